This is an optimization exercise on Yosys and OpenROAD, whose aim is small area, a short achievable clock period and few clock cycles, not a production implementation. Function was checked by simulation only, so behaviour that the tests miss may differ from the original. Runs are listed by start time; runs that overlapped did not see each other's results, and the first one shown may already differ from the original design. Some runs may be left out. An edit can pass the tests and still lose a function that they never use. No activity file was given, so power comes from the tool's default toggle rates.

## config.mk

```make
export PLATFORM = sky130hd
export DESIGN_NAME = cpu_top
export DESIGN_NICKNAME = cpu_top
export VERILOG_FILES = /design/flow/design.v
export SDC_FILE = /design/flow/constraint.sdc
export NUM_CORES = 4
export LEC_CHECK = 0
export CAP_MARGIN = 20
export CORE_MARGIN = 2
export CORE_UTILIZATION = 40
export SLEW_MARGIN = 20
```

## constraint.sdc

```tcl
create_clock -name core_clock -period 12.0 [get_ports {clk}]
set_input_delay 2.4000 -clock core_clock [delete_from_list [all_inputs] [get_ports {clk}]]
set_output_delay 2.4000 -clock core_clock [all_outputs]
set_load 0.01 [all_outputs]
```

## design.v

```verilog
package cpu_pkg;
    typedef logic [16-1:0] addr_t;
    typedef logic [8-1:0] data_t;
    typedef logic [7:0] instr_t;
    typedef logic [3:0] flags_t;     
    localparam int FLAG_Z = 0;
    localparam int FLAG_C = 1;
    localparam int FLAG_N = 2;
    localparam int FLAG_V = 3;
    typedef enum logic [3:0] {
        ALU_ADD,  ALU_ADC, ALU_SUB, ALU_SBC,
        ALU_AND,  ALU_OR,  ALU_XOR, ALU_PASS,
        ALU_INC,  ALU_DEC, ALU_SHL, ALU_SHR,
        ALU_ROL,  ALU_ROR, ALU_NOT, ALU_CMP
    } alu_op_e;
    typedef enum logic [1:0] {
        ST_FETCH, ST_DECODE, ST_EXEC, ST_WB
    } ctrl_state_e;
    typedef enum logic [1:0] {
        REG_ZA, REG_B, REG_PL, REG_PH
    } reg_sel_e;
    typedef struct packed {
        logic     we_a;
        logic     we_b;
        logic     we_pl;         
        logic     we_ph;
        reg_sel_e src_sel;
        logic     wr_from_mem;   
        logic     we_flags;
    } dp_ctrl_t;
    typedef struct packed {
        logic ip_inc;
        logic swap_p;
        logic addr_dp;           
    } ptr_ctrl_t;
    typedef struct packed {
        addr_t addr;
        data_t data;
    } trace_t;
endpackage
`timescale 1ns/100ps
module cpu_control (
    input  logic      clk,
    input  logic      rst,
    input  logic      run,
    input  cpu_pkg::data_t     rdata,
    input  cpu_pkg::flags_t    flags,
    output cpu_pkg::dp_ctrl_t  dp_ctrl,
    output cpu_pkg::ptr_ctrl_t ptr_ctrl,
    output cpu_pkg::alu_op_e   alu_op,
    output logic      dir,
    output logic      mem_we,
    output logic      retire,
    output logic      store_valid
);
    cpu_pkg::ctrl_state_e state, state_nx;
    cpu_pkg::instr_t      ir;
    logic        is_alu, is_ld, is_ldi, is_st, is_jmp, is_cmp;
    logic        two_step;       
    logic        take;
    cpu_pkg::reg_sel_e    dst;
    cpu_pkg::reg_sel_e    wr_sel;
    logic        wr_en;
    assign is_alu   = ~ir[7];
    assign is_ld    = ir[7:4] == 4'b1000;
    assign is_ldi   = ir[7:4] == 4'b1010;
    assign is_st    = ir[7:4] == 4'b1011;
    assign is_jmp   = ir[7:6] == 2'b11;    
    assign is_cmp   = is_alu && (alu_op == cpu_pkg::ALU_CMP);
    assign two_step = is_ld | is_ldi;
    assign dst      = cpu_pkg::reg_sel_e'(ir[1:0]);
    assign take = ir[3] | (ir[2] ^ flags[ir[1:0]]);
    always_ff @(posedge clk or negedge rst) begin
        if (!rst) begin
            state <= cpu_pkg::ST_FETCH;
            ir    <= '0;
        end else begin
            state <= state_nx;
            if (state == cpu_pkg::ST_DECODE)
                ir <= rdata;       
        end
    end
    always_comb begin
        case (state)
            cpu_pkg::ST_FETCH:  state_nx = run ? cpu_pkg::ST_DECODE : cpu_pkg::ST_FETCH;
            cpu_pkg::ST_DECODE: state_nx = cpu_pkg::ST_EXEC;
            cpu_pkg::ST_EXEC:   state_nx = two_step ? cpu_pkg::ST_WB : cpu_pkg::ST_FETCH;
            default:   state_nx = cpu_pkg::ST_FETCH;
        endcase
    end
    assign alu_op      = cpu_pkg::alu_op_e'(ir[6:3]);
    assign dir         = ir[2];
    assign retire      = ((state == cpu_pkg::ST_EXEC) && !two_step) || (state == cpu_pkg::ST_WB);
    assign store_valid = (state == cpu_pkg::ST_EXEC) && is_st;
    assign mem_we      = store_valid;
    always_comb begin
        dp_ctrl         = '0;
        dp_ctrl.src_sel = dst;
        ptr_ctrl        = '0;
        wr_en           = 1'b0;
        wr_sel          = dst;
        case (state)
            cpu_pkg::ST_DECODE: begin
                ptr_ctrl.ip_inc = rdata[7:4] == 4'b1010;
            end
            cpu_pkg::ST_EXEC: begin
                ptr_ctrl.addr_dp = is_ld | is_st;
                if (is_jmp && take) begin
                    ptr_ctrl.swap_p = 1'b1;
                    dp_ctrl.we_pl   = 1'b1;    
                    dp_ctrl.we_ph   = 1'b1;
                end else if (!two_step) begin
                    ptr_ctrl.ip_inc = 1'b1;
                end
                if (is_st)
                    dp_ctrl.src_sel = ir[0] ? cpu_pkg::REG_B : cpu_pkg::REG_ZA;
                if (is_alu) begin
                    dp_ctrl.we_flags = 1'b1;
                    wr_en  = !is_cmp;          
                    wr_sel = dir ? dst : cpu_pkg::REG_ZA;
                end
            end
            cpu_pkg::ST_WB: begin
                ptr_ctrl.ip_inc     = 1'b1;
                dp_ctrl.wr_from_mem = 1'b1;
                wr_en               = 1'b1;
            end
            default: ;
        endcase
        dp_ctrl.we_a  = wr_en && (wr_sel == cpu_pkg::REG_ZA);
        dp_ctrl.we_b  = wr_en && (wr_sel == cpu_pkg::REG_B);
        dp_ctrl.we_pl = dp_ctrl.we_pl | (wr_en && (wr_sel == cpu_pkg::REG_PL));
        dp_ctrl.we_ph = dp_ctrl.we_ph | (wr_en && (wr_sel == cpu_pkg::REG_PH));
    end
endmodule
`timescale 1ns/100ps
module cpu_alu (
    input  cpu_pkg::alu_op_e op,
    input  cpu_pkg::data_t   x,
    input  cpu_pkg::data_t   y,
    input  logic    carry_in,
    output cpu_pkg::data_t   result,
    output cpu_pkg::flags_t  flags_out
);
    localparam int W = 8;
    logic [W:0] sum;         
    cpu_pkg::data_t      val;         
    logic       c, v;
    always_comb begin
        sum    = '0;
        val    = '0;
        c      = 1'b0;
        v      = 1'b0;
        result = '0;
        case (op)
            cpu_pkg::ALU_ADD, cpu_pkg::ALU_ADC: begin
                sum = {1'b0, x} + {1'b0, y} + {{W{1'b0}}, carry_in & (op == cpu_pkg::ALU_ADC)};
                c   = sum[W];
                v   = (x[W-1] == y[W-1]) && (sum[W-1] != x[W-1]);
                val = sum[W-1:0];
            end
            cpu_pkg::ALU_SUB, cpu_pkg::ALU_SBC, cpu_pkg::ALU_CMP: begin
                sum = {1'b0, x} - {1'b0, y} - {{W{1'b0}}, carry_in & (op == cpu_pkg::ALU_SBC)};
                c   = sum[W];              
                v   = (x[W-1] != y[W-1]) && (sum[W-1] != x[W-1]);
                val = sum[W-1:0];
            end
            cpu_pkg::ALU_INC: begin
                sum = {1'b0, x} + 1'b1;
                c   = sum[W];
                v   = ~x[W-1] & sum[W-1];
                val = sum[W-1:0];
            end
            cpu_pkg::ALU_DEC: begin
                sum = {1'b0, x} - 1'b1;
                c   = sum[W];
                v   = x[W-1] & ~sum[W-1];
                val = sum[W-1:0];
            end
            cpu_pkg::ALU_AND:  val = x & y;
            cpu_pkg::ALU_OR:   val = x | y;
            cpu_pkg::ALU_XOR:  val = x ^ y;
            cpu_pkg::ALU_PASS: val = y;                  
            cpu_pkg::ALU_NOT:  val = ~x;
            cpu_pkg::ALU_SHL:  begin val = {x[W-2:0], 1'b0};    c = x[W-1]; end
            cpu_pkg::ALU_SHR:  begin val = {1'b0, x[W-1:1]};    c = x[0];   end
            cpu_pkg::ALU_ROL:  begin val = {x[W-2:0], x[W-1]};  c = x[W-1]; end
            cpu_pkg::ALU_ROR:  begin val = {x[0], x[W-1:1]};    c = x[0];   end
            default: ;
        endcase
        result = (op == cpu_pkg::ALU_CMP) ? x : val;    
        flags_out         = '0;
        flags_out[cpu_pkg::FLAG_Z] = val == '0;
        flags_out[cpu_pkg::FLAG_C] = c;
        flags_out[cpu_pkg::FLAG_N] = val[W-1];
        flags_out[cpu_pkg::FLAG_V] = v;
    end
endmodule
`timescale 1ns/100ps
module cpu_regs (
    input  logic     clk,
    input  logic     rst,
    input  cpu_pkg::dp_ctrl_t ctrl,
    input  logic     dir,
    input  cpu_pkg::data_t    mem_data,
    input  cpu_pkg::data_t    alu_result,
    input  cpu_pkg::flags_t   alu_flags,
    input  cpu_pkg::addr_t    ip,           
    output cpu_pkg::data_t    alu_x,
    output cpu_pkg::data_t    alu_y,
    output cpu_pkg::data_t    store_data,
    output cpu_pkg::flags_t   flags,
    output cpu_pkg::addr_t    dp
);
    cpu_pkg::data_t a, b, pl, ph;
    cpu_pkg::data_t sel_val;
    cpu_pkg::data_t wr_data;
    logic  pair_wr;
    always_comb begin
        case (ctrl.src_sel)
            cpu_pkg::REG_B:   sel_val = b;
            cpu_pkg::REG_PL:  sel_val = pl;
            cpu_pkg::REG_PH:  sel_val = ph;
            default: sel_val = '0;    
        endcase
    end
    assign alu_x      = dir ? sel_val : a;
    assign alu_y      = dir ? a : sel_val;
    assign store_data = (ctrl.src_sel == cpu_pkg::REG_B) ? b : a;
    assign wr_data    = ctrl.wr_from_mem ? mem_data : alu_result;
    assign pair_wr    = ctrl.we_pl & ctrl.we_ph & ~ctrl.wr_from_mem;
    assign dp         = {ph, pl};
    always_ff @(posedge clk or negedge rst) begin
        if (!rst) begin
            a     <= '0;
            b     <= '0;
            pl    <= '0;
            ph    <= '0;
            flags <= '0;
        end else begin
            if (ctrl.we_a) a <= wr_data;
            if (ctrl.we_b) b <= wr_data;
            if (pair_wr) begin
                {ph, pl} <= ip;       
            end else begin
                if (ctrl.we_pl) pl <= wr_data;
                if (ctrl.we_ph) ph <= wr_data;
            end
            if (ctrl.we_flags) flags <= alu_flags;
        end
    end
endmodule
`timescale 1ns/100ps
module cpu_pointers (
    input  logic      clk,
    input  logic      rst,
    input  cpu_pkg::ptr_ctrl_t ctrl,
    input  cpu_pkg::addr_t     dp,
    output cpu_pkg::addr_t     addr,
    output cpu_pkg::addr_t     ip
);
    cpu_pkg::addr_t ip_nx;
    always_comb begin
        ip_nx = ip;
        if (ctrl.swap_p)
            ip_nx = dp;
        else if (ctrl.ip_inc)
            ip_nx = ip + 1'b1;
    end
    always_ff @(posedge clk or negedge rst) begin
        if (!rst)
            ip <= '0;        
        else
            ip <= ip_nx;
    end
    assign addr = ctrl.addr_dp ? dp : ip;    
endmodule
`timescale 1ns/100ps
module cpu_memory (
    input  logic  clk,
    input  logic  run,
    input  cpu_pkg::addr_t addr,
    input  logic  we,
    input  cpu_pkg::data_t wdata,
    input  logic  prog_we,
    input  cpu_pkg::addr_t prog_addr,
    input  cpu_pkg::data_t prog_data,
    output cpu_pkg::data_t rdata
);
    localparam int IDX_W = $clog2(256);
    cpu_pkg::data_t            ram [256];
    logic [IDX_W-1:0] idx;
    logic [IDX_W-1:0] prog_idx;
    logic             load_wr;
    assign idx      = addr[IDX_W-1:0];
    assign prog_idx = prog_addr[IDX_W-1:0];
    assign load_wr  = prog_we & ~run;    
    always_ff @(posedge clk) begin
        if (load_wr)
            ram[prog_idx] <= prog_data;
        else if (we)
            ram[idx] <= wdata;
        rdata <= ram[idx];   
    end
endmodule
`timescale 1ns/100ps
module cpu_top (
    input  logic   clk,
    input  logic   rst,
    input  logic   run,
    input  logic   prog_we,
    input  cpu_pkg::addr_t  prog_addr,
    input  cpu_pkg::data_t  prog_data,
    output logic   retire,
    output cpu_pkg::addr_t  retire_ip,
    output logic   store_valid,
    output cpu_pkg::trace_t store_trace
);
    cpu_pkg::dp_ctrl_t  dp_ctrl;
    cpu_pkg::ptr_ctrl_t ptr_ctrl;
    cpu_pkg::alu_op_e   alu_op;
    logic      dir;
    logic      mem_we;
    logic      retire_d;
    cpu_pkg::flags_t    flags, alu_flags;
    cpu_pkg::data_t     alu_x, alu_y, alu_result;
    cpu_pkg::data_t     store_data, rdata;
    cpu_pkg::addr_t     dp, ip, addr;
    cpu_control u_control (
        .clk         (clk),
        .rst         (rst),
        .run         (run),
        .rdata       (rdata),
        .flags       (flags),
        .dp_ctrl     (dp_ctrl),
        .ptr_ctrl    (ptr_ctrl),
        .alu_op      (alu_op),
        .dir         (dir),
        .mem_we      (mem_we),
        .retire      (retire),
        .store_valid (store_valid)
    );
    cpu_alu u_alu (
        .op        (alu_op),
        .x         (alu_x),
        .y         (alu_y),
        .carry_in  (flags[cpu_pkg::FLAG_C]),
        .result    (alu_result),
        .flags_out (alu_flags)
    );
    cpu_regs u_regs (
        .clk        (clk),
        .rst        (rst),
        .ctrl       (dp_ctrl),
        .dir        (dir),
        .mem_data   (rdata),
        .alu_result (alu_result),
        .alu_flags  (alu_flags),
        .ip         (ip),
        .alu_x      (alu_x),
        .alu_y      (alu_y),
        .store_data (store_data),
        .flags      (flags),
        .dp         (dp)
    );
    cpu_pointers u_pointers (
        .clk  (clk),
        .rst  (rst),
        .ctrl (ptr_ctrl),
        .dp   (dp),
        .addr (addr),
        .ip   (ip)
    );
    cpu_memory u_memory (
        .clk       (clk),
        .run       (run),
        .addr      (addr),
        .we        (mem_we),
        .wdata     (store_data),
        .prog_we   (prog_we),
        .prog_addr (prog_addr),
        .prog_data (prog_data),
        .rdata     (rdata)
    );
    always_ff @(posedge clk or negedge rst) begin
        if (!rst) begin
            retire_d  <= 1'b0;
            retire_ip <= '0;
        end else begin
            retire_d <= retire;
            if (retire_d)
                retire_ip <= ip;    
        end
    end
    assign store_trace.addr = addr;         
    assign store_trace.data = store_data;
endmodule
```

## run.sh

```bash
#!/bin/bash
# synth_recipe.tcl (not shown) runs the flow's synth.tcl, then flattens the netlist and writes it again
# the make line also repeats each setting of config.mk as NAME=value (left out here)
make -C /OpenROAD-flow-scripts/flow DESIGN_CONFIG=/design/flow/config.mk WORK_HOME=/design/flow/orfs CLKGATE_MAP_FILE= SYNTH_SCRIPT=/design/flow/synth_recipe.tcl finish
```

==> metrics.md, run 1 <==
| Metric | Value |
|---|---|
| Int Pwr | 0.0145 W |
| Worst Path Max Fanout | 94 |
| Clock share of power | 0.274 |
| Flop-to-flop setup slack | 5.37 ns |
| Post-CTS Setup Inserts | 0 |
| Core area | 220000 um^2 |
| Synth Register Bits | 2135 |
| Die W | 474 um |
| Via/cell ratio | 5.75 |
| Port buffer count | 61 |
| Most used DFF post-synth | edfxtp_1 |
| Syn avg cell area | between 10 and 15 um^2 |
| Synthesis Warnings | 6 |
| DRT Pass-1 Iters | 6 |
| Fraction of layout instances using a drive strength above 1 | 0.0753 |
| Most common cell after layout, fill and taps aside | edfxtp_1 |
| CTS Hold Bufs | 0 |
| Clk sinks | 2135 |
| Largest net degree at the start of global routing | 176 |
| MaxCap Viol Count | 0 |
| Global route overflow | 0 |
| Syn Inst Count | 6766 |
| Post-DP HPWL | about 140000 um |
| Slew of the pin with the lowest slew margin | 1.23 ns |
| Vias | 55.8k |
| Crit-path leading delay family | buffers and inverters |
| Net Sw Frac | 0.387 |
| Worst vdd rail ir drop | 0.191 mV |
| Cell variety after synth | 92 |
| CTS tree | built |
| Mapped Nets | between 6k and 7k |
| HP Class | reg -> reg |
| # resized after CTS | 0 |
| CP Buf/Inv Count | 4 |
| # setup viols final | 0 |
| # H-tree levels | 4 |
| RSZ-0062 raised after global routing | no |
| Filler cell count | 19.4k |
| Max-slew headroom | 0.181 |
| Seq/Total Area, Yosys | 0.721 |
| Die Y | 474 um |
| Max Freq | 0.131 GHz |
| Commonest non-fill, non-tap cells in the layout | 2048 x edfxtp_1, 1752 x nand2_1, 441 x nand3_1, 325 x nor2_1, 212 x clkbuf_16 |
| Worst-Skew Late Latency | 0.86 ns |
| Die ar. | roughly 220000 um^2 |
| Leak Pwr | 32.5 nW |
| Global-route wire length before repair | 356000 um |
| Slew Limit Fails | 0 |
| P&R area growth vs syn | 11.0% |
| CTS Buffer Depth | 3 |
| Critical Path Source Type | register |
| Sequential Power Share | 0.365 |
| GR Util All Layers | 0.211 |
| Critical path class | reg -> out |
| Nets | 6716 |
| Wirelength per Cell | 24.9 um |
| Vias in the first global route | 53.4k |
| Status | finished clean |
| Crit path time final | 7.62 ns |
| Worst stage delay on the critical path | 0.76 ns |
| Ranking of synthesized cells by area | edfxtp_1 70%, nand2_1 7.5%, nand3_1 2.5% |
| CP Data Arrival Time | 5.22 ns |
| Asr flop ratio synth | 0.0370 |
| Pwr dens | 241 nW/um^2 |
| DRC viols | 0 |
| CP max-delay cell | and4bb_1 |
| Routed Antenna Nets | 0 |
| Final core utilization | 0.447 |
| Clock root cell | clkbuf_16 |
| CTS clk-pin slew, worst paths | 0.07 ns |
| Post-Syn Area | approximately 90000 um^2 |
| IO Count | 70 |
| Setup TNS | 0 ns |
| Crit path cell chain | and4bb_1 > nand2_4 > mux2i_4 > buf_12 > inv_2 > buf_4 > clkdlybuf4s50_1 |
| DRT iter0 DRCs | around 6.9k |
| Hold Vio Cnt, Final | 0 |
| FP Rows | 172 |
| Initial antenna violation count | 7 |
| Fin crit share | 0.635 |
| Combinational share of power | 0.361 |
| Switch Pwr | 0.00914 W |
| Register Area | 63600 um^2 |
| Initial Utilization | 0.402 |
| Crit path required time | ~9.6 ns |
| Detailed Route WL | ~240000 um |
| Setup Skew | 0.0391 ns |
| CTS buffer count | around 210 |
| Largest area contributor in the netlist | edfxtp_1 |
| GP Congestion | about 0.90 |
| Post-synth top area share | 0.696 |
| Worst setup EP type | primary output |
| Area of the multi-input gates | 22500 um^2 |
| EDFF count, synth | 2048 |
## registers in the layout (all words and copies together) (netlist names)
| name | count |
|---|---|
| retire_d | 1 |
| retire_ip | 16 |
| u_control.ir | 8 |
| u_control.state | 2 |
| u_memory.ram | 2048 |
| u_memory.rdata | 8 |
| u_pointers.ip | 16 |
| u_regs.a | 8 |
| u_regs.b | 8 |
| u_regs.flags | 4 |
| u_regs.ph | 8 |
| u_regs.pl | 8 |
## per-layer routing
| metal | global-route usage | up-vias | share of wire |
|---|---|---|---|
| met4 | 0.0690 | 2 | 0.031 |
| met5 | 0 | - | 0.000041 |
| met3 | 0.0365 | 346 | 0.080 |
| met1 | 0.298 | 28100 | 0.43 |
| met2 | 0.332 | 2269 | 0.46 |
| li1 | - | 25100 | - |
## Yosys cell counts (6+ instances only)
| cell | instances |
|---|---|
| buf_1 | 32 |
| o22ai_1 | 11 |
| xnor2_1 | 19 |
| buf_4 | 52 |
| o311ai_1 | 8 |
| a32oi_1 | 153 |
| edfxtp_1 | 2048 |
| o21ai_0 | 61 |
| o21ai_1 | 9 |
| buf_6 | 19 |
| or3_1 | 17 |
| inv_2 | 10 |
| nor3_1 | 136 |
| nor4_1 | 12 |
| a21oi_1 | 48 |
| o2111ai_1 | 26 |
| nand3_1 | 441 |
| a22o_1 | 9 |
| inv_1 | 39 |
| nand4_1 | 89 |
| and2_1 | 7 |
| a211oi_1 | 45 |
| a311oi_1 | 160 |
| nand3b_1 | 9 |
| nor2b_1 | 16 |
| nand2_1 | 1765 |
| ha_1 | 34 |
| mux2_2 | 51 |
| mux2i_1 | 163 |
| nand2b_1 | 8 |
| xor2_1 | 6 |
| o211ai_1 | 8 |
| dfrtp_1 | 79 |
| a221o_1 | 7 |
| o31ai_1 | 21 |
| and3_1 | 164 |
| nor2_1 | 327 |
| dfxtp_1 | 8 |
| a22oi_1 | 15 |
| buf_2 | 137 |
| clkbuf_1 | 233 |
| a31oi_1 | 168 |
## metrics by stage
stage,instance area (um^2),power [W],setup slack (ns),instances,hold WS (ns)
finish,98000,0.0236,4.38,9704,0.490
global route,98000,0.0246,4.27,9699,0.528
CTS,98000,0.0236,4.50,9699,0.496
detailed placement,91300,0.0172,5.10,9309,0.483
global placement,91300,0.0171,5.10,9308,0.484
floorplan,88300,0.0143,6.18,6766,0.433
## worst paths after layout
check,from,end,cells past startpoint
setup / recovery,u_control.ir[6]$_DFFE_PN0P_,store_trace[10],7
hold / removal,u_regs.flags[3]$_DFFE_PN0P_,u_regs.flags[3]$_DFFE_PN0P_,2
setup reg to reg,u_control.ir[4]$_DFFE_PN0P_,u_memory.rdata[5]$_DFF_P_,14
hold reg to reg,u_regs.flags[3]$_DFFE_PN0P_,u_regs.flags[3]$_DFFE_PN0P_,2
max in group asynchronous,rst,u_regs.flags[1]$_DFFE_PN0P_,1
min in group asynchronous,rst,retire_ip[12]$_DFFE_PN0P_,1
## power by group through the flow
stage | Sequential [W] | Clock (W) | Combinational, W
2_1_floorplan | 0.00861 | 0 | 0.00573
3_3_place_gp | 0.00877 | 0 | 0.00835
3_5_place_dp | 0.00878 | 0 | 0.00842
4_1_cts | 0.00862 | 0.00655 | 0.00845
5_1_grt | 0.00864 | 0.00682 | 0.00915
6_report | 0.00863 | 0.00647 | 0.00852
## logic make-up after synthesis
group                    synth area share
XOR/XNOR                          0.00266
flip-flops                          0.721
multiplexers                       0.0260
AO/OA/AOI/OAI                      0.0702
AND/OR/NAND/NOR                     0.147
buffers and inverters              0.0281
adder cells (fa/ha/maj)           0.00550
## area by class of cell
class                      instances  share of cell area
timing repair buffer             145              0.0142
clock inverter                   121              0.0117
sequential                      2135               0.649
tap                             2871              0.0366
inverter                          51             0.00212
antenna                            5            0.000128
multi-input combinational       4107               0.229
clock buffer                     269              0.0568
## worst reg2reg max path: stages (launching register included)
cell and delay, ns:
dfrtp_1 1.01, xnor2_2 0.35, nand2_4 0.46, mux2i_4 0.33, buf_12 0.49, inv_2 0.50, buf_4 0.44, nor2_4 0.25
buf_4 0.47, a32oi_1 0.25, a31oi_1 0.46, o2111ai_1 0.48, or3_1 0.64, o311ai_1 0.21, o31ai_1 0.13
Testbench counts, summed over its fixed seeds: cycles 72,924.
==> run 2: changes to the inputs <==
==> design.v (replaced) <==
package cpu_pkg;
    typedef logic [16-1:0] addr_t;
    typedef logic [8-1:0] data_t;
    typedef logic [7:0] instr_t;
    typedef logic [3:0] flags_t;     
    localparam int FLAG_Z = 0;
    localparam int FLAG_C = 1;
    localparam int FLAG_N = 2;
    localparam int FLAG_V = 3;
    typedef enum logic [3:0] {
        ALU_ADD,  ALU_ADC, ALU_SUB, ALU_SBC,
        ALU_AND,  ALU_OR,  ALU_XOR, ALU_PASS,
        ALU_INC,  ALU_DEC, ALU_SHL, ALU_SHR,
        ALU_ROL,  ALU_ROR, ALU_NOT, ALU_CMP
    } alu_op_e;
    typedef enum logic [1:0] {
        ST_FETCH, ST_DECODE, ST_EXEC, ST_WB
    } ctrl_state_e;
    typedef enum logic [1:0] {
        REG_ZA, REG_B, REG_PL, REG_PH
    } reg_sel_e;
    typedef struct packed {
        logic     we_a;
        logic     we_b;
        logic     we_pl;         
        logic     we_ph;
        reg_sel_e src_sel;
        logic     wr_from_mem;   
        logic     we_flags;
    } dp_ctrl_t;
    typedef struct packed {
        logic ip_inc;
        logic swap_p;
        logic addr_dp;           
    } ptr_ctrl_t;
    typedef struct packed {
        addr_t addr;
        data_t data;
    } trace_t;
endpackage
`timescale 1ns/100ps
module cpu_alu (
    input  cpu_pkg::alu_op_e op,
    input  cpu_pkg::data_t   x,
    input  cpu_pkg::data_t   y,
    input  logic    carry_in,
    output cpu_pkg::data_t   result,
    output cpu_pkg::flags_t  flags_out
);
    localparam int W = 8;
    logic [W:0] sum;         
    cpu_pkg::data_t      val;         
    logic       c, v;
    always_comb begin
        sum    = '0;
        val    = '0;
        c      = 1'b0;
        v      = 1'b0;
        result = '0;
        case (op)
            cpu_pkg::ALU_ADD, cpu_pkg::ALU_ADC: begin
                sum = {1'b0, x} + {1'b0, y} + {{W{1'b0}}, carry_in & (op == cpu_pkg::ALU_ADC)};
                c   = sum[W];
                v   = (x[W-1] == y[W-1]) && (sum[W-1] != x[W-1]);
                val = sum[W-1:0];
            end
            cpu_pkg::ALU_SUB, cpu_pkg::ALU_SBC, cpu_pkg::ALU_CMP: begin
                sum = {1'b0, x} - {1'b0, y} - {{W{1'b0}}, carry_in & (op == cpu_pkg::ALU_SBC)};
                c   = sum[W];              
                v   = (x[W-1] != y[W-1]) && (sum[W-1] != x[W-1]);
                val = sum[W-1:0];
            end
            cpu_pkg::ALU_INC: begin
                sum = {1'b0, x} + 1'b1;
                c   = sum[W];
                v   = ~x[W-1] & sum[W-1];
                val = sum[W-1:0];
            end
            cpu_pkg::ALU_DEC: begin
                sum = {1'b0, x} - 1'b1;
                c   = sum[W];
                v   = x[W-1] & ~sum[W-1];
                val = sum[W-1:0];
            end
            cpu_pkg::ALU_AND:  val = x & y;
            cpu_pkg::ALU_OR:   val = x | y;
            cpu_pkg::ALU_XOR:  val = x ^ y;
            cpu_pkg::ALU_PASS: val = y;                  
            cpu_pkg::ALU_NOT:  val = ~x;
            cpu_pkg::ALU_SHL:  begin val = {x[W-2:0], 1'b0};    c = x[W-1]; end
            cpu_pkg::ALU_SHR:  begin val = {1'b0, x[W-1:1]};    c = x[0];   end
            cpu_pkg::ALU_ROL:  begin val = {x[W-2:0], x[W-1]};  c = x[W-1]; end
            cpu_pkg::ALU_ROR:  begin val = {x[0], x[W-1:1]};    c = x[0];   end
            default: ;
        endcase
        result = (op == cpu_pkg::ALU_CMP) ? x : val;    
        flags_out         = '0;
        flags_out[cpu_pkg::FLAG_Z] = val == '0;
        flags_out[cpu_pkg::FLAG_C] = c;
        flags_out[cpu_pkg::FLAG_N] = val[W-1];
        flags_out[cpu_pkg::FLAG_V] = v;
    end
endmodule
`timescale 1ns/100ps
module cpu_memory (
    input  logic       clk,
    input  logic [6:0] ridx_e,      
    input  logic [6:0] ridx_o,      
    input  logic       rodd,        
    input  logic       we,
    input  logic [7:0] waddr,
    input  logic [7:0] wdata,
    output logic [7:0] rdata0,      
    output logic [7:0] rdata1       
);
    logic [7:0] ram_e [128];
    logic [7:0] ram_o [128];
    logic [7:0] de, dq;
    always_ff @(posedge clk) begin
        if (we && !waddr[0])
            ram_e[waddr[7:1]] <= wdata;
        if (we && waddr[0])
            ram_o[waddr[7:1]] <= wdata;
    end
    assign de     = ram_e[ridx_e];
    assign dq     = ram_o[ridx_o];
    assign rdata0 = rodd ? dq : de;
    assign rdata1 = rodd ? de : dq;
endmodule
`timescale 1ns/100ps
module cpu_top (
    input  logic   clk,
    input  logic   rst,
    input  logic   run,
    input  logic   prog_we,
    input  cpu_pkg::addr_t  prog_addr,
    input  cpu_pkg::data_t  prog_data,
    output logic   retire,
    output cpu_pkg::addr_t  retire_ip,
    output logic   store_valid,
    output cpu_pkg::trace_t store_trace
);
    logic        run_q;
    logic        ld_v;               
    logic [7:0]  ld_addr, ld_data;
    logic [15:0] ip_f;               
    logic [6:0]  ra_e, ra_o;         
    logic        ra_odd;
    logic        f_ld;               
    logic        e_valid;
    logic [7:0]  e_ir, e_imm;
    logic [15:0] e_ip;
    logic        e_st;
    logic [7:0]  a, b, pl, ph;
    logic [3:0]  flags;              
    logic [7:0] byte0, byte1;
    logic       mem_we;
    logic [7:0] mem_waddr, mem_wdata;
    logic [7:0] st_data;
    cpu_memory u_memory (
        .clk    (clk),
        .ridx_e (ra_e),
        .ridx_o (ra_o),
        .rodd   (ra_odd),
        .we     (mem_we),
        .waddr  (mem_waddr),
        .wdata  (mem_wdata),
        .rdata0 (byte0),
        .rdata1 (byte1)
    );
    assign st_data   = e_ir[0] ? b : a;
    assign mem_we    = ld_v | e_st;
    assign mem_waddr = ld_v ? ld_addr : pl;
    assign mem_wdata = ld_v ? ld_data : st_data;
    logic       e_alu, e_ldm, e_ldi, e_cmp;
    logic [1:0] e_rr;
    logic [7:0] sel_val, alu_x, alu_y, alu_res, imm_val, wr_data;
    logic [3:0] alu_flags;
    logic       e_wr;                
    logic [1:0] e_dst;
    logic       e_fwd;               
    logic [7:0] fwd_val;
    logic [7:0] pl_fwd, ph_fwd;
    logic [3:0] flags_fwd;
    assign e_alu = e_valid & ~e_ir[7];
    assign e_ldm = e_valid & (e_ir[7:4] == 4'b1000);
    assign e_ldi = e_valid & (e_ir[7:4] == 4'b1010);
    assign e_cmp = e_ir[6:3] == 4'hf;
    assign e_rr  = e_ir[1:0];
    always_comb begin
        case (e_rr)
            2'd1:    sel_val = b;
            2'd2:    sel_val = pl;
            2'd3:    sel_val = ph;
            default: sel_val = 8'h00;
        endcase
    end
    assign alu_x = e_ir[2] ? sel_val : a;
    assign alu_y = e_ir[2] ? a : sel_val;
    cpu_alu u_alu (
        .op        (cpu_pkg::alu_op_e'(e_ir[6:3])),
        .x         (alu_x),
        .y         (alu_y),
        .carry_in  (flags[cpu_pkg::FLAG_C]),
        .result    (alu_res),
        .flags_out (alu_flags)
    );
    assign e_dst   = e_alu ? (e_ir[2] ? e_rr : 2'd0) : e_rr;
    assign e_fwd   = (e_alu & ~e_cmp) | e_ldi;
    assign e_wr    = e_fwd | e_ldm;
    assign fwd_val = e_ldi ? e_imm : alu_res;
    assign wr_data = e_ldm ? byte0 : fwd_val;
    assign pl_fwd    = (e_fwd && e_dst == 2'd2) ? fwd_val : pl;
    assign ph_fwd    = (e_fwd && e_dst == 2'd3) ? fwd_val : ph;
    assign flags_fwd = e_alu ? alu_flags : flags;
    logic        hazard, go;
    logic        is_ld, is_ldi, is_st, take;
    logic [7:0]  ip1_lo;
    logic [15:0] ip_p1, ip_p2, ip_seq, ip_nx;
    logic [7:0]  ra_nx;
    logic [6:0]  ra_e_seq, ra_e_dp, ra_e_hold;
    assign ip_p1  = ip_f + 16'd1;
    assign ip_p2  = ip_f + 16'd2;
    assign ip1_lo = ip_p1[7:0];
    assign hazard = e_st & ((pl == ip_f[7:0]) | (pl == ip1_lo));
    assign go     = run_q & ~f_ld & ~hazard;
    assign is_ld  = byte0[7:4] == 4'b1000;
    assign is_ldi = byte0[7:4] == 4'b1010;
    assign is_st  = byte0[7:4] == 4'b1011;
    assign take   = byte0[7] & byte0[6] & (byte0[3] | (byte0[2] ^ flags_fwd[byte0[1:0]]));
    assign ip_seq = is_ldi ? ip_p2 : ip_p1;
    assign ip_nx  = take ? {ph_fwd, pl_fwd} : ip_seq;
    logic [7:0] seq_lo;
    logic [6:0] seq_e, p1_e, p2_e, dp_e;
    assign p1_e   = ip_p1[7:1] + {6'd0, ip_p1[0]};
    assign p2_e   = ip_p2[7:1] + {6'd0, ip_p2[0]};
    assign dp_e   = pl_fwd[7:1] + {6'd0, pl_fwd[0]};
    assign seq_lo = is_ldi ? ip_p2[7:0] : ip_p1[7:0];
    assign seq_e  = is_ldi ? p2_e : p1_e;
    assign ra_e_hold = ip_f[7:1] + {6'd0, ip_f[0]};
    always_ff @(posedge clk or negedge rst) begin
        if (!rst) begin
            run_q   <= 1'b0;
            ld_v    <= 1'b0;
            ld_addr <= '0;
            ld_data <= '0;
            ip_f    <= '0;
            ra_e    <= '0;
            ra_o    <= '0;
            ra_odd  <= 1'b0;
            f_ld    <= 1'b0;
            e_valid <= 1'b0;
            e_st    <= 1'b0;
            e_ir    <= '0;
            e_imm   <= '0;
            e_ip    <= '0;
            a       <= '0;
            b       <= '0;
            pl      <= '0;
            ph      <= '0;
            flags   <= '0;
        end else begin
            run_q   <= run;
            ld_v    <= prog_we & ~run;
            ld_addr <= prog_addr[7:0];
            ld_data <= prog_data;
            if (e_wr && e_dst == 2'd0) a <= wr_data;
            if (e_wr && e_dst == 2'd1) b <= wr_data;
            if (e_wr && e_dst == 2'd2) pl <= wr_data;
            if (e_wr && e_dst == 2'd3) ph <= wr_data;
            if (e_alu) flags <= alu_flags;
            e_valid <= go;
            e_st    <= go & is_st;
            f_ld    <= go & is_ld;
            if (go) begin
                e_ir  <= byte0;
                e_imm <= byte1;
                e_ip  <= ip_f;
                ip_f  <= ip_nx;
                if (take) begin
                    {ph, pl} <= ip_f;    
                    ra_o   <= pl_fwd[7:1];
                    ra_e   <= dp_e;
                    ra_odd <= pl_fwd[0];
                end else if (is_ld) begin
                    ra_o   <= pl_fwd[7:1];
                    ra_e   <= dp_e;
                    ra_odd <= pl_fwd[0];
                end else begin
                    ra_o   <= seq_lo[7:1];
                    ra_e   <= seq_e;
                    ra_odd <= seq_lo[0];
                end
            end else begin
                ra_o   <= ip_f[7:1];
                ra_e   <= ra_e_hold;
                ra_odd <= ip_f[0];
            end
        end
    end
    assign retire            = e_valid;
    assign retire_ip         = e_ip;
    assign store_valid       = e_st;
    assign store_trace.addr  = {ph, pl};
    assign store_trace.data  = st_data;
endmodule
==> run 2 against run 1 <==
Die area increased by 4.0%. Critical path type is now reg -> reg. Highest routed layer unchanged. Setup slack gained 0.77 ns. Combinational power rose by 16%. Final cell count down 13%. Non-clock buffer count is 2 higher. Area after synthesis rose by 4.0%.
==> metrics.md, run 2 <==
| Metric | Value |
|---|---|
| Status | finished clean |
| Die ar. | between 200000 and 250000 um^2 |
| CTS buffer count | 209 |
| Leak Pwr | 32.2 nW |
| Vias in the first global route | just under 50k |
| # setup viols final | 0 |
| Global-route wire length before repair | 353000 um |
| Commonest non-fill, non-tap cells in the layout | 2048 x edfxtp_1, 408 x mux4_2, 395 x nor2_1, 347 x nand2_1, 250 x mux2i_1 |
| Clock root cell | clkbuf_16 |
| Slew Limit Fails | 0 |
| CP Buf/Inv Count | 3 |
| Most used DFF post-synth | edfxtp_1 |
| Core area | 228000 um^2 |
| Setup Skew | between 0.05 and 0.06 ns |
| Wirelength per Cell | a little under 30 um |
| Int Pwr | 0.0168 W |
| Switch Pwr | ~0.0099 W |
| CTS Hold Bufs | 0 |
| IO Count | 70 |
| Post-DP HPWL | 152000 um |
| Global route overflow | 0 |
| Mapped Nets | 5268 |
| Combinational share of power | 0.371 |
| CP max-delay cell | a221oi_1 |
| Port buffer count | 61 |
| Routed Antenna Nets | 0 |
| Worst Setup SP | pl[0]$_DFF_PN0_ |
| Worst-Skew Late Latency | 0.89 ns |
| Crit path time final | 6.85 ns |
| Critical Path Source Type | register |
| Setup TNS | 0 ns |
| Initial Utilization | 0.403 |
| Synth Register Bits | 2168 |
| DRC viols | 0 |
| Syn avg cell area | 17.7 um^2 |
| Max-slew headroom | 0.117 |
| Post-Syn Area | 91900 um^2 |
| Ranking of synthesized cells by area | edfxtp_1 67%, mux4_2 10%, dfrtp_1 3.3% |
| GP Congestion | 0.944 |
| Worst r2r src | pl[0]$_DFF_PN0_ |
| CTS tree | built |
| Hold_sp | e_ip[2]$_DFFE_PN0P_ |
| Cell variety after synth | 114 |
| MaxCap Viol Count | 0 |
| Worst Path Max Fanout | 39 |
| Most common cell in the synthesized netlist | edfxtp_1 |
| Non-filler instance count after layout | 8424 |
| Largest area contributor in the netlist | edfxtp_1 |
| Nets | ~5.3k |
| Slew of the pin with the lowest slew margin | between 1 and 1.5 ns |
| Die Y | 483 um |
| Fin crit share | 0.571 |
| Crit-path leading delay family | compound AO/OA/AOI/OAI gates |
| Net Sw Frac | 0.369 |
| DRT Pass-1 Iters | 6 |
| Syn Inst Count | 5196 |
| GR Util All Layers | 0.206 |
| Via/cell ratio | 5.90 |
| Vias | 49.7k |
| Fraction of layout instances using a drive strength above 1 | 0.180 |
| Worst stage delay on the critical path | 0.82 ns |
| Final core utilization | 0.446 |
| CTS clk-pin slew, worst paths | 0.06 ns |
| Initial antenna violation count | 4 |
| HP Class | reg -> reg |
| Max Freq | 0.146 GHz |
| Largest net degree at the start of global routing | 146 |
| DRT iter0 DRCs | 6203 |
| Critical path class | reg -> reg |
| Hold Vio Cnt, Final | 0 |
| Pwr dens | between 200 and 300 nW/um^2 |
| Asr flop ratio synth | 0.0554 |
| Seq/Total Area, Yosys | 0.702 |
| # H-tree levels | 4 |
| CP Data Arrival Time | 7.62 ns |
| Clock share of power | 0.251 |
| EDFF count, synth | 2048 |
| Post-CTS Setup Inserts | 0 |
| Die W | 483 um |
| Crit path required time | 12.77 ns |
| Synth cell count leaders | 2048 x edfxtp_1, 408 x mux4_2, 396 x nor2_1 |
| Post-synth top area share | 0.669 |
| RSZ-0062 raised after global routing | no |
| Most common cell after layout, fill and taps aside | edfxtp_1 |
| Worst setup EP type | register |
| Clk sinks | 2168 |
| Placed cell count | 8026 |
| P&R area growth vs syn | 10.7% |
| CTS Buffer Depth | 3 |
| FP Rows | 175 |
| Crit path cell chain | and3b_1 > a221oi_1 > inv_1 > ha_1 > a21o_1 > inv_1 > fa_1 > nand2b_1 > a2111o_1 > a21o_1 > a32oi_1 > nand3_1 > o32a_1 > or4_4 > o21ai_0 > a2111o_1 > nand3_1 > buf_4 > nor2_4 > mux2_2 |
| Detailed Route WL | between 200000 and 250000 um |
| Synthesis Warnings | 3 |
| Sequential Power Share | 0.377 |
| Worst vdd rail ir drop | 0.230 mV |
| # resized after CTS | 0 |
## run 2: cell types whose count changed in the layout (fill, tap and decap cells not counted), sizes merged, moves of 139 or more
cell	delta
nand2	-1415
mux4	+453
nand3	-339
a31oi	-158
a311oi	-157
a32oi	-145
and3	-139
## run 2: path summary, 6_finish.rpt
path                                  endpoint  slack (ns)  cells after the start
setup / recovery               ph[7]$_DFF_PN0_        5.15                     20
hold / removal             e_ip[2]$_DFFE_PN0P_        0.47                      2
setup reg to reg               ph[7]$_DFF_PN0_        5.15                     20
hold reg to reg            e_ip[2]$_DFFE_PN0P_        0.47                      2
max in group asynchronous    ra_e[2]$_DFF_PN0_        8.89                      2
min in group asynchronous     a[4]$_DFFE_PN0P_        1.55                      1
## run 2: worst min-delay path: cells and delay by family, from the launching register on
| family | cells | cell delay [ns] |
|---|---|---|
| flops | 1 | 0.33 |
| simple gates | 2 | 0.10 |
## run 2: area by class of cell
cell class                 count  area [um^2]
multi-input combinational   2646        24900
tap                         3009         3760
sequential                  2168        64500
inverter                      58          219
fill                       19400       126000
antenna                        2         5.00
clock buffer                 254         5500
timing repair buffer         147         1360
clock inverter               140         1470
## run 2: power groups by stage
stage / clock [W] / sequential, W / combinational, W
3_5_place_dp: 0 / 0.0102 / 0.00983
5_1_grt: 0.00709 / 0.0101 / 0.0105
2_1_floorplan: 0 / 0.00998 / 0.00681
6_report: 0.00670 / 0.0101 / 0.00991
3_3_place_gp: 0 / 0.0102 / 0.00971
4_1_cts: 0.00680 / 0.0101 / 0.00986
## run 2: metal layers
layer	global-route usage	routed length [um]	up-vias
li1	-	-	21000
met3	0.0319	17200	364
met2	0.323	115000	2120
met4	0.0641	7150	2
met5	0	13	-
met1	0.295	104000	26200
## run 2: cells by family after synthesis
family / count (synthesis) / synth area share
flip-flops: 2168 / 0.702
AND/OR/NAND/NOR: 1153 / 0.0587
multiplexers: 792 / 0.151
AO/OA/AOI/OAI: 608 / 0.0473
buffers and inverters: 382 / 0.0300
XOR/XNOR: 49 / 0.00467
adder cells (fa/ha/maj): 44 / 0.00616
## run 2: stage by stage
stage | total power [W] | hold slack, ns | setup WS, ns | cell area, um^2
2_1_floorplan | 0.0168 | 0.444 | 6.64 | 91900
3_3_place_gp | 0.0199 | 0.459 | 5.14 | 94600
3_5_place_dp | 0.0201 | 0.464 | 5.08 | 94600
4_1_cts | 0.0267 | 0.478 | 5.05 | 102000
5_1_grt | 0.0277 | 0.498 | 4.74 | 102000
6_report | 0.0267 | 0.472 | 5.15 | 102000
Testbench counts for the RTL of run 2, summed over its fixed seeds: cycles 24,569.
==> run 3: changes to the inputs <==
--- a/design.v
+++ b/design.v
@@ -122,8 +122,14 @@
         if (we && waddr[0])
             ram_o[waddr[7:1]] <= wdata;
     end
-    assign de     = ram_e[ridx_e];
-    assign dq     = ram_o[ridx_o];
+    always_comb begin
+        de = 8'h00;
+        dq = 8'h00;
+        for (int i = 0; i < 128; i++) begin
+            de = de | (ram_e[i] & {8{ridx_e == 7'(i)}});
+            dq = dq | (ram_o[i] & {8{ridx_o == 7'(i)}});
+        end
+    end
     assign rdata0 = rodd ? dq : de;
     assign rdata1 = rodd ? de : dq;
 endmodule
@@ -181,7 +187,6 @@
     logic       e_fwd;               
     logic [7:0] fwd_val;
     logic [7:0] pl_fwd, ph_fwd;
-    logic [3:0] flags_fwd;
     assign e_alu = e_valid & ~e_ir[7];
     assign e_ldm = e_valid & (e_ir[7:4] == 4'b1000);
     assign e_ldi = e_valid & (e_ir[7:4] == 4'b1010);
@@ -210,11 +215,10 @@
     assign e_wr    = e_fwd | e_ldm;
     assign fwd_val = e_ldi ? e_imm : alu_res;
     assign wr_data = e_ldm ? byte0 : fwd_val;
-    assign pl_fwd    = (e_fwd && e_dst == 2'd2) ? fwd_val : pl;
-    assign ph_fwd    = (e_fwd && e_dst == 2'd3) ? fwd_val : ph;
-    assign flags_fwd = e_alu ? alu_flags : flags;
-    logic        hazard, go;
-    logic        is_ld, is_ldi, is_st, take;
+    assign pl_fwd    = (e_ldi && e_rr == 2'd2) ? e_imm : pl;
+    assign ph_fwd    = (e_ldi && e_rr == 2'd3) ? e_imm : ph;
+    logic        hazard, go, e_wdp;
+    logic        is_ld, is_ldi, is_st, is_jmp, take;
     logic [7:0]  ip1_lo;
     logic [15:0] ip_p1, ip_p2, ip_seq, ip_nx;
     logic [7:0]  ra_nx;
@@ -223,11 +227,14 @@
     assign ip_p2  = ip_f + 16'd2;
     assign ip1_lo = ip_p1[7:0];
     assign hazard = e_st & ((pl == ip_f[7:0]) | (pl == ip1_lo));
-    assign go     = run_q & ~f_ld & ~hazard;
+    assign is_jmp = byte0[7] & byte0[6];
+    assign e_wdp  = e_alu & ~e_cmp & e_ir[2] & e_ir[1];
+    assign go     = run_q & ~f_ld & ~hazard
+                  & ~(e_alu & is_jmp & ~byte0[3]) & ~(e_wdp & (is_jmp | is_ld));
     assign is_ld  = byte0[7:4] == 4'b1000;
     assign is_ldi = byte0[7:4] == 4'b1010;
     assign is_st  = byte0[7:4] == 4'b1011;
-    assign take   = byte0[7] & byte0[6] & (byte0[3] | (byte0[2] ^ flags_fwd[byte0[1:0]]));
+    assign take   = is_jmp & (byte0[3] | (byte0[2] ^ flags[byte0[1:0]]));
     assign ip_seq = is_ldi ? ip_p2 : ip_p1;
     assign ip_nx  = take ? {ph_fwd, pl_fwd} : ip_seq;
     logic [7:0] seq_lo;
@@ -242,8 +249,6 @@
         if (!rst) begin
             run_q   <= 1'b0;
             ld_v    <= 1'b0;
-            ld_addr <= '0;
-            ld_data <= '0;
             ip_f    <= '0;
             ra_e    <= '0;
             ra_o    <= '0;
@@ -251,9 +256,6 @@
             f_ld    <= 1'b0;
             e_valid <= 1'b0;
             e_st    <= 1'b0;
-            e_ir    <= '0;
-            e_imm   <= '0;
-            e_ip    <= '0;
             a       <= '0;
             b       <= '0;
             pl      <= '0;
@@ -262,8 +264,6 @@
         end else begin
             run_q   <= run;
             ld_v    <= prog_we & ~run;
-            ld_addr <= prog_addr[7:0];
-            ld_data <= prog_data;
             if (e_wr && e_dst == 2'd0) a <= wr_data;
             if (e_wr && e_dst == 2'd1) b <= wr_data;
             if (e_wr && e_dst == 2'd2) pl <= wr_data;
@@ -272,11 +272,9 @@
             e_valid <= go;
             e_st    <= go & is_st;
             f_ld    <= go & is_ld;
-            if (go) begin
-                e_ir  <= byte0;
-                e_imm <= byte1;
-                e_ip  <= ip_f;
+            if (go)
                 ip_f  <= ip_nx;
+            if (go) begin
                 if (take) begin
                     {ph, pl} <= ip_f;    
                     ra_o   <= pl_fwd[7:1];
@@ -298,6 +296,15 @@
             end
         end
     end
+    always_ff @(posedge clk) begin
+        ld_addr <= prog_addr[7:0];
+        ld_data <= prog_data;
+        if (go) begin
+            e_ir  <= byte0;
+            e_imm <= byte1;
+            e_ip  <= ip_f;
+        end
+    end
     assign retire            = e_valid;
     assign retire_ip         = e_ip;
     assign store_valid       = e_st;
--- a/config.mk
+++ b/config.mk
@@ -5,7 +5,9 @@
 export SDC_FILE = /design/flow/constraint.sdc
 export NUM_CORES = 4
 export LEC_CHECK = 0
+export ABC_AREA = 1
 export CAP_MARGIN = 20
 export CORE_MARGIN = 2
 export CORE_UTILIZATION = 40
+export SETUP_SLACK_MARGIN = 5
 export SLEW_MARGIN = 20
==> run 3 against run 2 <==
Hold slack better by 0.016 ns. Sequential power decreased by 4%. Cell area is 0.98% higher. Still clean on timing, DRC and antenna. Total power fell by 13%. Count of clock-buffer cells in the layout increased by 15. Sequential cell count unchanged. Combinational power fell by 33%. First-iteration DRC count is 120% higher.
==> metrics.md, run 3 <==
| Metric | Value |
|---|---|
| P&R area growth vs syn | 14.6% |
| RSZ-0062 raised after global routing | no |
| Clock share of power | 0.293 |
| Vias in the first global route | between 60k and 70k |
| Switch Pwr | 0.00861 W |
| Worst stage delay on the critical path | 0.97 ns |
| CTS Buffer Depth | 3 |
| Global route overflow | 0 |
| CTS clk-pin slew, worst paths | roughly 0.060 ns |
| Combinational share of power | 0.288 |
| Max Freq | 0.147 GHz |
| CTS Hold Bufs | 0 |
| EDFF count, synth | around 2.1k |
| Die Y | 477 um |
| Leak Pwr | 40.0 nW |
| Post-synth top area share | 0.697 |
| # resized after CTS | 0 |
| Seq/Total Area, Yosys | 0.720 |
| Final core utilization | 0.462 |
| CP Data Arrival Time | 7.62 ns |
| Cell variety after synth | 45 |
| Total Power | 0.0232 W |
| Commonest non-fill, non-tap cells in the layout | 3875 x nand2_1, 2080 x edfxtp_1, 1121 x nor2_1, 238 x buf_4, 230 x inv_1 |
| Clock root cell | clkbuf_16 |
| HP Class | reg -> reg |
| Sequential Power Share | 0.419 |
| Crit path cell chain | nand2_1 > inv_2 > nand2_1 > nor2_1 > buf_4 > nand2_1 > nand2_1 > nor2_1 > nand2_1 > nor2_1 > nand2_1 > nor2_1 > nand3_1 > nand2_2 > a21oi_4 > buf_4 > nand2_1 > nand2_1 > nor2_8 > buf_4 > nand3_4 > inv_2 > nand2_1 > nand2_1 |
| Post-DP HPWL | 272000 um |
| Wirelength per Cell | 32.5 um |
| Int Pwr | 0.0146 W |
| Post-synthesis simple-gate area fraction | 0.240 |
| CTS tree | built |
| XOR/XNOR Fraction of Synth Area | 0.00459 |
| Worst Path Max Fanout | 69 |
| Compound-gate portion of the synthesized area | 0.0123 |
| Largest area contributor in the netlist | edfxtp_1 |
| Max-slew headroom | 0.106 |
| # H-tree levels | 4 |
| IO Count | 70 |
| Setup TNS | 0 ns |
| GP Congestion | 1.06 |
| Status | finished clean |
| Critical path class | reg -> reg |
| Setup Skew | 0.0432 ns |
| Detailed Route WL | 387000 um |
| Post-Syn Area | 89700 um^2 |
| Hold Vio Cnt, Final | 0 |
| FP Rows | ~170 |
| Syn Inst Count | 8357 |
| CTS buffer count | 215 |
| Filler cell count | 20.5k |
| Pwr dens | 226 nW/um^2 |
| Via/cell ratio | 5.71 |
| Ranking of synthesized cells by area | edfxtp_1 70%, nand2_1 16%, nor2_1 5.2% |
| DRC viols | 0 |
| Core area | 223000 um^2 |
| Most common cell in the synthesized netlist | nand2_1 |
| Mapped Nets | roughly 8.4k |
| Critical Path Source Type | register |
| GR Util All Layers | 0.330 |
| Syn avg cell area | around 11 um^2 |
| Slew Limit Fails | 0 |
| Adder-cell share of the synthesized area | 0.00662 |
| Global-route wire length before repair | 512000 um |
| Synth cell count leaders | 3884 x nand2_1, 2080 x edfxtp_1, 1242 x nor2_1 |
| Net Sw Frac | 0.372 |
| MaxCap Viol Count | 0 |
| Worst-Skew Late Latency | 0.90 ns |
| Crit path required time | 12.83 ns |
| Initial Utilization | 0.403 |
| Fraction of layout instances using a drive strength above 1 | 0.0810 |
| DRT iter0 DRCs | roughly 14k |
| Flop-to-flop setup slack | 5.21 ns |
| Routed Antenna Nets | 0 |
| Worst vdd rail ir drop | 0.198 mV |
| # setup viols final | 0 |
| Most common cell after layout, fill and taps aside | nand2_1 |
| Post-CTS Setup Inserts | 0 |
| Initial antenna violation count | 12 |
| Asr flop ratio synth | 0.0332 |
| Worst setup EP type | register |
| Post-synthesis mux area share | 0.000126 |
| Crit path time final | 6.79 ns |
| Main combinational cell family by area after synthesis | simple AND/OR/NAND/NOR gates |
| Fin crit share | 0.566 |
| CP max-delay cell | nand2_1 |
| Most used DFF post-synth | edfxtp_1 |
| Synth Register Bits | 2168 |
| Clk sinks | approximately 2.2k |
| Port buffer count | 61 |
| Synthesis Warnings | 3 |
| Nets | 8835 |
| Crit path top cell by count | nand2_1 |
| Die ar. | 228000 um^2 |
| DRT Pass-1 Iters | 7 |
| Vias | 68.0k |
| Slew of the pin with the lowest slew margin | between 1 and 1.5 ns |
| Largest net degree at the start of global routing | ~170 |
| Die W | 477 um |
-- run 3: through the flow --
stage | cell area, um^2 | instances | hold WS, ns | worst slack, ns
after detailed placement | 95700 | 11500 | 0.471 | 5.60
final | 103000 | 11900 | 0.488 | 5.21
after global routing | 103000 | 11900 | 0.514 | 5.21
after global placement | 95500 | 11500 | 0.468 | 5.62
after floorplan | 89700 | 8357 | 0.423 | 6.92
after CTS | 103000 | 11900 | 0.492 | 5.57
-- run 3: worst max-delay path: cells and delay by family, from the launching register on --
family	cells	cell delay, ns
AND/OR/NAND/NOR	18	4.38
flip-flops	1	0.57
AO/OA/AOI/OAI	1	0.04
buffers and inverters	5	1.63
-- run 3: path summary, 6_finish.rpt --
kind / endpoint / start / cells after the start
max: ph[5]$_DFF_PN0_ / ra_e[1]$_DFF_PN0_ / 24
min: b[3]$_DFFE_PN0P_ / b[3]$_DFFE_PN0P_ / 2
max reg2reg: ph[5]$_DFF_PN0_ / ra_e[1]$_DFF_PN0_ / 24
min reg2reg: b[3]$_DFFE_PN0P_ / b[3]$_DFFE_PN0P_ / 2
max in group asynchronous: ra_o[4]$_DFF_PN0_ / rst / 1
min in group asynchronous: ld_v$_DFF_PN0_ / rst / 1
-- run 3: area by class of cell --
cell class,count,area (um^2),area share
flip-flops and latches,2168,64600,0.629
multi-input cells,5826,24100,0.234
clock buffers,269,5630,0.0548
well taps,2975,3720,0.0362
repair buffers,305,2490,0.0242
clock inverters,125,1310,0.0127
inverters,246,923,0.00899
diodes,4,10.0,0.0000975
-- run 3: metal layers --
metal	track usage	routed length [um]
met1	0.438	141000
met2	0.477	162000
met3	0.119	59600
met4	0.166	24100
met5	0	67
-- run 3: cells by family after synthesis --
kind of cell,count (synthesis)
AO/OA/AOI/OAI,200
AND/OR/NAND/NOR,5533
buffers and inverters,363
flip-flops,2168
adder cells (fa/ha/maj),45
multiplexers,1
XOR/XNOR,47
-- run 3: power by group through the flow --
stage	Clock [W]	Combinational [W]	Sequential, W
2_1_floorplan	0	0.00356	0.00992
3_3_place_gp	0	0.00629	0.00984
3_5_place_dp	0	0.00638	0.00985
4_1_cts	0.00678	0.00641	0.00969
5_1_grt	0.00705	0.00699	0.00971
6_report	0.00680	0.00666	0.00971
Testbench counts for the RTL of run 3, summed over its fixed seeds: cycles 24,630.
==> run 4: changes to the inputs <==
==> flow/run.sh (new file) <==
#!/bin/bash
# The standard synthesis, then the standard layout with timing repair
# aiming for more setup slack than the constraint asks for.
set -euo pipefail
bash standard.sh synth > synth.log 2>&1
bash standard.sh SETUP_SLACK_MARGIN=8.5 finish > layout.log 2>&1
==> standard.sh (new file) <==
#!/bin/bash
# synth_recipe.tcl (not shown) runs the flow's synth.tcl, then flattens the netlist and writes it again
# the make line also repeats each setting of config.mk as NAME=value (left out here)
make -C /OpenROAD-flow-scripts/flow DESIGN_CONFIG=/design/flow/config.mk WORK_HOME=/design/flow/orfs CLKGATE_MAP_FILE= SYNTH_SCRIPT=/design/flow/synth_recipe.tcl "${@:-finish}"
--- a/config.mk
+++ b/config.mk
@@ -8,6 +8,5 @@
 export ABC_AREA = 1
 export CAP_MARGIN = 20
 export CORE_MARGIN = 2
-export CORE_UTILIZATION = 40
-export SETUP_SLACK_MARGIN = 5
+export CORE_UTILIZATION = 55
 export SLEW_MARGIN = 20
removed: run.sh
==> run 4 against run 3 <==
Still clean on timing, DRC and antenna. Via count grew 7.9%. Non-clock buffer count up 523. Global-route usage is 15 points higher. Largest cell class unchanged.
==> metrics.md, run 4 <==
| Metric | Value |
|---|---|
| Critical path class | reg -> out |
| Routed Antenna Nets | 0 |
| Asr flop ratio synth | 0.0332 |
| Clock root cell | clkbuf_16 |
| Die W | 408 um |
| Worst Path Max Fanout | 5 |
| Worst-Skew Late Latency | 0.89 ns |
| Worst r2r src | e_ir[0]$_DFFE_PN_ |
| CTS buffer count | 217 |
| DRT iter0 DRCs | between 10k and 15k |
| Via/cell ratio | 6.28 |
| R2R Path End | ph[5]$_DFF_PN0_ |
| CP Buf/Inv Count | 3 |
| Flop-to-flop setup slack | 7.79 ns |
| CP Data Arrival Time | 1.92 ns |
| Worst setup EP type | primary output |
| Setup Skew | between 0.06 and 0.07 ns |
| CP max-delay cell | edfxtp_1 |
| Global-route wire length before repair | 539000 um |
| Synth Register Bits | 2168 |
| Initial antenna violation count | 23 |
| Post-route cell area | 115000 um^2 |
| Global route overflow | 0 |
| Syn Inst Count | 8357 |
| FP Rows | 148 |
| Most common cell after layout, fill and taps aside | nand2_1 |
| Pwr dens | 249 nW/um^2 |
| Worst stage delay on the critical path | 0.50 ns |
| P&R area growth vs syn | 28.3% |
| Most common cell in the synthesized netlist | nand2_1 |
| Synthesis Warnings | 3 |
| Critical Path Source Type | register |
| Max Freq | 0.232 GHz |
| Synth cell count leaders | 3884 x nand2_1, 2080 x edfxtp_1, 1242 x nor2_1 |
| Largest net degree at the start of global routing | 180 |
| Crit path top cell by count | buf_6 |
| CTS tree | built |
| Clk sinks | around 2.2k |
| Hold Path End | a[7]$_DFFE_PN0P_ |
| Mapped Nets | approximately 8.4k |
| Area after DPL | approximately 95000 um^2 |
| Die Y | 408 um |
| Worst Hold Depth | 2 |
| Die ar. | 166000 um^2 |
| Filler cell count | approximately 12k |
| Detailed Route WL | a little over 400000 um |
| Max-slew headroom | 0.210 |
| Hold Vio Cnt, Final | 0 |
| Wirelength per Cell | 35.1 um |
| Nets | roughly 9.4k |
| DRT Pass-1 Iters | 8 |
| Post-DP HPWL | 269000 um |
| IO Count | 70 |
| CTS Buffer Depth | 3 |
| FF-to-FF path depth | 28 |
| Largest area contributor in the netlist | edfxtp_1 |
| Post-Place Setup Slack | 5.87 ns |
| Post-Syn Area | between 80000 and 90000 um^2 |
| Crit path time final | around 4.3 ns |
| Slew Limit Fails | 0 |
| DRC viols | 0 |
| EDFF count, synth | approximately 2.1k |
| Fraction of layout instances using a drive strength above 1 | 0.258 |
| Leak Pwr | roughly 45 nW |
| GP Congestion | approximately 1.1 |
| HP Class | reg -> reg |
| Worst vdd rail ir drop | roughly 0.35 mV |
| Vias | 73.3k |
| Crit path required time | between 9 and 10 ns |
| Cell variety after synth | 45 |
| Port buffer count | just over 60 |
| # setup viols final | 0 |
| Crit-path leading delay family | flip-flops |
| CTS clk-pin slew, worst paths | 0.06 ns |
| Setup TNS | 0 ns |
| Crit path cell chain | buf_6 > buf_6 > nand2_2 > o21ai_4 > buf_6 |
| GR Util All Layers | 0.482 |
| MaxCap Viol Count | 0 |
| Post-synth top area share | 0.697 |
| Status | finished clean |
| Initial Utilization | 0.552 |
| Final worst slack | 7.68 ns |
| Slew of the pin with the lowest slew margin | 1.19 ns |
| Seq/Total Area, Yosys | 0.720 |
| Commonest non-fill, non-tap cells in the layout | 3501 x nand2_1, 2080 x edfxtp_1, 585 x nor2_1, 482 x buf_4, 423 x nor2_4 |
| Ranking of synthesized cells by area | edfxtp_1 70%, nand2_1 16%, nor2_1 5.2% |
| Most used DFF post-synth | edfxtp_1 |
| Fin crit share | 0.360 |
| Syn avg cell area | approximately 11 um^2 |
| Core area | roughly 160000 um^2 |
| Hold_sp | a[7]$_DFFE_PN0P_ |
| RSZ-0062 raised after global routing | yes |
| Vias in the first global route | 65.8k |
| # H-tree levels | 4 |
## run 4: changes by cell type in the layout (fill, tap and decap cells not counted), sizes merged, moves of 2 or more
cell           change
clkdlybuf4s50     -42
nand3              +7
bufinv             -2
nand2              +6
bufbuf             +6
clkinv             +7
buf              +558
diode              +3
clkinvlp           +6
## run 4: logic make-up (layout without fill, tap and decap cells)
| group | after synthesis | count (layout) | share of synthesized area |
|---|---|---|---|
| other cells | 0 | 7 | 0 |
| simple gates | 5533 | 5547 | 0.240 |
| buf+inv | 363 | 1480 | 0.0160 |
| flops | 2168 | 2168 | 0.720 |
| xor+xnor | 47 | 47 | 0.00459 |
| mux | 1 | 1 | 0.000126 |
| compound gates | 200 | 200 | 0.0123 |
| fa+ha+maj | 45 | 45 | 0.00662 |
## run 4: final cells by class
cell class                      instances  area, um^2  area share
Tap cell                             2175        2720      0.0237
Antenna cell                            7        17.5    0.000152
Multi-Input combinational cell       5840       30600       0.266
Inverter                              246        1020     0.00889
Sequential cell                      2168       64600       0.562
Timing Repair inverter                  4        53.8    0.000468
Timing Repair Buffer                  828        8980      0.0781
Clock buffer                          269        5720      0.0497
Clock inverter                        133        1250      0.0109
## run 4: report_power, final
part,switching [W],total [W],internal (W)
logic,0.00788,0.0121,0.00426
clock network,0.00301,0.00682,0.00380
registers,0.000252,0.00965,0.00939
## run 4: what timing repair did
item / 4_1_cts / 5_1_grt
cloned: 46 / 2
hold buffers: 0 / 0
setup buffers: 404 / 88
resized for setup: 1813 / 434
pin swaps: 266 / 249
endpoints found under the setup margin: 2702 / 1107
## run 4: worst reg2reg max path, delay by kind of cell (launching register included)
kind | cells | cell delay [ns]
adder cells (fa/ha/maj) | 2 | 0.48
flip-flops | 1 | 0.50
AO/OA/AOI/OAI | 5 | 0.81
buffers and inverters | 7 | 0.93
AND/OR/NAND/NOR | 14 | 1.41
## run 4: worst max path at each step
stage,from,to,slack (ns),cells past startpoint
2_1_floorplan,e_ir[0]$_DFFE_PN_,store_trace[1],8.48,3
3_3_place_gp,ra_e[3]$_DFF_PN0_,ra_e[6]$_DFF_PN0_,5.88,20
3_5_place_dp,ra_e[5]$_DFF_PN0_,ra_e[6]$_DFF_PN0_,5.87,23
4_1_cts,e_ir[0]$_DFFE_PN_,store_trace[0],7.68,5
5_1_grt,e_ir[0]$_DFFE_PN_,pl[6]$_DFF_PN0_,7.63,26
6_report,e_ir[0]$_DFFE_PN_,store_trace[1],7.68,5
## run 4: through the flow
| stage | power, W | instances | hold WS, ns | utilization |
|---|---|---|---|---|
| CTS | 0.0268 | 11600 | 0.486 | 0.693 |
| detailed placement | 0.0162 | 10700 | 0.467 | 0.584 |
| global route | 0.0291 | 11700 | 0.512 | 0.708 |
| finish | 0.0286 | 11700 | 0.488 | 0.708 |
| global placement | 0.0162 | 10700 | 0.465 | 0.583 |
| floorplan | 0.0133 | 8357 | 0.423 | - |
## run 4: routing by layer
metal	wire (um)	track usage
met1	139000	0.624
met2	163000	0.649
met3	78800	0.258
met4	28500	0.254
met5	350	0.00805
==> run 5: changes to the inputs <==
--- a/design.v
+++ b/design.v
@@ -147,16 +147,18 @@
     output cpu_pkg::trace_t store_trace
 );
     logic        run_q;
-    logic        ld_v;               
-    logic [7:0]  ld_addr, ld_data;
+    logic        w_en;
+    logic [7:0]  w_addr, w_data;
     logic [15:0] ip_f;               
     logic [6:0]  ra_e, ra_o;         
     logic        ra_odd;
     logic        f_ld;               
     logic        e_valid;
-    logic [7:0]  e_ir, e_imm;
+    logic [7:0]  e_ir;
+    logic [7:0]  e_imm;              
     logic [15:0] e_ip;
     logic        e_st;
+    logic        e_take;             
     logic [7:0]  a, b, pl, ph;
     logic [3:0]  flags;              
     logic [7:0] byte0, byte1;
@@ -174,22 +176,18 @@
         .rdata0 (byte0),
         .rdata1 (byte1)
     );
-    assign st_data   = e_ir[0] ? b : a;
-    assign mem_we    = ld_v | e_st;
-    assign mem_waddr = ld_v ? ld_addr : pl;
-    assign mem_wdata = ld_v ? ld_data : st_data;
-    logic       e_alu, e_ldm, e_ldi, e_cmp;
-    logic [1:0] e_rr;
-    logic [7:0] sel_val, alu_x, alu_y, alu_res, imm_val, wr_data;
+    assign st_data   = w_data;
+    assign mem_we    = w_en;
+    assign mem_waddr = w_addr;
+    assign mem_wdata = w_data;
+    logic       e_alu, e_ld, e_cmp, e_wdp;
+    logic [1:0] e_rr, e_dst;
+    logic [7:0] sel_val, alu_x, alu_y, alu_res, wr_data;
     logic [3:0] alu_flags;
-    logic       e_wr;                
-    logic [1:0] e_dst;
-    logic       e_fwd;               
-    logic [7:0] fwd_val;
+    logic       e_wr;
     logic [7:0] pl_fwd, ph_fwd;
     assign e_alu = e_valid & ~e_ir[7];
-    assign e_ldm = e_valid & (e_ir[7:4] == 4'b1000);
-    assign e_ldi = e_valid & (e_ir[7:4] == 4'b1010);
+    assign e_ld  = e_valid & e_ir[7] & ~e_ir[6] & ~e_ir[4];    
     assign e_cmp = e_ir[6:3] == 4'hf;
     assign e_rr  = e_ir[1:0];
     always_comb begin
@@ -211,44 +209,64 @@
         .flags_out (alu_flags)
     );
     assign e_dst   = e_alu ? (e_ir[2] ? e_rr : 2'd0) : e_rr;
-    assign e_fwd   = (e_alu & ~e_cmp) | e_ldi;
-    assign e_wr    = e_fwd | e_ldm;
-    assign fwd_val = e_ldi ? e_imm : alu_res;
-    assign wr_data = e_ldm ? byte0 : fwd_val;
-    assign pl_fwd    = (e_ldi && e_rr == 2'd2) ? e_imm : pl;
-    assign ph_fwd    = (e_ldi && e_rr == 2'd3) ? e_imm : ph;
-    logic        hazard, go, e_wdp;
-    logic        is_ld, is_ldi, is_st, is_jmp, take;
-    logic [7:0]  ip1_lo;
-    logic [15:0] ip_p1, ip_p2, ip_seq, ip_nx;
-    logic [7:0]  ra_nx;
-    logic [6:0]  ra_e_seq, ra_e_dp, ra_e_hold;
+    assign e_wr    = (e_alu & ~e_cmp) | e_ld;
+    assign wr_data = e_ld ? e_imm : alu_res;
+    assign e_wdp   = e_alu & ~e_cmp & e_ir[2] & e_ir[1];      
+    logic [7:0] a_nx, b_nx;
+    assign a_nx    = (e_wr && e_dst == 2'd0) ? wr_data : a;
+    assign b_nx    = (e_wr && e_dst == 2'd1) ? wr_data : b;
+    logic [7:0] pl_nx;               
+    assign pl_nx   = e_take ? e_ip[7:0] : (e_wr && e_dst == 2'd2) ? wr_data : pl;
+    logic [7:0] ph_nx;
+    assign ph_nx   = e_take ? e_ip[15:8] : (e_wr && e_dst == 2'd3) ? wr_data : ph;
+    assign pl_fwd  = e_take ? e_ip[7:0]  : (e_ld && e_rr == 2'd2) ? e_imm : pl;
+    assign ph_fwd  = e_take ? e_ip[15:8] : (e_ld && e_rr == 2'd3) ? e_imm : ph;
+    logic        f_ok;
+    logic        is_ld, is_ldi, is_st, is_jmp;
+    logic [7:0]  tk;
+    logic        j_dp, j_hold, j_p1;
+    logic        s_hold, s_dp, s_p1, s_p2, s_jdp;
+    logic [15:0] ip_p1, ip_p2, ip_nx;
+    logic [6:0]  p1_e, p2_e, dp_e, hold_e;
+    logic [6:0]  ra_e_nx, ra_o_nx;
+    logic        ra_odd_nx;
     assign ip_p1  = ip_f + 16'd1;
     assign ip_p2  = ip_f + 16'd2;
-    assign ip1_lo = ip_p1[7:0];
-    assign hazard = e_st & ((pl == ip_f[7:0]) | (pl == ip1_lo));
-    assign is_jmp = byte0[7] & byte0[6];
-    assign e_wdp  = e_alu & ~e_cmp & e_ir[2] & e_ir[1];
-    assign go     = run_q & ~f_ld & ~hazard
-                  & ~(e_alu & is_jmp & ~byte0[3]) & ~(e_wdp & (is_jmp | is_ld));
+    assign f_ok   = run_q & ~f_ld
+                  & ~(e_st & ((pl == ip_f[7:0]) | (pl == ip_p1[7:0])));
     assign is_ld  = byte0[7:4] == 4'b1000;
     assign is_ldi = byte0[7:4] == 4'b1010;
     assign is_st  = byte0[7:4] == 4'b1011;
-    assign take   = is_jmp & (byte0[3] | (byte0[2] ^ flags[byte0[1:0]]));
-    assign ip_seq = is_ldi ? ip_p2 : ip_p1;
-    assign ip_nx  = take ? {ph_fwd, pl_fwd} : ip_seq;
-    logic [7:0] seq_lo;
-    logic [6:0] seq_e, p1_e, p2_e, dp_e;
+    assign is_jmp = byte0[7] & byte0[6];
+    always_comb
+        for (int k = 0; k < 8; k++)
+            tk[k] = k[2] ^ flags[k[1:0]];
+    assign j_dp   = byte0[3] ? ~e_wdp : (~e_alu & tk[byte0[2:0]]);
+    assign j_hold = byte0[3] ?  e_wdp :   e_alu;
+    assign j_p1   = ~byte0[3] & ~e_alu & ~tk[byte0[2:0]];
+    assign s_hold = ~f_ok | (is_jmp & j_hold) | (is_ld & e_wdp);
+    assign s_jdp  = f_ok & is_jmp & j_dp;
+    assign s_dp   = s_jdp | (f_ok & is_ld & ~e_wdp);
+    assign s_p2   = f_ok & is_ldi;
+    assign s_p1   = f_ok & ((is_jmp & j_p1) | ~(is_jmp | is_ld | is_ldi));
     assign p1_e   = ip_p1[7:1] + {6'd0, ip_p1[0]};
     assign p2_e   = ip_p2[7:1] + {6'd0, ip_p2[0]};
     assign dp_e   = pl_fwd[7:1] + {6'd0, pl_fwd[0]};
-    assign seq_lo = is_ldi ? ip_p2[7:0] : ip_p1[7:0];
-    assign seq_e  = is_ldi ? p2_e : p1_e;
-    assign ra_e_hold = ip_f[7:1] + {6'd0, ip_f[0]};
+    assign hold_e = ip_f[7:1] + {6'd0, ip_f[0]};
+    assign ip_nx     = ({16{s_hold}} & ip_f)
+                     | ({16{s_jdp}} & {ph_fwd, pl_fwd})
+                     | ({16{s_p1 | (s_dp & ~s_jdp)}} & ip_p1)
+                     | ({16{s_p2}} & ip_p2);
+    assign ra_o_nx   = ({7{s_hold}} & ip_f[7:1]) | ({7{s_dp}} & pl_fwd[7:1])
+                     | ({7{s_p1}} & ip_p1[7:1]) | ({7{s_p2}} & ip_p2[7:1]);
+    assign ra_e_nx   = ({7{s_hold}} & hold_e) | ({7{s_dp}} & dp_e)
+                     | ({7{s_p1}} & p1_e) | ({7{s_p2}} & p2_e);
+    assign ra_odd_nx = (s_hold & ip_f[0]) | (s_dp & pl_fwd[0])
+                     | (s_p1 & ip_p1[0]) | (s_p2 & ip_p2[0]);
     always_ff @(posedge clk or negedge rst) begin
         if (!rst) begin
             run_q   <= 1'b0;
-            ld_v    <= 1'b0;
+            w_en    <= 1'b0;
             ip_f    <= '0;
             ra_e    <= '0;
             ra_o    <= '0;
@@ -256,6 +274,7 @@
             f_ld    <= 1'b0;
             e_valid <= 1'b0;
             e_st    <= 1'b0;
+            e_take  <= 1'b0;
             a       <= '0;
             b       <= '0;
             pl      <= '0;
@@ -263,46 +282,34 @@
             flags   <= '0;
         end else begin
             run_q   <= run;
-            ld_v    <= prog_we & ~run;
-            if (e_wr && e_dst == 2'd0) a <= wr_data;
-            if (e_wr && e_dst == 2'd1) b <= wr_data;
-            if (e_wr && e_dst == 2'd2) pl <= wr_data;
-            if (e_wr && e_dst == 2'd3) ph <= wr_data;
+            w_en    <= (prog_we & ~run & ~run_q) | (s_p1 & is_st);
+            a <= a_nx;
+            b <= b_nx;
+            pl <= pl_nx;
+            ph <= ph_nx;
             if (e_alu) flags <= alu_flags;
-            e_valid <= go;
-            e_st    <= go & is_st;
-            f_ld    <= go & is_ld;
-            if (go)
-                ip_f  <= ip_nx;
-            if (go) begin
-                if (take) begin
-                    {ph, pl} <= ip_f;    
-                    ra_o   <= pl_fwd[7:1];
-                    ra_e   <= dp_e;
-                    ra_odd <= pl_fwd[0];
-                end else if (is_ld) begin
-                    ra_o   <= pl_fwd[7:1];
-                    ra_e   <= dp_e;
-                    ra_odd <= pl_fwd[0];
-                end else begin
-                    ra_o   <= seq_lo[7:1];
-                    ra_e   <= seq_e;
-                    ra_odd <= seq_lo[0];
-                end
-            end else begin
-                ra_o   <= ip_f[7:1];
-                ra_e   <= ra_e_hold;
-                ra_odd <= ip_f[0];
-            end
+            e_valid <= s_p1 | s_p2 | s_jdp | f_ld;
+            e_st    <= s_p1 & is_st;
+            e_take  <= s_jdp;
+            f_ld    <= s_dp & ~s_jdp;
+            ip_f    <= ip_nx;
+            ra_o    <= ra_o_nx;
+            ra_e    <= ra_e_nx;
+            ra_odd  <= ra_odd_nx;
         end
     end
     always_ff @(posedge clk) begin
-        ld_addr <= prog_addr[7:0];
-        ld_data <= prog_data;
-        if (go) begin
-            e_ir  <= byte0;
-            e_imm <= byte1;
-            e_ip  <= ip_f;
+        if (!run_q) begin
+            w_addr <= prog_addr[7:0];
+            w_data <= prog_data;
+        end else begin
+            w_addr <= pl_nx;                           
+            w_data <= byte0[0] ? b_nx : a_nx;          
+        end
+        e_imm   <= f_ld ? byte0 : byte1;
+        if (!f_ld) begin
+            e_ir <= byte0;
+            e_ip <= ip_f;
         end
     end
     assign retire            = e_valid;
==> flow/run.sh (replaced) <==
#!/bin/bash
# The standard synthesis, then the standard layout with timing repair
# aiming for more setup slack than the constraint asks for (the constraint
# itself is unchanged).
set -euo pipefail
bash standard.sh synth > synth.log 2>&1
bash standard.sh SETUP_SLACK_MARGIN=8.2 finish > layout.log 2>&1
--- a/config.mk
+++ b/config.mk
@@ -9,4 +9,7 @@
 export CAP_MARGIN = 20
 export CORE_MARGIN = 2
 export CORE_UTILIZATION = 55
+export CTS_CLUSTER_DIAMETER = 80
+export CTS_CLUSTER_SIZE = 25
 export SLEW_MARGIN = 20
+export TNS_END_PERCENT = 10
==> run 5 against run 4 <==
Still clean. Hold slack better by 0.023 ns. Sequential power is 2.9% higher. Clock power is about 30% lower. Non-clock buffer count is 112 lower. Area after synthesis is 0.65% lower. Critical path type is now reg -> reg. Largest cell class unchanged. Largest power group is now registers.
==> metrics.md, run 5 <==
| Metric | Value |
|---|---|
| Slew of the pin with the lowest slew margin | 1.33 ns |
| Hold_sp | flags[3]$_DFFE_PN0P_ |
| Post-DP HPWL | around 280000 um |
| Core area | 161000 um^2 |
| Worst stage delay on the critical path | about 0.51 ns |
| Cell variety after synth | 50 |
| Compound-gate portion of the synthesized area | 0.0123 |
| Asr flop ratio synth | 0.0337 |
| Setup Skew | 0.0576 ns |
| Seq/Total Area, Yosys | 0.724 |
| Syn Inst Count | 8017 |
| Hold Vio Cnt, Final | 0 |
| DRT Pass-1 Iters | 6 |
| Most common cell in the synthesized netlist | nand2_1 |
| Post-synthesis simple-gate area fraction | 0.229 |
| Critical path class | reg -> reg |
| Die W | ~400 um |
| Non-filler instance count after layout | 11.0k |
| Die Y | 406 um |
| Worst Path Max Fanout | 8 |
| Total Power | 0.0225 W |
| Leak Pwr | 39.7 nW |
| R2R Path End | ip_f[13]$_DFF_PN0_ |
| Fraction of layout instances using a drive strength above 1 | 0.173 |
| Global route overflow | 0 |
| Clock root cell | clkbuf_16 |
| Hold Path End | flags[3]$_DFFE_PN0P_ |
| CTS Buffer Depth | 3 |
| Crit path required time | 12.69 ns |
| CP max-delay cell | edfxtp_1 |
| Max Freq | 0.242 GHz |
| Ranking of synthesized cells by area | edfxtp_1 70%, nand2_1 14%, nor2_1 3.9% |
| Worst r2r src | e_ir[1]$_DFFE_PN_ |
| Vias | 69.9k |
| XOR/XNOR Fraction of Synth Area | 0.00560 |
| Worst Hold Depth | 2 |
| Port buffer count | 61 |
| GP Congestion | 1.07 |
| Fin crit share | 0.344 |
| HP Class | reg -> reg |
| MaxCap Viol Count | 0 |
| Clk sinks | 2169 |
| P&R area growth vs syn | 18.3% |
| CTS clk-pin slew, worst paths | 0.10 ns |
| Detailed Route WL | 412000 um |
| Worst-Skew Late Latency | 0.83 ns |
| Worst Setup SP | e_ir[1]$_DFFE_PN_ |
| Worst hold margin | 0.511 ns |
| Most used DFF post-synth | edfxtp_1 |
| # H-tree levels | 3 |
| Wirelength per Cell | ~37 um |
| Post-synth top area share | 0.699 |
| GR Util All Layers | 0.496 |
| Nets | 8830 |
| Flop-to-flop setup slack | 7.87 ns |
| Routed Antenna Nets | 0 |
| CP Data Arrival Time | 4.82 ns |
| Vias in the first global route | a little over 60k |
| Initial Utilization | 0.554 |
| Status | finished clean |
| Max-slew headroom | 0.115 |
| Largest area contributor in the netlist | edfxtp_1 |
| IO Count | 70 |
| EDFF count, synth | 2072 |
| Post-Syn Area | 89100 um^2 |
| Via/cell ratio | 6.35 |
| RSZ-0062 raised after global routing | yes |
| Adder-cell share of the synthesized area | 0.00666 |
| Largest net degree at the start of global routing | 178 |
| Pwr dens | 213 nW/um^2 |
| Most common cell after layout, fill and taps aside | nand2_1 |
| CTS tree | built |
| Initial antenna violation count | 26 |
| Synth Register Bits | 2169 |
| DRC viols | 0 |
| # setup viols final | 0 |
| CTS buffer count | 114 |
| Die ar. | between 150000 and 200000 um^2 |
| Synthesis Warnings | 3 |
| Commonest non-fill, non-tap cells in the layout | 3286 x nand2_1, 2072 x edfxtp_1, 626 x nor2_1, 551 x buf_4, 360 x inv_1 |
| Crit path time final | 4.13 ns |
| Critical Path Source Type | register |
| Mapped Nets | 8090 |
| Placed cell count | roughly 10k |
| DRT iter0 DRCs | 13.4k |
| Worst vdd rail ir drop | around 0.7 mV |
| FP Rows | 147 |
| Setup TNS | 0 ns |
| Slew Limit Fails | 0 |
| Global-route wire length before repair | between 500000 and 600000 um |
| Main combinational cell family by area after synthesis | simple AND/OR/NAND/NOR gates |
| Post-synthesis mux area share | 0 |
| FF-to-FF path depth | 30 |
| Worst setup EP type | register |
| Syn avg cell area | approximately 11 um^2 |
| Crit path top cell by count | buf_4 |
| Synth cell count leaders | 3379 x nand2_1, 2072 x edfxtp_1, 920 x nor2_1 |
-- run 5: logic make-up (layout without fill, tap and decap cells) --
| logic type | after synthesis | count (layout) |
|---|---|---|
| simple gates | 5061 | 5068 |
| flops | 2169 | 2169 |
| other cells | 0 | 12 |
| xor+xnor | 57 | 57 |
| fa+ha+maj | 45 | 45 |
| buf+inv | 496 | 1306 |
| compound gates | 189 | 189 |
-- run 5: critical path, delay by kind of cell (launching register included) --
family                 cells  cell delay [ns]
buffers and inverters     23             2.70
AO/OA/AOI/OAI              1             0.14
flip-flops                 1             0.51
AND/OR/NAND/NOR            6             0.65
-- run 5: timing repair --
| item | 4_1_cts | 5_1_grt |
|---|---|---|
| hold buffers | 0 | 0 |
| endpoints found under the setup margin | 141 | 127 |
| setup buffers | 199 | 118 |
| pin swaps | 91 | 124 |
| gates cloned | 5 | 3 |
| gates resized for setup | 589 | 232 |
-- run 5: worst max path at each step --
| stage | to |
|---|---|
| after floorplan | w_data[6]$_DFF_P_ |
| after detailed placement | ra_o[1]$_DFF_PN0_ |
| final | ip_f[13]$_DFF_PN0_ |
| after CTS | w_addr[6]$_DFF_P_ |
| after global placement | ra_o[1]$_DFF_PN0_ |
| after global routing | w_addr[6]$_DFF_P_ |
-- run 5: per-layer routing --
layer,vias to the layer above,routed length (um),GRT usage
met5,-,345,0.0122
met4,16,48500,0.450
met3,1662,63300,0.175
met2,6385,168000,0.688
met1,33300,132000,0.607
li1,28600,-,-
-- run 5: layout make-up --
cell class              instances  area, um^2
inverters                     396        1550
flip-flops and latches       2169       64600
repair inverters                1        8.76
multi-input cells            5359       26100
repair buffers                716        6470
fillers                     12500       55400
well taps                    2160        2700
clock inverters                66         961
diodes                         12        30.0
clock buffers                 127        2920
-- run 5: stage by stage --
stage               instance area (um^2)   util  setup WS [ns]
CTS                               103000  0.642           7.99
detailed placement                 95200  0.592           6.19
global route                      105000  0.655           7.79
floorplan                          89100      -           7.94
finish                            105000  0.655           7.87
global placement                   95000  0.591           6.17
-- run 5: power breakdown --
| group | leakage (nW) | total (W) | switching, W | internal [W] |
|---|---|---|---|---|
| Clock | 1.87 | 0.00475 | 0.00266 | 0.00209 |
| Combinational | 18.0 | 0.00779 | 0.00564 | 0.00215 |
| Sequential | 19.9 | 0.00993 | 0.000339 | 0.00960 |
Testbench counts for the RTL of run 5, summed over its fixed seeds: cycles 24,631.
==> run 6: changes to the inputs <==
--- a/design.v
+++ b/design.v
@@ -48,53 +48,60 @@
     output cpu_pkg::flags_t  flags_out
 );
     localparam int W = 8;
-    logic [W:0] sum;         
-    cpu_pkg::data_t      val;         
-    logic       c, v;
+    logic         is_add, is_sub, is_inc, is_dec, arith, borrow;
+    logic [W-1:0] bop;
+    logic         cin;
+    logic [W:0]   sum;
+    cpu_pkg::data_t val;
+    logic         c, v;
+    assign is_add = (op == cpu_pkg::ALU_ADD) | (op == cpu_pkg::ALU_ADC);
+    assign is_sub = (op == cpu_pkg::ALU_SUB) | (op == cpu_pkg::ALU_SBC) | (op == cpu_pkg::ALU_CMP);
+    assign is_inc = op == cpu_pkg::ALU_INC;
+    assign is_dec = op == cpu_pkg::ALU_DEC;
+    assign arith  = is_add | is_sub | is_inc | is_dec;
+    assign borrow = is_sub | is_dec;
     always_comb begin
-        sum    = '0;
-        val    = '0;
-        c      = 1'b0;
-        v      = 1'b0;
-        result = '0;
-        case (op)
-            cpu_pkg::ALU_ADD, cpu_pkg::ALU_ADC: begin
-                sum = {1'b0, x} + {1'b0, y} + {{W{1'b0}}, carry_in & (op == cpu_pkg::ALU_ADC)};
-                c   = sum[W];
-                v   = (x[W-1] == y[W-1]) && (sum[W-1] != x[W-1]);
-                val = sum[W-1:0];
-            end
-            cpu_pkg::ALU_SUB, cpu_pkg::ALU_SBC, cpu_pkg::ALU_CMP: begin
-                sum = {1'b0, x} - {1'b0, y} - {{W{1'b0}}, carry_in & (op == cpu_pkg::ALU_SBC)};
-                c   = sum[W];              
-                v   = (x[W-1] != y[W-1]) && (sum[W-1] != x[W-1]);
-                val = sum[W-1:0];
-            end
-            cpu_pkg::ALU_INC: begin
-                sum = {1'b0, x} + 1'b1;
-                c   = sum[W];
-                v   = ~x[W-1] & sum[W-1];
-                val = sum[W-1:0];
-            end
-            cpu_pkg::ALU_DEC: begin
-                sum = {1'b0, x} - 1'b1;
-                c   = sum[W];
-                v   = x[W-1] & ~sum[W-1];
-                val = sum[W-1:0];
-            end
-            cpu_pkg::ALU_AND:  val = x & y;
-            cpu_pkg::ALU_OR:   val = x | y;
-            cpu_pkg::ALU_XOR:  val = x ^ y;
-            cpu_pkg::ALU_PASS: val = y;                  
-            cpu_pkg::ALU_NOT:  val = ~x;
-            cpu_pkg::ALU_SHL:  begin val = {x[W-2:0], 1'b0};    c = x[W-1]; end
-            cpu_pkg::ALU_SHR:  begin val = {1'b0, x[W-1:1]};    c = x[0];   end
-            cpu_pkg::ALU_ROL:  begin val = {x[W-2:0], x[W-1]};  c = x[W-1]; end
-            cpu_pkg::ALU_ROR:  begin val = {x[0], x[W-1:1]};    c = x[0];   end
-            default: ;
-        endcase
-        result = (op == cpu_pkg::ALU_CMP) ? x : val;    
-        flags_out         = '0;
+        bop = '0;
+        cin = 1'b0;
+        if (is_add) begin
+            bop = y;
+            cin = carry_in & (op == cpu_pkg::ALU_ADC);
+        end else if (is_sub) begin
+            bop = ~y;
+            cin = ~(carry_in & (op == cpu_pkg::ALU_SBC));
+        end else if (is_inc) begin
+            cin = 1'b1;
+        end else if (is_dec) begin
+            bop = '1;
+        end
+    end
+    assign sum = {1'b0, x} + {1'b0, bop} + {{W{1'b0}}, cin};
+    always_comb begin
+        val = '0;
+        c   = 1'b0;
+        v   = 1'b0;
+        if (arith) begin
+            val = sum[W-1:0];
+            c   = sum[W] ^ borrow;
+            v   = (x[W-1] == bop[W-1]) && (sum[W-1] != x[W-1]);
+        end else begin
+            case (op)
+                cpu_pkg::ALU_AND:  val = x & y;
+                cpu_pkg::ALU_OR:   val = x | y;
+                cpu_pkg::ALU_XOR:  val = x ^ y;
+                cpu_pkg::ALU_PASS: val = y;                  
+                cpu_pkg::ALU_NOT:  val = ~x;
+                cpu_pkg::ALU_SHL:  begin val = {x[W-2:0], 1'b0};    c = x[W-1]; end
+                cpu_pkg::ALU_SHR:  begin val = {1'b0, x[W-1:1]};    c = x[0];   end
+                cpu_pkg::ALU_ROL:  begin val = {x[W-2:0], x[W-1]};  c = x[W-1]; end
+                cpu_pkg::ALU_ROR:  begin val = {x[0], x[W-1:1]};    c = x[0];   end
+                default: ;
+            endcase
+        end
+    end
+    assign result = (op == cpu_pkg::ALU_CMP) ? x : val;    
+    always_comb begin
+        flags_out                  = '0;
         flags_out[cpu_pkg::FLAG_Z] = val == '0;
         flags_out[cpu_pkg::FLAG_C] = c;
         flags_out[cpu_pkg::FLAG_N] = val[W-1];
@@ -102,6 +109,18 @@
     end
 endmodule
 `timescale 1ns/100ps
+module cpu_rdmux (
+    input  logic [127:0]  sel,
+    input  logic [1023:0] rows,      
+    output logic [7:0]    q
+);
+    always_comb begin
+        q = 8'h00;
+        for (int i = 0; i < 128; i++)
+            q = q | (rows[8*i +: 8] & {8{sel[i]}});
+    end
+endmodule
+`timescale 1ns/100ps
 module cpu_memory (
     input  logic       clk,
     input  logic [6:0] ridx_e,      
@@ -122,14 +141,18 @@
         if (we && waddr[0])
             ram_o[waddr[7:1]] <= wdata;
     end
+    logic [127:0]  sel_e, sel_o;
+    logic [1023:0] rows_e, rows_o;
     always_comb begin
-        de = 8'h00;
-        dq = 8'h00;
         for (int i = 0; i < 128; i++) begin
-            de = de | (ram_e[i] & {8{ridx_e == 7'(i)}});
-            dq = dq | (ram_o[i] & {8{ridx_o == 7'(i)}});
+            sel_e[i]          = ridx_e == 7'(i);
+            sel_o[i]          = ridx_o == 7'(i);
+            rows_e[8*i +: 8]  = ram_e[i];
+            rows_o[8*i +: 8]  = ram_o[i];
         end
     end
+    cpu_rdmux u_rd_e (.sel(sel_e), .rows(rows_e), .q(de));
+    cpu_rdmux u_rd_o (.sel(sel_o), .rows(rows_o), .q(dq));
     assign rdata0 = rodd ? dq : de;
     assign rdata1 = rodd ? de : dq;
 endmodule
==> flow/run.sh (replaced) <==
#!/bin/bash
# Synthesis: the standard flow's synthesis script (the standard synthesis), with one
# change: ABC maps the read multiplexer module with its speed script (see
# abc_split.tcl). Then the standard layout, with timing repair aiming for
# more setup slack than the constraint asks for (the constraint itself is
# unchanged).
set -euo pipefail
cat flow/abc_split.tcl synth_recipe.tcl > synth_split.tcl
make -C "$FLOW_HOME" DESIGN_CONFIG="$PWD/config.mk" WORK_HOME="$PWD/orfs" \
  CLKGATE_MAP_FILE= SYNTH_SCRIPT="$PWD/synth_split.tcl" synth > synth.log 2>&1
bash standard.sh SETUP_SLACK_MARGIN=8.2 finish > layout.log 2>&1
==> flow/abc_split.tcl (new file) <==
# ABC maps the two bank read multiplexers (module cpu_rdmux, a wide AND-OR)
# with its speed script, which packs them into AND-OR-invert gates; the rest
# of the design keeps the configured (area) script. Only combinational logic
# changes: the registers are those of the standard synthesis.
proc abc {args} {
  set i [lsearch -exact $args -script]
  set fast [lreplace $args [expr {$i + 1}] [expr {$i + 1}] $::env(SCRIPTS_DIR)/abc_speed.script]
  yosys abc {*}$args cpu_rdmux %n
  yosys abc {*}$fast cpu_rdmux
}
--- a/config.mk
+++ b/config.mk
@@ -12,4 +12,5 @@
 export CTS_CLUSTER_DIAMETER = 80
 export CTS_CLUSTER_SIZE = 25
 export SLEW_MARGIN = 20
+export SYNTH_HIERARCHICAL = 1
 export TNS_END_PERCENT = 10
==> run 6 against run 5 <==
Sequential share of layout area increased by 5.8 points. Setup slack got worse by 0.35 ns. Area after synthesis fell by 4.6%. Cell area shrank 8.7%. Maximum frequency is 7.8% lower. Register-to-register slack lost 0.35 ns. Global-route usage decreased by 19 points. Combinational power shrank 16%. Sequential power fell by 0.8%. Still clean on timing, DRC and antenna. Largest power group unchanged. Hold slack lost 0.0043 ns.
==> metrics.md, run 6 <==
| Metric | Value |
|---|---|
| Status | finished clean |
| Fin crit share | 0.373 |
| Max Freq | around 0.22 GHz |
| Vias in the first global route | 49.8k |
| Most common cell after layout, fill and taps aside | edfxtp_1 |
| Global-route wire length before repair | 352000 um |
| Slew Limit Fails | 0 |
| Asr flop ratio synth | 0.0337 |
| Cell variety after synth | 45 |
| HP Class | reg -> reg |
| Synth cell count leaders | 2072 x edfxtp_1, 625 x nor2_1, 604 x nand2_1 |
| Detailed Route WL | 248000 um |
| CTS Buffer Depth | 3 |
| Core area | 154000 um^2 |
| Post-synth top area share | 0.732 |
| Global route overflow | 0 |
| Initial Utilization | 0.553 |
| Flop-to-flop setup slack | 7.52 ns |
| Ranking of synthesized cells by area | edfxtp_1 73%, a22o_1 3.6%, a221oi_1 3.5% |
| Worst-Skew Late Latency | 0.78 ns |
| Nets | ~6k |
| CTS clk-pin slew, worst paths | 0.10 ns |
| FP Rows | 144 |
| Post-DP HPWL | about 160000 um |
| Synthesis Warnings | 10 |
| IO Count | 70 |
| Combinational share of power | 0.316 |
| Crit path time final | 4.48 ns |
| Critical Path Source Type | register |
| Area after DPL | slightly below 90000 um^2 |
| Worst setup EP type | register |
| Clk sinks | ~2.2k |
| Int Pwr | 0.0133 W |
| Syn Inst Count | 5748 |
| Hold Vio Cnt, Final | 0 |
| Most common cell in the synthesized netlist | edfxtp_1 |
| Largest area contributor in the netlist | edfxtp_1 |
| CTS buffer count | 110 |
| MaxCap Viol Count | 0 |
| Sequential Power Share | 0.473 |
| Post-Syn Area | 85000 um^2 |
| DRC viols | 0 |
| Vias | 52.1k |
| Synth Register Bits | roughly 2.2k |
| Routed Antenna Nets | 0 |
| Commonest non-fill, non-tap cells in the layout | 2072 x edfxtp_1, 547 x nand2_1, 391 x nor2_1, 353 x a22o_1, 319 x a22oi_1 |
| CTS tree | built |
| Port buffer count | 61 |
| Largest net degree at the start of global routing | roughly 200 |
| Critical path class | reg -> reg |
| DRT Pass-1 Iters | 7 |
| Wirelength per Cell | 31.2 um |
| Crit path required time | 12.63 ns |
| Die ar. | between 150000 and 200000 um^2 |
| Max-slew headroom | 0.125 |
| # setup viols final | 0 |
| Slew of the pin with the lowest slew margin | 1.31 ns |
| Pwr dens | 217 nW/um^2 |
| Clock root cell | clkbuf_16 |
| Setup Skew | 0.0460 ns |
| Via/cell ratio | 6.56 |
| Switch Pwr | 0.00749 W |
| Mapped Nets | 5809 |
| DRT iter0 DRCs | approximately 6.5k |
| Setup TNS | 0 ns |
| Die Y | 397 um |
| Worst Path Max Fanout | 8 |
| # H-tree levels | 3 |
| Clock share of power | 0.211 |
| CP Data Arrival Time | between 5 and 6 ns |
| GR Util All Layers | 0.310 |
| Leak Pwr | slightly above 30 nW |
| Post-route cell area | slightly below 100000 um^2 |
| Fraction of layout instances using a drive strength above 1 | 0.184 |
| Most used DFF post-synth | edfxtp_1 |
| P&R area growth vs syn | 13.1% |
| EDFF count, synth | 2072 |
| RSZ-0062 raised after global routing | yes |
| Syn avg cell area | between 10 and 15 um^2 |
| Die W | 397 um |
| Seq/Total Area, Yosys | 0.759 |
| Net Sw Frac | 0.360 |
| GP Congestion | 0.938 |
| Worst vdd rail ir drop | 0.244 mV |
| Initial antenna violation count | 9 |
## run 6: cell count changes after synthesis, sizes merged, moves of 43 or more
cell    delta
a221oi   +352
nand3    -145
a22oi    +317
a22o     +351
nand2   -2775
buf      +174
nor3      -67
nor2     -343
o21ai     +43
clkbuf    +86
inv      -180
## run 6: critical path, stage by stage (launching register included)
cell	delay [ns]
dfrtp_2	0.55
nor2_4	0.17
nand2_8	0.18
nor2_4	0.08
buf_4	0.14
a22o_1	0.21
a221oi_1	0.44
nand4_1	0.42
nor4_4	0.45
nand3_2	0.24
nand2_1	0.12
o21ai_0	0.18
inv_1	0.22
nor2_2	0.07
inv_2	0.12
nor2_4	0.08
buf_4	0.16
nand4_1	0.09
nand2_1	0.10
nor2_2	0.18
nand2_1	0.12
## run 6: kinds of logic (layout without fill, tap and decap cells)
| kind of cell | count (synthesis) | after routing | share of synthesized area |
|---|---|---|---|
| simple gates | 1719 | 1726 | 0.0880 |
| compound gates | 1220 | 1220 | 0.115 |
| xor+xnor | 32 | 32 | 0.00330 |
| other cells | 0 | 2 | 0 |
| flops | 2169 | 2169 | 0.759 |
| fa+ha+maj | 33 | 33 | 0.00503 |
| buf+inv | 575 | 725 | 0.0298 |
## run 6: Yosys stat by module, one instance, submodules excluded
module | area [um^2] | cells | flip-flops and latches | times used
cpu_alu | 1630 | 304 | 0 | 1
cpu_rdmux | 5630 | 760 | 0 | 2
cpu_memory | 64900 | 2902 | 2048 | 1
cpu_top | 7200 | 1022 | 121 | 1
## run 6: final timing paths
kind,from,end,depth (start not counted)
worst min register to register,flags[0]$_DFFE_PN0P_,flags[0]$_DFFE_PN0P_,2
min in group asynchronous,rst,ip_f[9]$_DFF_PN0_,1
max in group asynchronous,rst,ra_o[5]$_DFF_PN0_,2
worst max-delay path,ra_o[2]$_DFF_PN0_,ra_o[6]$_DFF_PN0_,20
worst max register to register,ra_o[2]$_DFF_PN0_,ra_o[6]$_DFF_PN0_,20
worst min-delay path,flags[0]$_DFFE_PN0P_,flags[0]$_DFFE_PN0P_,2
## run 6: routing by layer
layer  share of wire  track usage
met1            0.40        0.437
met4           0.043        0.116
met3           0.093       0.0550
met2            0.47        0.486
met5         0.00015            0
## run 6: through the flow
step           setup WS, ns  hold slack (ns)  cells  utilization  power, W
2_1_floorplan          8.34            0.420   5748            -    0.0126
3_3_place_gp           5.53            0.463   7574        0.567    0.0148
3_5_place_dp           5.51            0.464   7574        0.567    0.0149
4_1_cts                7.64            0.487   7878        0.613    0.0202
5_1_grt                7.49            0.515   7950        0.626    0.0215
6_report               7.52            0.507   7951        0.626    0.0208
## run 6: power by group through the flow
stage	Combinational, W	Clock (W)	Sequential [W]
after floorplan	0.00226	0	0.0103
after global placement	0.00480	0	0.0100
after detailed placement	0.00489	0	0.0100
after CTS	0.00594	0.00444	0.00983
after global routing	0.00694	0.00469	0.00987
final	0.00658	0.00440	0.00985
## run 6: repair_timing
item,4_1_cts,5_1_grt
gates resized for setup,547,250
pin swaps,68,85
setup endpoints to repair,137,121
hold buffers,0,0
cloned,9,3
setup buffers,110,66
## run 6: cell type report
class / instances / area (um^2)
inverters: 215 / 833
clock buffers: 130 / 2890
flip-flops and latches: 2169 / 64600
fillers: 11300 / 57500
well taps: 2044 / 2560
repair buffers: 325 / 3360
clock inverters: 55 / 674
diodes: 2 / 5.00
multi-input cells: 3011 / 21300
Testbench counts for the RTL of run 6, summed over its fixed seeds: cycles 24,631.
==> run 7: changes to the inputs <==
==> flow/run.sh (replaced) <==
#!/bin/bash
# The standard synthesis, then the standard layout with timing repair
# aiming for more setup slack than the constraint asks for (the constraint
# itself is unchanged).
set -euo pipefail
bash standard.sh synth > synth.log 2>&1
bash standard.sh SETUP_SLACK_MARGIN=8.2 finish > layout.log 2>&1
--- a/config.mk
+++ b/config.mk
@@ -12,5 +12,4 @@
 export CTS_CLUSTER_DIAMETER = 80
 export CTS_CLUSTER_SIZE = 25
 export SLEW_MARGIN = 20
-export SYNTH_HIERARCHICAL = 1
 export TNS_END_PERCENT = 10
removed: flow/abc_split.tcl
==> run 7 against run 6 <==
Still clean on timing, DRC and antenna. Synthesized cell count up 40%. Global-route usage up 18 points. Sequential share of layout area is 5.6 points lower. First-iteration DRC count rose by 88%. Largest cell class unchanged.
==> metrics.md, run 7 <==
| Metric | Value |
|---|---|
| Critical path class | reg -> reg |
| Cell variety after synth | 46 |
| Max-slew headroom | 0.0996 |
| HP Class | reg -> reg |
| Post-Syn Area | ~90000 um^2 |
| Largest area contributor in the netlist | edfxtp_1 |
| Worst setup EP type | register |
| P&R area growth vs syn | 18.1% |
| Combinational share of power | 0.366 |
| GR Util All Layers | 0.487 |
| Worst stage delay on the critical path | 0.51 ns |
| CTS Hold Bufs | 0 |
| R2R Path End | ip_f[0]$_DFF_PN0_ |
| IO Count | 70 |
| Critical Path Source Type | register |
| Stages on worst setup path | 23 |
| Syn Inst Count | between 8k and 9k |
| Global route overflow | 0 |
| Slew of the pin with the lowest slew margin | about 1.4 ns |
| Seq/Total Area, Yosys | 0.726 |
| Setup TNS | 0 ns |
| FP Rows | 147 |
| CTS Buffer Depth | 3 |
| Crit-path leading delay family | simple AND/OR/NAND/NOR gates |
| Mapped Nets | roughly 8.1k |
| Switch Pwr | 0.00906 W |
| Crit path time final | 4.08 ns |
| Status | finished clean |
| Pwr dens | 219 nW/um^2 |
| Hold Vio Cnt, Final | 0 |
| Slew Limit Fails | 0 |
| Most common cell after layout, fill and taps aside | nand2_1 |
| Post-synth top area share | 0.700 |
| Busiest layer in global routing | met2 |
| Detailed Route WL | a little over 400000 um |
| Via/cell ratio | ~6.3 |
| Int Pwr | 0.0139 W |
| # H-tree levels | 3 |
| GP Congestion | 1.03 |
| Crit path required time | 12.72 ns |
| Commonest non-fill, non-tap cells in the layout | 3223 x nand2_1, 2072 x edfxtp_1, 687 x nor2_1, 500 x buf_4, 390 x inv_1 |
| Net Sw Frac | 0.395 |
| Synth Register Bits | about 2.2k |
| Post-DP HPWL | 273000 um |
| Global-route wire length before repair | 529000 um |
| # setup viols final | 0 |
| Hold_sp | ip_f[10]$_DFF_PN0_ |
| Ranking of synthesized cells by area | edfxtp_1 70%, nand2_1 14%, nor2_1 4.5% |
| RSZ-0062 raised after global routing | yes |
| Leak Pwr | 39.7 nW |
| Wirelength per Cell | 36.7 um |
| CTS buffer count | 111 |
| DRT iter0 DRCs | 12.3k |
| Sequential Power Share | 0.432 |
| Vias in the first global route | 62.3k |
| Synthesis Warnings | 4 |
| MaxCap Viol Count | 0 |
| Most common cell in the synthesized netlist | nand2_1 |
| Clock share of power | 0.202 |
| Die W | 406 um |
| CTS clk-pin slew, worst paths | around 0.10 ns |
| GR Util met1 | 0.600 |
| EDFF count, synth | 2072 |
| Asr flop ratio synth | 0.0337 |
| Crit path cell chain | clkinvlp_4 > buf_4 > nand3_4 > buf_12 > nor2_1 > buf_4 > nand2_1 > nand2_1 > nor2_1 > nand4_1 > nor2_1 > nand2_2 > nor2_4 > nand3_2 > nand2_2 > inv_2 > nand3_4 > nand3_4 > nand2_8 > nand2_8 > nand2_8 > nand2_1 > nand2_1 |
| Crit path top cell by count | nand2_1 |
| Die ar. | 165000 um^2 |
| Initial antenna violation count | 27 |
| Clock root cell | clkbuf_16 |
| Routed Antenna Nets | 0 |
| CP Data Arrival Time | 4.80 ns |
| Port buffer count | 61 |
| Flop-to-flop setup slack | between 7 and 8 ns |
| Largest net degree at the start of global routing | 199 |
| Vias | a little under 70k |
| Nets | about 8.8k |
| CTS tree | built |
| CP Buf/Inv Count | 5 |
| Worst vdd rail ir drop | between 0.2 and 0.25 mV |
| Worst Path Max Fanout | 9 |
| Fin crit share | 0.340 |
| DRT Pass-1 Iters | 7 |
| Synth cell count leaders | 3354 x nand2_1, 2072 x edfxtp_1, 1064 x nor2_1 |
| DRC viols | 0 |
| Die Y | 406 um |
| Setup Skew | 0.0729 ns |
| CP max-delay cell | nand4_1 |
| M2 GR Usage | 0.691 |
| Syn avg cell area | 11.0 um^2 |
| Most used DFF post-synth | edfxtp_1 |
| Grt met3 use | 0.149 |
| Worst r2r src | ra_o[4]$_DFF_PN0_ |
| Crit path capture | ip_f[0]$_DFF_PN0_ |
| Clk sinks | 2169 |
| Initial Utilization | 0.554 |
| Worst-Skew Late Latency | between 0.8 and 0.9 ns |
| Core area | between 150000 and 200000 um^2 |
| Worst Setup SP | ra_o[4]$_DFF_PN0_ |
| FF-to-FF path depth | 23 |
| Non-filler instance count after layout | 11.0k |
| Placed cell count | between 10k and 15k |
| Max Freq | 0.245 GHz |
| Fraction of layout instances using a drive strength above 1 | 0.174 |
[run 7: changes by cell type in the layout (fill, tap and decap cells not counted), sizes merged, moves of 204 or more]
cell | before | now
inv | 227 | 431
a221oi | 353 | 5
a22o | 353 | 0
nor2 | 642 | 1089
a22oi | 321 | 0
nand2 | 622 | 3365
buf | 262 | 618
[run 7: how the worst min path moves through the flow]
| stage | endpoint | slack [ns] | cells past startpoint |
|---|---|---|---|
| CTS | e_ip[10]$_DFFE_PN_ | 0.51 | 0 |
| detailed placement | e_ip[10]$_DFFE_PN_ | 0.48 | 0 |
| global route | e_ip[10]$_DFFE_PN_ | 0.54 | 0 |
| global placement | e_ip[10]$_DFFE_PN_ | 0.48 | 0 |
| finish | e_ip[10]$_DFFE_PN_ | 0.51 | 0 |
| floorplan | e_ip[3]$_DFFE_PN_ | 0.42 | 0 |
[run 7: cell type report]
cell class,instances,area [um^2]
flip-flops and latches,2169,64600
repair buffers,666,6240
clock buffers,121,2860
diodes,16,40.0
inverters,423,1620
multi-input cells,5367,26100
fillers,12600,55600
clock inverters,68,863
well taps,2160,2700
[run 7: per-layer routing]
layer  part of all wire  wire length [um]
met1               0.32            130000
met2               0.42            168000
met3               0.14             58100
met4               0.12             46600
met5            0.00026               106
[run 7: metrics by stage]
stage	worst slack, ns	total power [W]	util	area (um^2)	hold slack (ns)
2_1_floorplan	8.11	0.0128	-	88900	0.420
3_3_place_gp	5.93	0.0157	0.587	94200	0.478
3_5_place_dp	5.88	0.0157	0.587	94300	0.484
4_1_cts	8.12	0.0218	0.643	103000	0.507
5_1_grt	7.94	0.0232	0.654	105000	0.539
6_report	7.92	0.0229	0.654	105000	0.512
[run 7: repair_timing]
action / CTS / global route
gates cloned: 14 / 3
pin swaps: 124 / 133
setup buffers: 213 / 96
endpoints found under the setup margin: 146 / 107
gates resized for setup: 952 / 181
[run 7: kinds of logic (layout without fill, tap and decap cells)]
logic type	after synthesis	count (layout)	share of synthesized area
simple gates	5064	5074	0.227
other cells	0	16	0
xor+xnor	48	48	0.00481
flops	2169	2169	0.726
buf+inv	539	1278	0.0237
compound gates	210	210	0.0136
fa+ha+maj	34	34	0.00495
mux	1	1	0.000113
[run 7: power groups by stage]
stage / registers [W] / clock network (W) / logic (W)
after global routing: 0.00990 / 0.00481 / 0.00851
after detailed placement: 0.0101 / 0 / 0.00561
after global placement: 0.0101 / 0 / 0.00555
after floorplan: 0.0104 / 0 / 0.00235
after CTS: 0.00986 / 0.00457 / 0.00737
final: 0.00990 / 0.00464 / 0.00840
==> run 8: changes to the inputs <==
--- a/design.v
+++ b/design.v
@@ -130,7 +130,9 @@
     input  logic [7:0] waddr,
     input  logic [7:0] wdata,
     output logic [7:0] rdata0,      
-    output logic [7:0] rdata1       
+    output logic [7:0] rdata1,      
+    output logic [7:0] bank_e,      
+    output logic [7:0] bank_o       
 );
     logic [7:0] ram_e [128];
     logic [7:0] ram_o [128];
@@ -155,6 +157,8 @@
     cpu_rdmux u_rd_o (.sel(sel_o), .rows(rows_o), .q(dq));
     assign rdata0 = rodd ? dq : de;
     assign rdata1 = rodd ? de : dq;
+    assign bank_e = de;
+    assign bank_o = dq;
 endmodule
 `timescale 1ns/100ps
 module cpu_top (
@@ -185,6 +189,7 @@
     logic [7:0]  a, b, pl, ph;
     logic [3:0]  flags;              
     logic [7:0] byte0, byte1;
+    logic [7:0] bank_e, bank_o;
     logic       mem_we;
     logic [7:0] mem_waddr, mem_wdata;
     logic [7:0] st_data;
@@ -197,7 +202,9 @@
         .waddr  (mem_waddr),
         .wdata  (mem_wdata),
         .rdata0 (byte0),
-        .rdata1 (byte1)
+        .rdata1 (byte1),
+        .bank_e (bank_e),
+        .bank_o (bank_o)
     );
     assign st_data   = w_data;
     assign mem_we    = w_en;
@@ -245,9 +252,8 @@
     assign pl_fwd  = e_take ? e_ip[7:0]  : (e_ld && e_rr == 2'd2) ? e_imm : pl;
     assign ph_fwd  = e_take ? e_ip[15:8] : (e_ld && e_rr == 2'd3) ? e_imm : ph;
     logic        f_ok;
-    logic        is_ld, is_ldi, is_st, is_jmp;
+    logic        is_ld, is_st;
     logic [7:0]  tk;
-    logic        j_dp, j_hold, j_p1;
     logic        s_hold, s_dp, s_p1, s_p2, s_jdp;
     logic [15:0] ip_p1, ip_p2, ip_nx;
     logic [6:0]  p1_e, p2_e, dp_e, hold_e;
@@ -257,21 +263,38 @@
     assign ip_p2  = ip_f + 16'd2;
     assign f_ok   = run_q & ~f_ld
                   & ~(e_st & ((pl == ip_f[7:0]) | (pl == ip_p1[7:0])));
-    assign is_ld  = byte0[7:4] == 4'b1000;
-    assign is_ldi = byte0[7:4] == 4'b1010;
-    assign is_st  = byte0[7:4] == 4'b1011;
-    assign is_jmp = byte0[7] & byte0[6];
     always_comb
         for (int k = 0; k < 8; k++)
             tk[k] = k[2] ^ flags[k[1:0]];
-    assign j_dp   = byte0[3] ? ~e_wdp : (~e_alu & tk[byte0[2:0]]);
-    assign j_hold = byte0[3] ?  e_wdp :   e_alu;
-    assign j_p1   = ~byte0[3] & ~e_alu & ~tk[byte0[2:0]];
-    assign s_hold = ~f_ok | (is_jmp & j_hold) | (is_ld & e_wdp);
-    assign s_jdp  = f_ok & is_jmp & j_dp;
-    assign s_dp   = s_jdp | (f_ok & is_ld & ~e_wdp);
-    assign s_p2   = f_ok & is_ldi;
-    assign s_p1   = f_ok & ((is_jmp & j_p1) | ~(is_jmp | is_ld | is_ldi));
+    function automatic logic [6:0] fctl(input logic [7:0] c, input logic ok,
+                                        input logic alu, input logic wdp,
+                                        input logic [7:0] t);
+        logic ld, ldi, jmp, jdp, jhold, jp1;
+        ld    = c[7:4] == 4'b1000;
+        ldi   = c[7:4] == 4'b1010;
+        jmp   = c[7] & c[6];
+        jdp   = c[3] ? ~wdp : (~alu & t[c[2:0]]);
+        jhold = c[3] ?  wdp :   alu;
+        jp1   = ~c[3] & ~alu & ~t[c[2:0]];
+        fctl[0] = ~ok | (jmp & jhold) | (ld & wdp);                 
+        fctl[1] = ok & jmp & jdp;                                  
+        fctl[2] = ok & ((jmp & jdp) | (ld & ~wdp));                
+        fctl[3] = ok & ((jmp & jp1) | ~(jmp | ld | ldi));          
+        fctl[4] = ok & ldi;                                        
+        fctl[5] = c[7:4] == 4'b1011;                               
+        fctl[6] = ld;
+    endfunction
+    logic [6:0] ctl_e, ctl_o, ctl;
+    assign ctl_e  = fctl(bank_e, f_ok, e_alu, e_wdp, tk);
+    assign ctl_o  = fctl(bank_o, f_ok, e_alu, e_wdp, tk);
+    assign ctl    = ra_odd ? ctl_o : ctl_e;
+    assign s_hold = ctl[0];
+    assign s_jdp  = ctl[1];
+    assign s_dp   = ctl[2];
+    assign s_p1   = ctl[3];
+    assign s_p2   = ctl[4];
+    assign is_st  = ctl[5];
+    assign is_ld  = ctl[6];
     assign p1_e   = ip_p1[7:1] + {6'd0, ip_p1[0]};
     assign p2_e   = ip_p2[7:1] + {6'd0, ip_p2[0]};
     assign dp_e   = pl_fwd[7:1] + {6'd0, pl_fwd[0]};
==> flow/run.sh (replaced) <==
#!/bin/bash
# Synthesis: the standard flow's synthesis script (the standard synthesis), with one
# change: ABC maps the read multiplexer module with its speed script (see
# abc_split.tcl). Then the standard layout, with timing repair aiming for
# more setup slack than the constraint asks for (the constraint itself is
# unchanged).
set -euo pipefail
cat flow/abc_split.tcl synth_recipe.tcl > synth_split.tcl
make -C "$FLOW_HOME" DESIGN_CONFIG="$PWD/config.mk" WORK_HOME="$PWD/orfs" \
  CLKGATE_MAP_FILE= SYNTH_SCRIPT="$PWD/synth_split.tcl" synth > synth.log 2>&1
bash standard.sh SETUP_SLACK_MARGIN=8.2 finish > layout.log 2>&1
==> flow/abc_split.tcl (new file) <==
# ABC maps the two bank read multiplexers (module cpu_rdmux, a wide AND-OR)
# with its speed script, which packs them into AND-OR-invert gates; the rest
# of the design keeps the configured (area) script. Only combinational logic
# changes: the registers are those of the standard synthesis.
proc abc {args} {
  set i [lsearch -exact $args -script]
  set fast [lreplace $args [expr {$i + 1}] [expr {$i + 1}] $::env(SCRIPTS_DIR)/abc_speed.script]
  yosys abc {*}$args cpu_rdmux %n
  yosys abc {*}$fast cpu_rdmux
}
--- a/config.mk
+++ b/config.mk
@@ -12,4 +12,5 @@
 export CTS_CLUSTER_DIAMETER = 80
 export CTS_CLUSTER_SIZE = 25
 export SLEW_MARGIN = 20
+export SYNTH_HIERARCHICAL = 1
 export TNS_END_PERCENT = 10
==> run 8 against run 7 <==
Combinational power rose by 4.6%. Largest power group unchanged. Setup slack got worse by 0.076 ns. Still clean on timing, DRC and antenna. Register-to-register slack got worse by 0.08 ns. Hold slack improved by 0.0025 ns. Non-clock buffer count fell by 258. Critical path type unchanged. Maximum frequency fell by 1.8%. Synthesized cell count fell by 28%. Area after synthesis fell by 4.3%. Sequential share of layout area rose by 5.0 points.
==> metrics.md, run 8 <==
| Metric | Value |
|---|---|
| CP Data Arrival Time | 4.81 ns |
| Commonest non-fill, non-tap cells in the layout | 2072 x edfxtp_1, 545 x nand2_1, 441 x nor2_1, 353 x a22o_1, 320 x a22oi_1 |
| CTS Buffer Depth | 3 |
| Final core utilization | 0.631 |
| DRC viols | 0 |
| Non-filler instance count after layout | 8062 |
| Cell variety after synth | 50 |
| Worst Path Max Fanout | 6 |
| HP Class | reg -> reg |
| Combinational share of power | 0.381 |
| P&R area growth vs syn | 14.1% |
| IO Count | 70 |
| Post-DP HPWL | ~160000 um |
| # setup viols final | 0 |
| Crit-path leading delay family | simple AND/OR/NAND/NOR gates |
| Switch Pwr | ~0.009 W |
| Int Pwr | 0.0141 W |
| Vias in the first global route | around 51k |
| Hold Vio Cnt, Final | 0 |
| Die W | 397 um |
| GR Util All Layers | 0.327 |
| Synth Register Bits | ~2.2k |
| DRT Pass-1 Iters | 8 |
| Global route overflow | 0 |
| Max Freq | 0.241 GHz |
| Status | finished clean |
| M2 GR Usage | 0.525 |
| Initial Utilization | 0.553 |
| CTS buffer count | 109 |
| Area after DPL | 87600 um^2 |
| Post-synth top area share | 0.731 |
| Largest net degree at the start of global routing | 195 |
| Area of the multi-input gates | 21500 um^2 |
| Hold_sp | b[0]$_DFF_PN0_ |
| Critical path class | reg -> reg |
| Die ar. | around 160000 um^2 |
| Ranking of synthesized cells by area | edfxtp_1 73%, a22o_1 3.6%, a221oi_1 3.5% |
| Worst setup EP type | register |
| Synthesis Warnings | 10 |
| Worst Setup SP | ra_e[4]$_DFF_PN0_ |
| Crit path required time | 12.65 ns |
| Fin crit share | 0.346 |
| R2R Path End | ra_o[2]$_DFF_PN0_ |
| Slew Limit Fails | 0 |
| CTS tree | built |
| Seq/Total Area, Yosys | 0.758 |
| Total Power | 0.0231 W |
| Leak Pwr | 31.7 nW |
| CP Buf/Inv Count | 5 |
| GR Util met1 | 0.436 |
| Clock root cell | clkbuf_16 |
| Vias | roughly 53k |
| Routed Antenna Nets | 0 |
| Worst-Skew Late Latency | 0.77 ns |
| Crit path time final | 4.16 ns |
| Wirelength per Cell | between 30 and 40 um |
| Syn avg cell area | 14.7 um^2 |
| FF-to-FF path depth | 18 |
| Post-route cell area | 97200 um^2 |
| Max-slew headroom | 0.158 |
| Most common cell after layout, fill and taps aside | edfxtp_1 |
| Worst stage delay on the critical path | 0.63 ns |
| Port buffer count | between 60 and 70 |
| Asr flop ratio synth | 0.0337 |
| Most used DFF post-synth | edfxtp_1 |
| Fraction of layout instances using a drive strength above 1 | 0.199 |
| Nets | 6006 |
| Filler cell count | about 11k |
| Detailed Route WL | 265000 um |
| Busiest layer in global routing | met2 |
| Register Area | ~65000 um^2 |
| Stages on worst setup path | 18 |
| CTS clk-pin slew, worst paths | 0.10 ns |
| DRT iter0 DRCs | 6846 |
| Most common cell in the synthesized netlist | edfxtp_1 |
| Initial antenna violation count | 11 |
| Syn Inst Count | between 5k and 6k |
| # H-tree levels | 3 |
| Placed cell count | 7636 |
| Setup TNS | 0 ns |
| Global-route wire length before repair | 368000 um |
| Critical Path Source Type | register |
| FP Rows | 144 |
| EDFF count, synth | 2072 |
| Pwr dens | 238 nW/um^2 |
| RSZ-0062 raised after global routing | yes |
| Net Sw Frac | 0.388 |
| Largest area contributor in the netlist | edfxtp_1 |
| CP max-delay cell | nor4_4 |
| Core area | approximately 150000 um^2 |
| Slew of the pin with the lowest slew margin | 1.26 ns |
| Via/cell ratio | roughly 6.6 |
| Flop-to-flop setup slack | 7.84 ns |
| Mapped Nets | 5840 |
| Die Y | 397 um |
| Crit path cell chain | buf_6 > nand3_4 > buf_12 > nor2_4 > buf_12 > a22o_1 > a221oi_2 > nand4_1 > nor4_4 > nand3_2 > nand3_1 > o21ai_2 > buf_6 > buf_4 > nand4_1 > nand2_1 > nor2_4 > nand2_1 |
| MaxCap Viol Count | 0 |
| Setup Skew | around 0.031 ns |
| Crit path capture | ra_o[2]$_DFF_PN0_ |
| Grt met3 use | 0.0525 |
| GP Congestion | 0.928 |
| Clock share of power | 0.189 |
| Post-Syn Area | 85100 um^2 |
| Sequential Power Share | 0.430 |
| Synth cell count leaders | 2072 x edfxtp_1, 625 x nand2_1, 620 x nor2_1 |
| Worst vdd rail ir drop | 0.252 mV |
| Worst r2r src | ra_e[4]$_DFF_PN0_ |
| Clk sinks | between 2k and 2.5k |
run 8: routing by layer:
layer,up-vias,part of all wire
met5,-,0.00015
met4,6,0.058
met3,588,0.087
met2,2790,0.47
met1,27200,0.38
li1,22800,-
run 8: kinds of logic after synthesis:
family / after synthesis / share of synthesized area
AND/OR/NAND/NOR: 1751 / 0.0892
buffers and inverters: 576 / 0.0292
flip-flops: 2169 / 0.758
adder cells (fa/ha/maj): 34 / 0.00517
XOR/XNOR: 41 / 0.00431
AO/OA/AOI/OAI: 1207 / 0.114
run 8: area by class of cell:
type | count | area share
Timing Repair Buffer | 408 | 0.0425
Inverter | 219 | 0.00872
Antenna cell | 9 | 0.000232
Sequential cell | 2169 | 0.665
Clock inverter | 51 | 0.00657
Multi-Input combinational cell | 3037 | 0.222
Clock buffer | 125 | 0.0292
Tap cell | 2044 | 0.0263
run 8: power groups by stage:
| stage | clock (W) | combinational [W] | sequential [W] |
|---|---|---|---|
| floorplan | 0 | 0.00281 | 0.0104 |
| global placement | 0 | 0.00612 | 0.0102 |
| detailed placement | 0 | 0.00621 | 0.0102 |
| CTS | 0.00439 | 0.00767 | 0.00991 |
| global route | 0.00464 | 0.00917 | 0.00995 |
| finish | 0.00436 | 0.00879 | 0.00994 |
run 8: repair_timing:
item,4_1_cts,5_1_grt
hold buffers,0,0
endpoints found under the hold margin,0,0
resized for setup,625,259
pin swaps,107,120
gates cloned,8,3
setup endpoints to repair,141,122
setup buffers,123,106
run 8: modules after synthesis, one instance, submodules excluded:
module / cells inside / flops+latches / area, um^2 / copies in the design
cpu_alu: 298 / 0 / 1520 / 1
cpu_memory: 2902 / 2048 / 64900 / 1
cpu_rdmux: 760 / 0 / 5630 / 2
cpu_top: 1058 / 121 / 7450 / 1
run 8: worst min path at each step:
| stage | to | slack, ns | cells past startpoint |
|---|---|---|---|
| after CTS | b[2]$_DFF_PN0_ | 0.51 | 2 |
| final | b[0]$_DFF_PN0_ | 0.51 | 2 |
| after global routing | b[0]$_DFF_PN0_ | 0.55 | 2 |
| after global placement | b[2]$_DFF_PN0_ | 0.47 | 2 |
| after floorplan | e_ip[6]$_DFFE_PN_ | 0.42 | 0 |
| after detailed placement | b[6]$_DFF_PN0_ | 0.48 | 2 |
run 8: tightest hold or removal path, cell delays in order, from the launching register on:
cell     delay (ns)
dfrtp_1        0.35
a21oi_1        0.06
inv_1          0.07
run 8: through the flow:
step           hold slack (ns)  worst slack, ns
2_1_floorplan            0.420             8.34
3_3_place_gp             0.473             6.13
3_5_place_dp             0.481             6.09
4_1_cts                  0.511             7.96
6_report                 0.515             7.84
5_1_grt                  0.550             7.76
Testbench counts for the RTL of run 8, summed over its fixed seeds: cycles 24,631.
==> run 9: changes to the inputs <==
==> flow/run.sh (replaced) <==
#!/bin/bash
# The standard synthesis, then the standard layout with timing repair
# aiming for more setup slack than the constraint asks for (the constraint
# itself is unchanged).
set -euo pipefail
bash standard.sh synth > synth.log 2>&1
bash standard.sh SETUP_SLACK_MARGIN=8.2 finish > layout.log 2>&1
--- a/config.mk
+++ b/config.mk
@@ -12,5 +12,4 @@
 export CTS_CLUSTER_DIAMETER = 80
 export CTS_CLUSTER_SIZE = 25
 export SLEW_MARGIN = 20
-export SYNTH_HIERARCHICAL = 1
 export TNS_END_PERCENT = 10
removed: flow/abc_split.tcl
==> run 9 against run 8 <==
Largest cell class unchanged. Critical path type unchanged. Critical path depth up 11. Cell area rose by 9.1%. Sequential power about the same.
==> metrics.md, run 9 <==
| Metric | Value |
|---|---|
| Initial Utilization | 0.555 |
| Via/cell ratio | 6.70 |
| Global route overflow | 0 |
| # H-tree levels | 3 |
| Post-synth top area share | 0.705 |
| Fin crit share | 0.364 |
| Net Sw Frac | 0.419 |
| CTS tree | built |
| Detailed Route WL | 421000 um |
| Cell variety after synth | 51 |
| CTS Buffer Depth | 3 |
| IO Count | 70 |
| Synth cell count leaders | 2963 x nand2_1, 2072 x edfxtp_1, 982 x nor2_1 |
| Worst vdd rail ir drop | 0.424 mV |
| Max Freq | 0.229 GHz |
| Most common cell in the synthesized netlist | nand2_1 |
| Worst stage delay on the critical path | approximately 0.52 ns |
| Largest area contributor in the netlist | edfxtp_1 |
| DRT Pass-1 Iters | 12 |
| Worst Path Max Fanout | 6 |
| Routed Antenna Nets | 0 |
| Clock root cell | clkbuf_16 |
| GR Util All Layers | 0.507 |
| Setup Skew | 0.0459 ns |
| FP Rows | ~150 |
| Hold Vio Cnt, Final | 0 |
| Syn Inst Count | 7704 |
| DRT iter0 DRCs | around 15k |
| DRC viols | 0 |
| Int Pwr | 0.0145 W |
| Non-filler instance count after layout | 10.7k |
| Critical Path Source Type | register |
| Asr flop ratio synth | 0.0337 |
| Synthesis Warnings | 4 |
| Placed cell count | 10.1k |
| Status | finished clean |
| Post-Place Setup Slack | roughly 5.9 ns |
| Slew Limit Fails | 0 |
| Global-route wire length before repair | 545000 um |
| CTS buffer count | 114 |
| CP Data Arrival Time | approximately 5.1 ns |
| Wirelength per Cell | approximately 40 um |
| Crit path time final | 4.37 ns |
| Syn avg cell area | ~11 um^2 |
| Most used DFF post-synth | edfxtp_1 |
| Slew of the pin with the lowest slew margin | 1.32 ns |
| Switch Pwr | 0.0104 W |
| HP Class | reg -> reg |
| Crit path required time | 12.70 ns |
| GP Congestion | 1.07 |
| Max-slew headroom | 0.119 |
| Setup TNS | 0 ns |
| Worst setup EP type | register |
| Post-DP HPWL | roughly 290000 um |
| Die Y | 405 um |
| P&R area growth vs syn | 20.1% |
| # setup viols final | 0 |
| Fraction of layout instances using a drive strength above 1 | 0.203 |
| Worst hold margin | 0.471 ns |
| Leak Pwr | 39.3 nW |
| Post-Syn Area | roughly 88000 um^2 |
| Core area | 159000 um^2 |
| Sequential Power Share | 0.400 |
| Clock share of power | 0.185 |
| Seq/Total Area, Yosys | 0.731 |
| Worst-Skew Late Latency | 0.84 ns |
| EDFF count, synth | 2072 |
| CP max-delay cell | dfrtp_2 |
| Synth Register Bits | 2169 |
| Final worst slack | 7.63 ns |
| MaxCap Viol Count | 0 |
| Largest net degree at the start of global routing | 169 |
| Total Power | 0.0249 W |
| CTS clk-pin slew, worst paths | 0.10 ns |
| Combinational share of power | 0.415 |
| Vias | around 71k |
| RSZ-0062 raised after global routing | yes |
| Ranking of synthesized cells by area | edfxtp_1 71%, nand2_1 13%, nor2_1 4.2% |
| Crit path top cell by count | nand2_2 |
| Critical path class | reg -> reg |
| Most common cell after layout, fill and taps aside | nand2_1 |
| Clk sinks | approximately 2.2k |
| Commonest non-fill, non-tap cells in the layout | 2792 x nand2_1, 2072 x edfxtp_1, 603 x nor2_1, 551 x buf_4, 380 x inv_1 |
| Initial antenna violation count | 33 |
| Die ar. | 164000 um^2 |
| Vias in the first global route | 63.0k |
| Port buffer count | 61 |
| Mapped Nets | about 7.8k |
| Pwr dens | 235 nW/um^2 |
| Nets | about 8.6k |
| Die W | about 400 um |
-- run 9: cell count changes after synthesis, moves of 63 or more --
cell and delta:
a221oi_1 -288, clkbuf_1 -88, inv_1 +216, nand2_1 +2338, nor2_1 +362, a22oi_1 -321
a22o_1 -349, nand3_1 +63, buf_1 -91
-- run 9: cell families after synthesis --
group | after synthesis | synth area share
flops | 2169 | 0.731
mux | 1 | 0.000113
compound gates | 419 | 0.0316
fa+ha+maj | 34 | 0.00499
simple gates | 4508 | 0.204
buf+inv | 526 | 0.0236
xor+xnor | 47 | 0.00467
-- run 9: path summary, 6_finish.rpt --
path	endpoint	start	cells past startpoint	slack, ns
worst max register to register	ip_f[1]$_DFF_PN0_	ra_e[4]$_DFF_PN0_	29	7.63
worst min-delay path	e_ip[15]$_DFFE_PN_	ip_f[15]$_DFF_PN0_	0	0.47
worst min register to register	e_ip[15]$_DFFE_PN_	ip_f[15]$_DFF_PN0_	0	0.47
worst max-delay path	ip_f[1]$_DFF_PN0_	ra_e[4]$_DFF_PN0_	29	7.63
max in group asynchronous	ra_e[6]$_DFF_PN0_	rst	1	9.78
min in group asynchronous	ip_f[13]$_DFF_PN0_	rst	1	1.61
-- run 9: area by class of cell --
| class | count | area, um^2 |
|---|---|---|
| fill | 11900 | 52900 |
| inverter | 423 | 1660 |
| clock inverter | 65 | 767 |
| clock buffer | 124 | 2920 |
| multi-input combinational | 5017 | 25900 |
| timing repair buffer | 771 | 7490 |
| antenna | 19 | 47.5 |
| sequential | 2169 | 64600 |
| tap | 2072 | 2590 |
-- run 9: timing repair --
action,4_1_cts,5_1_grt
cloned,16,1
hold buffers,0,0
pin swaps,203,124
setup buffers,318,51
resized for setup,1019,159
endpoints found under the setup margin,146,119
-- run 9: metal layers --
metal	up-vias	track usage	part of all wire
met5	-	0.0131	0.0019
met1	34700	0.658	0.34
met4	37	0.260	0.069
met2	7264	0.670	0.39
met3	1411	0.291	0.20
li1	28000	-	-
-- run 9: worst max-delay path, delay by kind of cell, from the launching register on --
kind          cells  cell delay (ns)
simple gates     20             2.41
buf+inv           9             1.30
flops             1             0.52
-- run 9: through the flow --
stage                     utilization  cell area, um^2
after floorplan                     -            88300
after global placement          0.591            93900
after detailed placement        0.592            94000
after CTS                       0.659           105000
after global routing            0.667           106000
final                           0.667           106000
-- run 9: power groups by stage --
stage | Sequential [W] | Clock (W) | Combinational (W)
after floorplan | 0.0104 | 0 | 0.00282
after global placement | 0.0102 | 0 | 0.00654
after detailed placement | 0.0102 | 0 | 0.00660
after CTS | 0.00991 | 0.00454 | 0.00919
after global routing | 0.00994 | 0.00477 | 0.0104
final | 0.00994 | 0.00461 | 0.0103

## port drivers added, routing unchanged
How much do the figures lean on ideal ports? The routed layouts below were timed once more, with nothing changed but the port constraints.
Step 1: set_driving_cell puts a clkbuf_16 on clk and a buf_2 on each other input, an assumption about the parent block.
Step 2 also shifts input and output timing later by t, the mid clock arrival at the registers, as if the neighbouring blocks saw the same clock.
a / b / c = no drivers / after step 1 / after step 2; a / b = the first two.
run	t (ns)	slack for setup (ns)	worst setup path at the end	clock arrival spread, ns
run 1	0.931	4.384 / 4.295 / 4.967	input to register	0.040 / 0.039
run 2	0.948	5.152 / 5.152 / 5.152	register to register	0.056 / 0.056
run 3	0.974	5.210 / 5.210 / 5.210	register to register	0.052 / 0.053
run 4	0.942	7.682 / 7.600 / 7.793	register to register	0.066 / 0.066
run 5	0.898	7.872 / 7.872 / 7.872	register to register	0.058 / 0.058
run 6	0.844	7.522 / 7.522 / 7.522	register to register	0.046 / 0.046
run 7	0.895	7.920 / 7.920 / 7.920	register to register	0.073 / 0.073
run 8	0.844	7.844 / 7.844 / 7.844	register to register	0.038 / 0.038
run 9	0.899	7.627 / 7.627 / 7.627	register to register	0.047 / 0.046
After both steps setup and hold are still met in every run listed.
